What follows belongs to an exercise in optimizing a design on an open flow for small area; a production flow would make more cautious choices. At most, simulation tests tie the RTL to the original design; equivalence was not proved. Runs are listed by start time; runs that overlapped did not see each other's results, and the first one shown may already differ from the original design. The series may have gaps, and a smaller design here may also do less where the tests do not look. For run 9, only the layout was checked, not whether the RTL still works.

File: flow/design.v
package eth_frame_pkg;
    typedef logic [7:0]  byte_t;       
    typedef logic [47:0] mac_addr_t;
    typedef logic [31:0] ip_addr_t;
    typedef logic [15:0] word16_t;     
    typedef logic [15:0] len_t;        
    localparam word16_t ETH_TYPE_IPV4 = 16'h0800;
    localparam byte_t PREAMBLE_BYTE = 8'h55;
    localparam byte_t SFD_BYTE      = 8'hd5;
    localparam int PREAMBLE_LEN    = 8;    
    localparam int ETH_HDR_LEN     = 14;
    localparam int IP_ICMP_HDR_LEN = 28;   
    localparam int FCS_LEN         = 4;
    localparam int MIN_PAYLOAD_LEN = 18;
    localparam byte_t   IP_TTL        = 8'h80;
    localparam byte_t   IP_PROTO_ICMP = 8'd1;
    localparam word16_t IP_FLAGS_DF   = 16'h4000;   
    localparam byte_t ICMP_ECHO_REPLY = 8'd0;
endpackage
package icmp_tx_pkg;
    typedef struct packed {
        logic [47:0]   dest_mac;
        logic [31:0]    dest_ip;
        logic [15:0]     icmp_id;
        logic [15:0]     icmp_seq;
        logic [15:0]        payload_len;    
        logic [31:0] payload_sum;    
    } tx_request_t;
    typedef struct packed {
        logic [47:0]                      dest_mac;
        logic [47:0]                      src_mac;
        logic [28*8-1:0]        ip_icmp;
        logic [15:0]                           payload_len;
    } frame_hdr_t;
endpackage
module eth_crc32 (
    input  logic                 clk,
    input  logic                 rst_n,
    input  logic                 crc_init,
    input  logic                 crc_en,
    input  logic [7:0] crc_byte,
    output logic [31:0]          crc_value
);
    localparam logic [31:0] CRC_POLY = 32'hedb8_8320;   
    function automatic logic [31:0] crc_step(input logic [31:0] crc, input logic [7:0] data);
        logic [31:0] c;
        c = crc ^ {24'd0, data};
        for (int i = 0; i < 8; i++) begin
            if (c[0])
                c = (c >> 1) ^ CRC_POLY;
            else
                c = c >> 1;
        end
        crc_step = c;
    endfunction
    always_ff @(posedge clk or negedge rst_n) begin
        if (!rst_n) begin
            crc_value <= '1;
        end else if (crc_init) begin
            crc_value <= '1;   
        end else if (crc_en) begin
            crc_value <= crc_step(crc_value, crc_byte);
        end
    end
endmodule
module icmp_hdr_builder #(
    parameter logic [47:0] board_mac = 48'h00_11_22_33_44_55,
    parameter logic [31:0]  board_ip  = {8'd192, 8'd168, 8'd1, 8'd123}
) (
    input  logic                     clk,
    input  logic                     rst_n,
    input  logic                     start,
    input  icmp_tx_pkg::tx_request_t req,
    input  logic                     frame_done,
    output logic                     busy,
    output icmp_tx_pkg::frame_hdr_t  hdr,
    output logic                     hdr_valid
);
    localparam logic [7:0] IP_VER_IHL = 8'h45;   
    typedef enum logic [2:0] {
        st_idle,
        st_capture,
        st_fold_ip,
        st_fold_icmp,
        st_ready
    } state_t;
    state_t      state;
    icmp_tx_pkg::tx_request_t req_q;
    logic [15:0]     ip_id;       
    logic [31:0] ip_sum;
    logic [31:0] icmp_sum;
    logic [15:0]        total_len;
    logic        accept;
    function automatic logic [31:0] fold(input logic [31:0] s);
        fold = 32'(s[31:16]) + 32'(s[15:0]);
    endfunction
    assign busy      = (state != st_idle) & ~frame_done;
    assign accept    = start & ~busy;
    assign total_len = req_q.payload_len + 16'(eth_frame_pkg::IP_ICMP_HDR_LEN);
    always_ff @(posedge clk or negedge rst_n) begin
        if (!rst_n) begin
            state     <= st_idle;
            ip_id     <= '0;
            hdr_valid <= 1'b0;
        end else begin
            hdr_valid <= 1'b0;
            if (accept) begin
                state <= st_capture;
                ip_id <= ip_id + 16'd1;   
            end else begin
                case (state)
                    st_capture:   state <= st_fold_ip;
                    st_fold_ip:   state <= st_fold_icmp;
                    st_fold_icmp: begin
                        state     <= st_ready;
                        hdr_valid <= 1'b1;
                    end
                    st_ready: begin
                        if (frame_done)
                            state <= st_idle;
                    end
                    default:      state <= st_idle;
                endcase
            end
        end
    end
    always_ff @(posedge clk) begin
        if (accept)
            req_q <= req;
        case (state)
            st_capture: begin
                ip_sum   <= 32'({IP_VER_IHL, 8'h00}) + 32'(total_len) + 32'(ip_id)
                          + 32'(eth_frame_pkg::IP_FLAGS_DF) + 32'({eth_frame_pkg::IP_TTL, eth_frame_pkg::IP_PROTO_ICMP})
                          + 32'(board_ip[31:16]) + 32'(board_ip[15:0])
                          + 32'(req_q.dest_ip[31:16]) + 32'(req_q.dest_ip[15:0]);
                icmp_sum <= 32'({eth_frame_pkg::ICMP_ECHO_REPLY, 8'h00}) + 32'(req_q.icmp_id)
                          + 32'(req_q.icmp_seq) + req_q.payload_sum;
            end
            st_fold_ip:   ip_sum   <= fold(fold(ip_sum));
            st_fold_icmp: icmp_sum <= fold(fold(icmp_sum));
            default: ;
        endcase
    end
    always_comb begin
        hdr.dest_mac    = req_q.dest_mac;
        hdr.src_mac     = board_mac;
        hdr.payload_len = req_q.payload_len;
        hdr.ip_icmp     = {IP_VER_IHL, 8'h00, total_len,
                           ip_id, eth_frame_pkg::IP_FLAGS_DF,
                           eth_frame_pkg::IP_TTL, eth_frame_pkg::IP_PROTO_ICMP, ~ip_sum[15:0],
                           board_ip,
                           req_q.dest_ip,
                           eth_frame_pkg::ICMP_ECHO_REPLY, 8'h00, ~icmp_sum[15:0],   
                           req_q.icmp_id, req_q.icmp_seq};
    end
endmodule
module gmii_frame_sequencer (
    input  logic                    clk,
    input  logic                    rst_n,
    input  icmp_tx_pkg::frame_hdr_t hdr,
    input  logic                    hdr_valid,
    input  logic [7:0]    payload_data,
    input  logic [31:0]             crc_value,
    output logic                    payload_rd,
    output logic                    gmii_tx_en,
    output logic [7:0]    gmii_txd,
    output logic                    crc_init,
    output logic                    crc_en,
    output logic [7:0]    crc_byte,
    output logic                    frame_done,
    output logic                    tx_done
);
    typedef enum logic [2:0] {
        st_idle,
        st_preamble,
        st_eth_hdr,
        st_ip_hdr,
        st_payload,
        st_pad,
        st_fcs
    } state_t;
    state_t                   state;
    logic [15:0]                     cnt;        
    logic [15:0]                     len;
    logic [7:0]                    tx_byte;
    logic [eth_frame_pkg::ETH_HDR_LEN*8-1:0] eth_vec;
    logic                     done_q;
    assign len     = hdr.payload_len;
    assign eth_vec = {hdr.dest_mac, hdr.src_mac, eth_frame_pkg::ETH_TYPE_IPV4};
    always_ff @(posedge clk or negedge rst_n) begin
        if (!rst_n) begin
            state  <= st_idle;
            cnt    <= '0;
            done_q <= 1'b0;
        end else begin
            done_q <= 1'b0;
            cnt    <= cnt + 16'(1);
            case (state)
                st_idle: begin
                    cnt <= '0;
                    if (hdr_valid)
                        state <= st_preamble;
                end
                st_preamble: begin
                    if (cnt == 16'(eth_frame_pkg::PREAMBLE_LEN - 1)) begin
                        state <= st_eth_hdr;
                        cnt   <= '0;
                    end
                end
                st_eth_hdr: begin
                    if (cnt == 16'(eth_frame_pkg::ETH_HDR_LEN - 1)) begin
                        state <= st_ip_hdr;
                        cnt   <= '0;
                    end
                end
                st_ip_hdr: begin
                    if (cnt == 16'(eth_frame_pkg::IP_ICMP_HDR_LEN - 1)) begin
                        state <= (len == '0) ? st_pad : st_payload;   
                        cnt   <= '0;
                    end
                end
                st_payload: begin
                    if (cnt == len - 16'(1)) begin
                        if (len < 16'(eth_frame_pkg::MIN_PAYLOAD_LEN)) begin
                            state <= st_pad;
                        end else begin
                            state <= st_fcs;
                            cnt   <= '0;
                        end
                    end
                end
                st_pad: begin
                    if (cnt == 16'(eth_frame_pkg::MIN_PAYLOAD_LEN - 1)) begin
                        state <= st_fcs;
                        cnt   <= '0;
                    end
                end
                st_fcs: begin
                    if (cnt == 16'(eth_frame_pkg::FCS_LEN - 1)) begin
                        state  <= st_idle;
                        cnt    <= '0;
                        done_q <= 1'b1;
                    end
                end
                default: state <= st_idle;
            endcase
        end
    end
    always_comb begin
        case (state)
            st_preamble: tx_byte = (cnt == 16'(eth_frame_pkg::PREAMBLE_LEN - 1)) ? eth_frame_pkg::SFD_BYTE : eth_frame_pkg::PREAMBLE_BYTE;
            st_eth_hdr:  tx_byte = eth_vec[(eth_frame_pkg::ETH_HDR_LEN - 1 - int'(cnt)) * 8 +: 8];
            st_ip_hdr:   tx_byte = hdr.ip_icmp[(eth_frame_pkg::IP_ICMP_HDR_LEN - 1 - int'(cnt)) * 8 +: 8];
            st_payload:  tx_byte = payload_data;
            st_fcs:      tx_byte = ~crc_value[int'(cnt[1:0]) * 8 +: 8];
            default:     tx_byte = '0;   
        endcase
    end
    assign gmii_tx_en = (state != st_idle);
    assign gmii_txd   = tx_byte;
    assign crc_init = hdr_valid & (state == st_idle);
    assign crc_en   = (state == st_eth_hdr) || (state == st_ip_hdr) ||
                      (state == st_payload) || (state == st_pad);
    assign crc_byte = tx_byte;
    assign payload_rd = ((state == st_ip_hdr) && (cnt == 16'(eth_frame_pkg::IP_ICMP_HDR_LEN - 1))
                         && (len != '0))
                     || ((state == st_payload) && (cnt + 16'(1) < len));
    assign frame_done = done_q;
    assign tx_done    = done_q;
endmodule
module icmp_tx_top #(
    parameter logic [47:0] board_mac = 48'h00_11_22_33_44_55,
    parameter logic [31:0]  board_ip  = {8'd192, 8'd168, 8'd1, 8'd123}
) (
    input  logic        clk,
    input  logic        rst_n,
    input  logic        start,
    input  logic [47:0] req_dest_mac,
    input  logic [31:0] req_dest_ip,
    input  logic [15:0] req_icmp_id,
    input  logic [15:0] req_icmp_seq,
    input  logic [15:0] req_payload_len,
    input  logic [31:0] req_payload_sum,
    input  logic [7:0]  payload_data,
    output logic        busy,
    output logic        payload_rd,
    output logic        gmii_tx_en,
    output logic [7:0]  gmii_txd,
    output logic        tx_done
);
    icmp_tx_pkg::tx_request_t req;
    icmp_tx_pkg::frame_hdr_t  hdr;
    logic        hdr_valid;
    logic        frame_done;
    logic        crc_init;
    logic        crc_en;
    logic [7:0]       crc_byte;
    logic [31:0] crc_value;
    assign req.dest_mac    = req_dest_mac;
    assign req.dest_ip     = req_dest_ip;
    assign req.icmp_id     = req_icmp_id;
    assign req.icmp_seq    = req_icmp_seq;
    assign req.payload_len = req_payload_len;
    assign req.payload_sum = req_payload_sum;
    icmp_hdr_builder #(
        .board_mac (board_mac),
        .board_ip  (board_ip)
    ) hdr_builder0 (
        .clk        (clk),
        .rst_n      (rst_n),
        .start      (start),
        .req        (req),
        .frame_done (frame_done),
        .busy       (busy),
        .hdr        (hdr),
        .hdr_valid  (hdr_valid)
    );
    gmii_frame_sequencer frame_seq0 (
        .clk          (clk),
        .rst_n        (rst_n),
        .hdr          (hdr),
        .hdr_valid    (hdr_valid),
        .payload_data (payload_data),
        .crc_value    (crc_value),
        .payload_rd   (payload_rd),
        .gmii_tx_en   (gmii_tx_en),
        .gmii_txd     (gmii_txd),
        .crc_init     (crc_init),
        .crc_en       (crc_en),
        .crc_byte     (crc_byte),
        .frame_done   (frame_done),
        .tx_done      (tx_done)
    );
    eth_crc32 crc0 (
        .clk       (clk),
        .rst_n     (rst_n),
        .crc_init  (crc_init),
        .crc_en    (crc_en),
        .crc_byte  (crc_byte),
        .crc_value (crc_value)
    );
endmodule
File: flow/config.mk
export PLATFORM = sky130hd
export DESIGN_NAME = icmp_tx_top
export DESIGN_NICKNAME = icmp_tx_top
export VERILOG_FILES = /design/flow/design.v
export SDC_FILE = /design/flow/constraint.sdc
export NUM_CORES = 4
export LEC_CHECK = 0
export CAP_MARGIN = 20
export CORE_MARGIN = 2
export CORE_UTILIZATION = 40
export PLACE_DENSITY = 0.6
export SLEW_MARGIN = 20
File: flow/run.sh
#!/bin/bash
# synth_recipe.tcl (not shown) runs the flow's synth.tcl, then flattens the netlist and writes it again
# the make line also repeats each setting of config.mk as NAME=value (left out here)
make -C /OpenROAD-flow-scripts/flow DESIGN_CONFIG=/design/flow/config.mk WORK_HOME=/design/flow/orfs CLKGATE_MAP_FILE= SYNTH_SCRIPT=/design/flow/synth_recipe.tcl finish
File: flow/constraint.sdc
create_clock -name core_clock -period 8.0 [get_ports {clk}]
set_input_delay 1.6000 -clock core_clock [delete_from_list [all_inputs] [get_ports {clk}]]
set_output_delay 1.6000 -clock core_clock [all_outputs]
set_load 0.01 [all_outputs]
==> summary.md, run 1 <==
| Metric | Value |
|---|---|
| Status | timing/DRC/antenna clean |
| Primary FF master, synth | edfxtp_1 |
| Global-route wire length before repair | about 86000 µm |
| Crit Path Max Fanout | 63 |
| Row Count | between 80 and 90 |
| Via count | 14900 |
| Most common cell in the netlist | edfxtp_1 |
| Startpoint Class | flop |
| # port buffers | roughly 180 |
| Synthesized Nets | between 2000 and 2500 |
| Setup Skew | ~24 ps |
| Core area | a little under 0.05 mm² |
| Post-route ant nets | 0 |
| Share of cells above drive strength 1 | 8.37% |
| Critical path arrival | roughly 4900 ps |
| Minimum clock period | about 6500 ps |
| Final HPWL from detailed placement | 43000 µm |
| Sequential area share after synthesis | 41.7% |
| CTS Buffer Depth | 3 |
| Nets | between 2000 and 2500 |
| Die H | between 200 and 250 µm |
| Max-cap viol count | 0 |
| Distinct cells, synth | 97 |
| Ys async rst share | between 20% and 30% |
| CP Capture Type | output pin |
| DP Cell Count | around 2600 |
| DRT iter0 DRCs | 1221 |
| Mapped Cells | 1860 |
| Post-CTS setup buffer count | 0 |
| Worst Path Required | 6400 ps |
| Fillcell total | approximately 4400 |
| F_max | about 150 MHz |
| GRT overflow | 0 |
| Yosys Warn Count | 3 |
| Setup TNS Final | 0 ps |
| Drt first pass iters | 7 |
| Sink Count | 284 |
| Hold crit path type | reg -> reg |
| Syn_area_per_cell | 10.6 µm² |
| RSZ-0062 raised after global routing | no |
| IO Count | ~180 |
| Final Cycle Share | 80.9% |
| Routed wire length | approximately 56000 µm |
| Area contributors post-synth | edfxtp_1 (32%), ha_1 (7.7%), xnor2_1 (7.3%) |
| H-tree depth | 2 |
| Yosys reg bits | 284 |
| Clock Latency Late Sink | slightly below 600 ps |
| Post-synth top area cell | edfxtp_1 |
| Clock-pin slew on the worst setup and hold paths | about 60 ps |
| CTS tree | done |
| Post-CTS Resized | 0 |
| Synth Cell Area | a little under 0.02 mm² |
| Clk root buf | clkbuf_16 |
| Area share of the largest cell type after synthesis | roughly 32% |
| Vias in the first global route | 14800 |
| DRC Markers | 0 |
| Initial core utilization | between 40% and 50% |
| Commonest cells post-synth | edfxtp_1 (212), xnor2_1 (165), nor2_1 (141) |
| Placement Cell Area | 0.0220 mm² |
| Crit Path Category | reg -> out |
| Final hold violations | 0 |
| Worst-case headroom to the max-slew limit | 30.7% |
| Non-filler cells, final | between 2000 and 3000 |
| Number of synthesized flops with an enable pin | ~210 |
| Synth-to-Final Area Change | 18.2% |
| CTS buffer count | 36 |
| Hold-fix buffers, CTS | 0 |
| Slew Viols, Final | 0 |
| Largest net degree at the start of global routing | 99 |
| Finished Cell Area | ~0.023 mm² |
| Least-Margin Pin Slew | 1010 ps |
| Die X | around 230 µm |
| Total track usage | 22.2% |
| Sequential Area | roughly 0.0082 mm² |
| Finish-stage setup viols | 0 |
| Area taken by multi-input logic gates | around 0.011 mm² |
| Gpl congestion | ~0.90 |
| Initial antenna violation count | 1 |
| Die area | approximately 0.05 mm² |
| Vias per std cell | between 5 and 6 |
| Drt wl/cell | about 21 µm |
[registers in the layout, indices dropped and copies added, names as in the netlist]
name,cells
crc0.crc_value,32
frame_seq0.cnt,16
frame_seq0.done_q,1
frame_seq0.state,3
hdr_builder0.hdr_valid,1
hdr_builder0.icmp_sum,32
hdr_builder0.ip_id,16
hdr_builder0.ip_sum,20
hdr_builder0.req_q,160
hdr_builder0.state,3
[cell families (layout without fill, tap and decap cells)]
| family | Yosys count | in the layout | synth area share [%] |
|---|---|---|---|
| AO/OA/AOI/OAI | 407 | 407 | 13.5 |
| flip-flops | 284 | 284 | 41.7 |
| XOR/XNOR | 237 | 237 | 11.5 |
| AND/OR/NAND/NOR | 518 | 518 | 13.0 |
| buffers and inverters | 190 | 374 | 4.40 |
| multiplexers | 66 | 66 | 4.43 |
| adder cells (fa/ha/maj) | 158 | 158 | 11.4 |
| other | 0 | 1 | 0 |
[area by class of cell]
cell class / instances / area share, %
multi-input cells: 1386 / 45.6
flip-flops and latches: 284 / 35.3
repair buffers: 195 / 8.24
clock buffers: 46 / 4.21
well taps: 664 / 3.58
inverters: 114 / 1.86
clock inverters: 19 / 1.14
diodes: 1 / 0.0108
[metal layers]
layer	wire [µm]	up-vias	track usage, %	part of all wire [%]
met5	0	-	0	0
met3	4320	100	4.40	7.7
li1	-	7081	-	-
met2	25200	510	34.6	45
met4	1680	0	7.46	3.0
met1	25000	7246	30.8	44
[worst max-delay path, cell delays in order, from the launching register on]
cell and delay [ps]:
dfrtp_2 570, buf_4 680, ha_1 490, a21oi_4 140
xnor2_1 440, a21oi_1 120, a2111oi_0 910, nor3_1 120
o21ai_2 180, clkdlybuf4s50_1 600
[cell usage in the layout, fill, tap and decap left out, drive strengths merged, types with 21 or more instances in the layout]
cell type      Yosys  layout
or3               23      23
nor3              53      53
a21oi            129     129
nand4             25      25
xnor2            170     170
clkdlybuf4s50      0     181
nand2            117     117
clkbuf            31      46
inv              113     113
dfstp             32      32
nand3             46      46
xor2              66      66
mux2i             45      45
o21ai             82      82
nor4              21      21
dfrtp             40      40
edfxtp           212     212
fa                36      36
ha               121     121
nor2             141     141
[stage by stage]
step           worst slack (ps)  hold WS, ps  utilization [%]
6_report                   1530          517             47.7
5_1_grt                    1330          541             47.7
4_1_cts                    1590          519             47.7
3_5_place_dp               2210          509             45.1
3_3_place_gp               2290          505             45.1
2_1_floorplan              1570          486                -
[worst paths after layout]
kind	from	endpoint	slack, ps	cells after the start
min in group asynchronous	rst_n	hdr_builder0.state[1]	860	1
worst max register to register	hdr_builder0.req_q[48]	hdr_builder0.icmp_sum[20]	2460	21
worst min-delay path	crc0.crc_value[9]	crc0.crc_value[9]	520	2
max in group asynchronous	rst_n	frame_seq0.cnt[0]	5850	2
worst max-delay path	frame_seq0.cnt[1]	gmii_txd[7]	1530	9
worst min register to register	crc0.crc_value[9]	crc0.crc_value[9]	520	2
Power of run 1 is not shown: the default activity estimate is doubtful for this run.
==> run 2: changes to the inputs <==
==> flow/design.v (replaced) <==
module icmp_tx_top #(
    parameter logic [47:0] board_mac = 48'h00_11_22_33_44_55,
    parameter logic [31:0]  board_ip  = {8'd192, 8'd168, 8'd1, 8'd123}
) (
    input  logic        clk,
    input  logic        rst_n,
    input  logic        start,
    input  logic [47:0] req_dest_mac,
    input  logic [31:0] req_dest_ip,
    input  logic [15:0] req_icmp_id,
    input  logic [15:0] req_icmp_seq,
    input  logic [15:0] req_payload_len,
    input  logic [31:0] req_payload_sum,
    input  logic [7:0]  payload_data,
    output logic        busy,
    output logic        payload_rd,
    output logic        gmii_tx_en,
    output logic [7:0]  gmii_txd,
    output logic        tx_done
);
    localparam logic [6:0] F_PRE   = 7'd4;     
    localparam logic [6:0] F_HDR   = 7'd12;    
    localparam logic [6:0] F_BODY  = 7'd54;    
    localparam logic [6:0] F_BLAST = 7'd71;    
    localparam logic [6:0] F_FCS   = 7'd72;
    localparam logic [6:0] F_DONE  = 7'd76;
    localparam logic [6:0] F_IDLE  = 7'd77;
    localparam logic [31:0] CRC_POLY = 32'hedb8_8320;
    localparam logic [31:0] IP_CONST = 32'h0000_4500 + 32'h0000_4000 + 32'h0000_8001
                                     + 32'(board_ip[31:16]) + 32'(board_ip[15:0]);
    localparam logic [15:0] IP_K = IP_CONST[15:0] + 16'(IP_CONST[31:16]);
    function automatic logic [31:0] crc_tbl(input logic [7:0] x);
        logic [31:0] c;
        c = {24'd0, x};
        for (int i = 0; i < 8; i++) begin
            if (c[0])
                c = (c >> 1) ^ CRC_POLY;
            else
                c = c >> 1;
        end
        crc_tbl = c;
    endfunction
    logic [6:0]  f;
    logic        idle;
    logic        accept;
    logic        rd;
    logic        rd_q;
    logic [15:0] tlen;       
    logic [15:0] ip_id;
    logic [7:0]  mac_r [6];
    logic [7:0]  dip_r [4];
    logic [7:0]  ids_r [4];
    logic [7:0]  ipa [2];    
    logic [7:0]  ica [2];    
    logic        ipc, icc;   
    logic [31:0] crc;
    logic [7:0]  tx;
    assign idle   = (f == F_IDLE) | (f == F_DONE);
    assign busy   = ~idle;
    assign accept = start & idle;
    assign rd     = (f >= F_BODY - 7'd1) & (f <= F_BLAST) & (tlen != 16'd28);
    always_ff @(posedge clk or negedge rst_n) begin
        if (!rst_n) begin
            f     <= F_IDLE;
            ip_id <= '0;
        end else begin
            if (accept) begin
                f     <= '0;
                ip_id <= ip_id + 16'd1;
            end else if (f != F_IDLE && !(f == F_BLAST && rd)) begin
                f <= f + 7'd1;
            end
        end
    end
    logic [7:0] ipa_in, ipa_b, ica_b;
    logic [8:0] ipa_s, ica_s;
    always_comb begin
        ipa_in = ipa[0];
        if (f == 7'd2) ipa_in = IP_K[15:8];
        if (f == 7'd3) ipa_in = IP_K[7:0];
        ipa_b = 8'd0;
        case (f)
            7'd2: ipa_b = tlen[15:8];
            7'd3: ipa_b = tlen[7:0];
            7'd4: ipa_b = ip_id[15:8];
            7'd5: ipa_b = ip_id[7:0];
            7'd6, 7'd7, 7'd8, 7'd9: ipa_b = dip_r[0];
            default: ;
        endcase
        ica_b = 8'd0;
        case (f)
            7'd0, 7'd1: ica_b = ipa[0];
            7'd2, 7'd3, 7'd4, 7'd5: ica_b = ids_r[0];
            default: ;
        endcase
        ipa_s = 9'(ipa_in) + 9'(ipa_b) + 9'(ipc);
        ica_s = 9'(ica[0]) + 9'(ica_b) + 9'(icc);
    end
    always_ff @(posedge clk) begin
        rd_q <= rd;
        if (idle) begin
            tlen <= req_payload_len + 16'd28;
            for (int i = 0; i < 6; i++) mac_r[i] <= req_dest_mac[47 - 8*i -: 8];
            dip_r[2] <= req_dest_ip[31:24];
            dip_r[3] <= req_dest_ip[23:16];
            dip_r[0] <= req_dest_ip[15:8];
            dip_r[1] <= req_dest_ip[7:0];
            ids_r[2] <= req_icmp_id[15:8];
            ids_r[3] <= req_icmp_id[7:0];
            ids_r[0] <= req_icmp_seq[15:8];
            ids_r[1] <= req_icmp_seq[7:0];
            ipa[0]   <= req_payload_sum[31:24];
            ipa[1]   <= req_payload_sum[23:16];
            ica[0]   <= req_payload_sum[15:8];
            ica[1]   <= req_payload_sum[7:0];
            ipc      <= 1'b0;
            icc      <= 1'b0;
        end else begin
            tlen <= tlen - 16'(rd);
            for (int i = 0; i < 5; i++) mac_r[i] <= mac_r[i+1];
            mac_r[5] <= mac_r[0];
            for (int i = 0; i < 3; i++) begin
                dip_r[i] <= dip_r[i+1];
                ids_r[i] <= ids_r[i+1];
            end
            dip_r[3] <= dip_r[0];
            ids_r[3] <= ids_r[0];
            ipa[0] <= ipa[1];
            ipa[1] <= ipa_s[7:0];
            ipc    <= ipa_s[8];
            ica[0] <= ica[1];
            ica[1] <= ica_s[7:0];
            icc    <= ica_s[8];
        end
    end
    always_comb begin
        tx = 8'h00;
        if (f >= F_PRE && f < F_HDR - 7'd1) tx = 8'h55;
        case (f)
            7'd11: tx = 8'hd5;
            7'd12, 7'd13, 7'd14, 7'd15, 7'd16, 7'd17: tx = mac_r[0];
            7'd18: tx = board_mac[47:40];
            7'd19: tx = board_mac[39:32];
            7'd20: tx = board_mac[31:24];
            7'd21: tx = board_mac[23:16];
            7'd22: tx = board_mac[15:8];
            7'd23: tx = board_mac[7:0];
            7'd24: tx = 8'h08;
            7'd26: tx = 8'h45;
            7'd28: tx = tlen[15:8];
            7'd29: tx = tlen[7:0];
            7'd30: tx = ip_id[15:8];
            7'd31: tx = ip_id[7:0];
            7'd32: tx = 8'h40;
            7'd34: tx = 8'h80;
            7'd35: tx = 8'h01;
            7'd36, 7'd37: tx = ~ipa[0];
            7'd38: tx = board_ip[31:24];
            7'd39: tx = board_ip[23:16];
            7'd40: tx = board_ip[15:8];
            7'd41: tx = board_ip[7:0];
            7'd42, 7'd43, 7'd44, 7'd45: tx = dip_r[0];
            7'd48, 7'd49: tx = ~ica[0];
            7'd50, 7'd51, 7'd52, 7'd53: tx = ids_r[0];
            default: ;
        endcase
        if (f >= F_BODY && f <= F_BLAST && rd_q) tx = payload_data;
        if (f >= F_FCS && f < F_DONE) tx = ~crc[7:0];
    end
    logic       crc_on;
    logic [7:0] crc_x;
    assign crc_on = (f >= F_HDR) && (f <= F_BLAST);
    assign crc_x  = crc_on ? (crc[7:0] ^ tx) : 8'h00;
    always_ff @(posedge clk) begin
        crc <= {(crc_on ? 8'h00 : 8'hff), crc[31:8]} ^ crc_tbl(crc_x);
    end
    assign gmii_tx_en = (f >= F_PRE) && (f < F_DONE);
    assign gmii_txd   = tx;
    assign payload_rd = rd;
    assign tx_done    = (f == F_DONE);
endmodule
==> run 2 against run 1 <==
Still clean. Sequential share of layout area shrank 2.7 points. Final cell count down 32%. Core utilization up 3.4 points.
==> summary.md, run 2 <==
| Metric | Value |
|---|---|
| CTS buffer count | 25 (-31%) |
| F_max | 168 MHz (+8.9%) |
| Initial antenna violation count | 0 (-1) |
| GR peak layer | met2 |
| # port buffers | 182 (unchanged) |
| CP Capture Type | output pin |
| Setup Skew | 16.2 ps (-7.66 ps) |
| Crit Path Category | reg -> out |
| Final Cycle Share | 74.3% (-6.6 points) |
| Distinct cells, synth | 97 (unchanged) |
| Final hold violations | 0 (unchanged) |
| Initial core utilization | 40.5% (+0.21 points) |
| RSZ-0062 raised after global routing | no |
| Max-cap viol count | 0 (unchanged) |
| Via count | 9439 (-37%) |
| Commonest non-fill, non-tap cell in the layout | nand2_1 |
| Status | timing/DRC/antenna clean |
| H-tree depth | 1 (-1) |
| IO Count | 183 (unchanged) |
| Least-Margin Pin Slew | 914 ps (-99.3 ps) |
| Reg2reg setup slack | 3400 ps (+940 ps) |
| Slew Viols, Final | 0 (unchanged) |
| Synth Cell Area | 0.0109 mm² (-45%) |
| Met1 Use GR | 31.9% (+1.1 points) |
| Primary FF master, synth | dfxtp_1 |
| Commonest cells after routing, fill and taps aside | nand2_1 (447), dfxtp_1 (195), clkdlybuf4s50_1 (182) |
| Hold crit path type | reg -> reg |
| Post-CTS Resized | 0 (unchanged) |
| Total track usage | 23.5% (+1.3 points) |
| Final HPWL from detailed placement | 25800 µm (-40%) |
| Routed wire length | 33800 µm (-40%) |
| Synthesized Nets | 1524 (-30%) |
| Commonest cells post-synth | nand2_1 (447), dfxtp_1 (195), nor2_1 (69) |
| Core area | 0.0269 mm² (-45%) |
| Vias per std cell | 5.15 (-6.7%) |
| Finish-stage setup viols | 0 (unchanged) |
| Setup WS post-layout | 2060 ps (+529 ps) |
| Row Count | 60 (-26%) |
| Met3 Track Usage GR | 3.95% (-0.45 points) |
| Drt wl/cell | 18.4 µm (-11%) |
| Die H | 169 µm (-25%) |
| Vias in the first global route | 9317 (-37%) |
| DRT iter0 DRCs | 710 (-42%) |
| Die X | 169 µm (-25%) |
| Minimum clock period | 5940 ps (-529 ps) |
| Number of synthesized flops with an enable pin | 0 (-100%) |
| Share of cells above drive strength 1 | 5.76% (-2.6 points) |
| Area share of the largest cell type after synthesis | 35.8% (+3.4 points) |
| Worst-case headroom to the max-slew limit | 38.6% (+7.9 points) |
| Largest net degree at the start of global routing | 89 (-10%) |
| Critical path arrival | 4340 ps (-530 ps) |
| Biggest register | mac_r |
| Drt first pass iters | 6 (-1) |
| Nets | 1672 (-29%) |
| Die area | 0.0286 mm² (-44%) |
| Clk root buf | clkbuf_16 |
| Setup TNS Final | 0 ps (unchanged) |
| Sink Count | 218 (-23%) |
| Clock Latency Late Sink | 550 ps (-30 ps) |
| CTS Buffer Depth | 3 (unchanged) |
| GRT overflow | 0 (unchanged) |
| Most common cell in the netlist | nand2_1 |
| ANT cells | 0 (-1) |
| Pre-CTS WS | 2700 ps (+492 ps) |
| Hold-fix buffers, CTS | 0 (unchanged) |
| Post-CTS setup buffer count | 0 (unchanged) |
| Post-route ant nets | 0 (unchanged) |
| CTS tree | done |
| Gpl congestion | 0.931 (+3.6%) |
| DRC Markers | 0 (unchanged) |
| Crit Path Max Fanout | 13 (-79%) |
| Post-synth top area cell | dfxtp_1 |
| Ys async rst share | 10.6% (-15 points) |
| Sequential area share after synthesis | 41.2% (-0.59 points) |
| Max reg flops | 48 (-70%) |
| Clock-pin slew on the worst setup and hold paths | 60 ps (about the same) |
| Synth-to-Final Area Change | 26.0% |
| Yosys Warn Count | 6 (+3) |
| Area contributors post-synth | dfxtp_1 (36%), nand2_1 (15%), xnor2_1 (5.4%) |
| Syn_area_per_cell | 8.22 µm² (-22%) |
| Startpoint Class | flop |
| Worst Path Required | 6400 ps (about the same) |
| Yosys reg bits | 218 (-23%) |
| Global-route wire length before repair | 52000 µm (-40%) |
| WHS | 408 ps (-109 ps) |
| Grt met2 use | 38.2% (+3.6 points) |
| Mapped Cells | 1326 (-29%) |
[run 2: cells by family after synthesis]
group / count (synthesis) / share of synthesized area, %
flops: 218 / 41.2
xor+xnor: 116 / 10.6
simple gates: 680 / 27.6
fa+ha+maj: 27 / 3.38
compound gates: 187 / 13.1
buf+inv: 92 / 3.51
mux: 6 / 0.735
[run 2: metal layers]
metal,vias up,part of all wire [%]
li1,4763,-
met1,4373,47
met2,250,45
met3,53,5.3
met4,0,3.2
met5,-,0
[run 2: path summary, 6_finish.rpt]
check | from | to | depth (start not counted)
min in group asynchronous | rst_n | f[4] | 2
max reg2reg | f[0] | crc[20] | 12
max | f[0] | gmii_txd[2] | 10
max in group asynchronous | rst_n | f[0] | 2
min reg2reg | mac_r[2][5] | mac_r[1][5] | 2
min | mac_r[2][5] | mac_r[1][5] | 2
[run 2: per-stage QoR]
step                cell area, µm²  cells  utilization [%]
floorplan                    10900   1326                -
global placement             12900   1788             48.0
detailed placement           12900   1788             48.0
CTS                          13700   1834             51.1
global route                 13700   1834             51.1
finish                       13700   1834             51.1
[run 2: layout make-up]
| type | instances | area, µm² |
|---|---|---|
| sequential | 218 | 4480 |
| multi-input combinational | 1016 | 6030 |
| clock inverter | 11 | 129 |
| inverter | 24 | 92.6 |
| timing repair buffer | 189 | 1870 |
| tap | 341 | 427 |
| fill | 2653 | 13100 |
| clock buffer | 35 | 693 |
[run 2: critical path: stages (launching register included)]
cell             delay, ps
dfstp_2                690
inv_1                  110
ha_1                   300
nor2_2                 430
a21oi_1                220
a311oi_1               520
and2_1                 330
a21oi_1                140
o31a_1                 320
o21ai_0                130
clkdlybuf4s50_1        600
Power of run 2 is not shown: the default activity estimate is doubtful for this run.
==> run 3: changes to the inputs <==
==> flow/flow/run.sh (new file) <==
#!/bin/bash
# Standard layout, except that the port buffers are the smallest buffer cell.
set -euo pipefail
export BUFFER_PORTS_ARGS="-buffer_cell sky130_fd_sc_hd__buf_1"
bash standard.sh > standard_flow.log 2>&1
==> flow/standard.sh (new file) <==
#!/bin/bash
# synth_recipe.tcl (not shown) runs the flow's synth.tcl, then flattens the netlist and writes it again
# the make line also repeats each setting of config.mk as NAME=value (left out here)
make -C /OpenROAD-flow-scripts/flow DESIGN_CONFIG=/design/flow/config.mk WORK_HOME=/design/flow/orfs CLKGATE_MAP_FILE= SYNTH_SCRIPT=/design/flow/synth_recipe.tcl "${@:-finish}"
removed: flow/run.sh
==> run 3 against run 2 <==
Still clean on timing, DRC and antenna. Synthesized area unchanged. Fmax increased by 7.6%. Worst hold slack improved by 7.8 ps. Flip-flop and latch count unchanged. First-iteration DRC count decreased by 0.85%. Die area unchanged. Critical path depth unchanged. Routed wire length decreased by 1.4%. Register-to-register slack got worse by 180 ps. Synthesized cell count unchanged. Sequential share of layout area increased by 3.0 points. Worst setup slack improved by 420 ps. Critical path type unchanged. Highest routed layer unchanged.
==> summary.md, run 3 <==
| Metric | Value |
|---|---|
| Final hold violations | 0 (unchanged) |
| Gpl congestion | 0.951 (+2.1%) |
| Utilization after layout | 46.8% (-4.3 points) |
| Hold Path Depth | 2 (unchanged) |
| Largest net degree at the start of global routing | 167 (+88%) |
| Clock-pin slew on the worst setup and hold paths | 60 ps (about the same) |
| Die area | 0.0286 mm² (unchanged) |
| Setup Skew | 14.2 ps (-1.93 ps) |
| Post-synth top area cell | dfxtp_1 |
| Vias in the first global route | 9188 (-1.4%) |
| Setup TNS Final | 0 ps (unchanged) |
| Startpoint Class | flop |
| Status | timing/DRC/antenna clean |
| CP Capture Type | output pin |
| Initial antenna violation count | 2 (+2) |
| R2r worst-path depth | 12 (unchanged) |
| CTS tree | done |
| Yosys Warn Count | 6 (unchanged) |
| Syn_area_per_cell | 8.22 µm² (unchanged) |
| Least-Margin Pin Slew | 1050 ps (+138 ps) |
| Crit Path Max Fanout | 13 (unchanged) |
| Finish-stage setup viols | 0 (unchanged) |
| Synthesized Nets | 1524 (unchanged) |
| RR Endpoint | crc[24] |
| Worst-case headroom to the max-slew limit | 28.0% (-11 points) |
| Min-delay src | dip_r[1][6] |
| Max-cap viol count | 0 (unchanged) |
| Biggest register | mac_r |
| Post-CTS Resized | 0 (unchanged) |
| Primary FF master, synth | dfxtp_1 |
| Final HPWL from detailed placement | 25100 µm (-2.7%) |
| Area share of the largest cell type after synthesis | 35.8% (unchanged) |
| DRT iter0 DRCs | 704 (-0.85%) |
| Drt first pass iters | 7 (+1) |
| Commonest non-fill, non-tap cell in the layout | nand2_1 |
| Most common cell in the netlist | nand2_1 |
| Hold-fix buffers, CTS | 0 (unchanged) |
| Die H | 169 µm (unchanged) |
| ANT cells | 0 (unchanged) |
| Global-route wire length before repair | 51400 µm (-1.2%) |
| Ys async rst share | 10.6% (unchanged) |
| Routed wire length | 33300 µm (-1.4%) |
| Clk root buf | clkbuf_16 |
| Synth Cell Area | 0.0109 mm² (unchanged) |
| Mapped Cells | 1326 (unchanged) |
| Commonest cells post-synth | nand2_1 (447), dfxtp_1 (195), nor2_1 (69) |
| Area contributors post-synth | dfxtp_1 (36%), nand2_1 (15%), xnor2_1 (5.4%) |
| Max reg flops | 48 (unchanged) |
| Share of cells above drive strength 1 | 5.32% (-0.44 points) |
| IO Count | 183 (unchanged) |
| Vias per std cell | 5.18 (+0.63%) |
| GRT overflow | 0 (unchanged) |
| Row Count | 60 (unchanged) |
| Total track usage | 23.1% (-0.38 points) |
| Reg2reg setup slack | 3220 ps (-180 ps) |
| Minimum clock period | 5520 ps (-419 ps) |
| Post-route ant nets | 0 (unchanged) |
| DRC Markers | 0 (unchanged) |
| Synth-to-Final Area Change | 15.4% |
| Slew Viols, Final | 0 (unchanged) |
| Drt wl/cell | 18.2 µm (-1.1%) |
| Hold crit path type | reg -> reg |
| Post-CTS setup buffer count | 0 (unchanged) |
| Die X | 169 µm (unchanged) |
| Distinct cells, synth | 97 (unchanged) |
| Nets | 1669 (-0.18%) |
| Worst r2r src | f[0] |
| Worst Path Required | 6400 ps (about the same) |
| Final Cycle Share | 69.0% (-5.2 points) |
| Sequential area share after synthesis | 41.2% (unchanged) |
| Initial core utilization | 40.5% (unchanged) |
| Critical path arrival | 3920 ps (-420 ps) |
| Number of synthesized flops with an enable pin | 0 (unchanged) |
| F_max | 181 MHz (+7.6%) |
| CTS Buffer Depth | 3 (unchanged) |
| Via count | 9462 (+0.24%) |
| Crit Path Category | reg -> out |
| RSZ-0062 raised after global routing | no |
| Core area | 0.0269 mm² (unchanged) |
| Clock Latency Late Sink | 550 ps (about the same) |
| WHS | 416 ps (+7.81 ps) |
| CTS buffer count | 25 (unchanged) |
| Yosys reg bits | 218 (unchanged) |
| WHS Endpoint | dip_r[0][6] |
| Sink Count | 218 (unchanged) |
| Commonest cells after routing, fill and taps aside | nand2_1 (447), dfxtp_1 (195), buf_1 (182) |
| H-tree depth | 1 (unchanged) |
| # port buffers | 182 (unchanged) |
-- run 3: cell counts after synthesis --
Identical to the previous run, type by type.
-- run 3: final cells by class --
cell class	instances	area, µm²
clock buffer	37	743
clock inverter	5	70.1
fill	2725	14300
inverter	24	92.6
multi-input combinational	1016	6030
sequential	218	4480
tap	341	427
timing repair buffer	186	726
-- run 3: cells by family (layout without fill, tap and decap cells) --
group                      count (synthesis)  in the layout  share of synthesized area (%)
buffers and inverters                     92            252                           3.51
xor gates and xnor gates                 116            116                           10.6
AOI/OAI and AO/OA                        187            187                           13.1
DFF                                      218            218                           41.2
adders and majority gates                 27             27                           3.38
muxes                                      6              6                          0.735
and+or+nand+nor                          680            680                           27.6
-- run 3: worst max-delay path by stage --
stage | from | endpoint | slack (ps) | depth (start not counted)
floorplan | f[0] | gmii_txd[2] | 3700 | 10
global placement | f[0] | gmii_txd[2] | 3160 | 10
detailed placement | f[0] | gmii_txd[2] | 3020 | 10
CTS | f[0] | gmii_txd[2] | 2410 | 10
global route | f[0] | gmii_txd[2] | 2110 | 10
finish | f[0] | gmii_txd[2] | 2480 | 10
-- run 3: through the flow --
| stage | area [µm²] | setup WS (ps) | cells |
|---|---|---|---|
| floorplan | 10900 | 3700 | 1326 |
| global placement | 11800 | 3160 | 1785 |
| detailed placement | 11800 | 3020 | 1785 |
| CTS | 12600 | 2410 | 1827 |
| global route | 12600 | 2110 | 1827 |
| finish | 12600 | 2480 | 1827 |
-- run 3: critical path: stages, from the launching register on --
cell and delay [ps]:
dfstp_2 680, inv_1 100, ha_1 300, nor2_1 480, nor3_1 270, a2111oi_0 510
nand4_1 200, a21oi_1 260, o31a_1 250, o21ai_0 140, buf_1 170
-- run 3: layer usage --
layer  up-vias  GRT usage, %  routed length, µm
met3        60          4.70               2250
met4         0          7.66               1170
met2       282          36.3              14700
met1      4369          31.8              15200
li1       4751             -                  -
met5         -             0                  0
Power of run 3 is not shown: the default activity estimate is doubtful for this run.
==> run 4: changes to the inputs <==
--- a/flow/config.mk
+++ b/flow/config.mk
@@ -8,5 +8,8 @@
 export CAP_MARGIN = 20
 export CORE_MARGIN = 2
 export CORE_UTILIZATION = 40
+export CTS_BUF_LIST = sky130_fd_sc_hd__clkbuf_16
+export CTS_CLUSTER_DIAMETER = 100
+export CTS_CLUSTER_SIZE = 30
 export PLACE_DENSITY = 0.6
 export SLEW_MARGIN = 20
==> run 4 against run 3 <==
Still clean on timing, DRC and antenna. Die area unchanged. Worst hold slack improved by 4.0 ps. Routed wire length decreased by 1.4%. Final cell count decreased by 1.4%. Largest cell class unchanged.
==> summary.md, run 4 <==
| Metric | Value |
|---|---|
| H-tree depth | 1 (unchanged) |
| Yosys Warn Count | 6 (unchanged) |
| Critical path arrival | 3850 ps (-70 ps) |
| Least-Margin Pin Slew | 1040 ps (-15.6 ps) |
| Final Cycle Share | 68.1% (-0.93 points) |
| CTS Buffer Depth | 3 (unchanged) |
| GRT overflow | 0 (unchanged) |
| Post-CTS setup buffer count | 0 (unchanged) |
| Synth-to-Final Area Change | 10.8% |
| Status | timing/DRC/antenna clean |
| Biggest register | mac_r |
| Utilization after layout | 44.9% (-1.9 points) |
| F_max | 184 MHz (+1.4%) |
| Final HPWL from detailed placement | 25100 µm (unchanged) |
| Hold-fix buffers, CTS | 0 (unchanged) |
| Primary FF master, synth | dfxtp_1 |
| DRT iter0 DRCs | 708 (+0.57%) |
| Die H | 169 µm (unchanged) |
| Crit Path Max Fanout | 12 (-1) |
| # port buffers | 182 (unchanged) |
| Synthesized Nets | 1524 (unchanged) |
| Grt met2 use | 36.0% (-0.29 points) |
| Mapped Cells | 1326 (unchanged) |
| GR peak layer | met2 |
| Met1 Use GR | 31.6% (-0.22 points) |
| Area contributors post-synth | dfxtp_1 (36%), nand2_1 (15%), xnor2_1 (5.4%) |
| Drt wl/cell | 18.2 µm (about the same) |
| Finish-stage setup viols | 0 (unchanged) |
| Commonest cells after routing, fill and taps aside | nand2_1 (447), dfxtp_1 (195), buf_1 (182) |
| Setup Skew | 30.0 ps (+15.7 ps) |
| Final hold violations | 0 (unchanged) |
| Post-CTS Resized | 0 (unchanged) |
| Row Count | 60 (unchanged) |
| DRC Markers | 0 (unchanged) |
| Ys async rst share | 10.6% (unchanged) |
| Fillcell total | 2788 (+2.3%) |
| IO Count | 183 (unchanged) |
| Initial antenna violation count | 2 (unchanged) |
| Total track usage | 22.7% (-0.38 points) |
| Share of cells above drive strength 1 | 3.90% (-1.4 points) |
| Startpoint Class | flop |
| Number of synthesized flops with an enable pin | 0 (unchanged) |
| Nets | 1655 (-0.84%) |
| Core area | 0.0269 mm² (unchanged) |
| Commonest non-fill, non-tap cell in the layout | nand2_1 |
| Die X | 169 µm (unchanged) |
| Max-cap viol count | 0 (unchanged) |
| Sink Count | 218 (unchanged) |
| Crit Path Category | reg -> out |
| Area share of the largest cell type after synthesis | 35.8% (unchanged) |
| Slew Viols, Final | 0 (unchanged) |
| Synth Cell Area | 0.0109 mm² (unchanged) |
| Most common cell in the netlist | nand2_1 |
| Initial core utilization | 40.5% (unchanged) |
| Post-route ant nets | 0 (unchanged) |
| Drt first pass iters | 7 (unchanged) |
| Clk root buf | clkbuf_16 |
| Clock Latency Late Sink | 480 ps (-70 ps) |
| Minimum clock period | 5450 ps (-74.2 ps) |
| Largest net degree at the start of global routing | 167 (unchanged) |
| Syn_area_per_cell | 8.22 µm² (unchanged) |
| Yosys reg bits | 218 (unchanged) |
| Distinct cells, synth | 97 (unchanged) |
| RSZ-0062 raised after global routing | no |
| Commonest cells post-synth | nand2_1 (447), dfxtp_1 (195), nor2_1 (69) |
| Gpl congestion | 0.951 (unchanged) |
| Max reg flops | 48 (unchanged) |
| CP Capture Type | output pin |
| Routed wire length | 32900 µm (-1.4%) |
| ANT cells | 0 (unchanged) |
| Global-route wire length before repair | 50600 µm (-1.5%) |
| Via count | 9375 (-0.92%) |
| Sequential area share after synthesis | 41.2% (unchanged) |
| CTS buffer count | 11 (-56%) |
| Vias per std cell | 5.21 (+0.51%) |
| Setup TNS Final | 0 ps (unchanged) |
| Hold crit path type | reg -> reg |
| Worst Path Required | 6400 ps (about the same) |
| CTS tree | done |
| Worst-case headroom to the max-slew limit | 29.1% (+1.1 points) |
| Post-synth top area cell | dfxtp_1 |
| Clock-pin slew on the worst setup and hold paths | 120 ps (+60 ps) |
| Vias in the first global route | 9005 (-2.0%) |
| Met3 Track Usage GR | 4.09% (-0.61 points) |
| Die area | 0.0286 mm² (unchanged) |
[run 4: cell types whose count changed in the layout (fill, tap and decap cells not counted)]
cell,previous run,this run
bufinv_16,1,0
clkbuf_1,7,0
inv_1,23,26
inv_12,0,1
clkinvlp_4,2,0
clkbuf_16,27,11
clkinv_2,1,0
inv_16,1,0
clkinv_4,0,1
clkbuf_8,3,0
[run 4: logic make-up after synthesis]
kind of cell,count (synthesis),synth area share [%]
multiplexers,6,0.735
adder cells (fa/ha/maj),27,3.38
XOR/XNOR,116,10.6
AO/OA/AOI/OAI,187,13.1
buffers and inverters,92,3.51
AND/OR/NAND/NOR,680,27.6
flip-flops,218,41.2
[run 4: path summary, 6_finish.rpt]
check	endpoint	depth (start not counted)	startpoint	slack [ps]
worst max-delay path	gmii_txd[2]	10	f[1]	2550
min in group asynchronous	ip_id[10]	2	rst_n	1110
worst min-delay path	dip_r[0][7]	2	dip_r[1][7]	420
worst min register to register	dip_r[0][7]	2	dip_r[1][7]	420
max in group asynchronous	f[0]	2	rst_n	6570
worst max register to register	crc[24]	12	f[0]	3260
[run 4: worst max-delay path, cell delays in order, from the launching register on]
cell and delay [ps]:
dfrtp_1 590, inv_1 160, ha_1 350, nor2_2 450
a21oi_1 240, a311oi_1 470, and2_1 320, and3_1 250
o31a_1 240, o21ai_0 150, buf_1 170
[run 4: stage by stage]
stage	instance area, µm²	hold slack, ps	setup WS (ps)	std cells
after floorplan	10900	399	3700	1326
after global placement	11800	403	3160	1785
after detailed placement	11800	406	3020	1785
after CTS	12100	421	2500	1801
after global routing	12100	430	2180	1801
final	12100	420	2550	1801
[run 4: cell type report]
type                            count  area, µm²  share of cell area [%]
Sequential cell                   218       4480                    37.1
Clock buffer                       11        275                    2.28
Clock inverter                      5       36.3                   0.300
Timing Repair Buffer              186        726                    6.01
Inverter                           24       92.6                   0.767
Multi-Input combinational cell   1016       6030                    50.0
Tap cell                          341        427                    3.53
[run 4: routing by layer]
layer	share of wire, %	vias up
met5	0	-
met4	3.2	0
met3	6.6	57
met2	44	266
met1	46	4335
li1	-	4717
Power of run 4 is not shown: the default activity estimate is doubtful for this run.
==> run 5: changes to the inputs <==
--- a/flow/config.mk
+++ b/flow/config.mk
@@ -8,8 +8,8 @@
 export CAP_MARGIN = 20
 export CORE_MARGIN = 2
 export CORE_UTILIZATION = 40
-export CTS_BUF_LIST = sky130_fd_sc_hd__clkbuf_16
-export CTS_CLUSTER_DIAMETER = 100
-export CTS_CLUSTER_SIZE = 30
+export CTS_BUF_LIST = sky130_fd_sc_hd__clkbuf_8
+export CTS_CLUSTER_DIAMETER = 60
+export CTS_CLUSTER_SIZE = 18
 export PLACE_DENSITY = 0.6
 export SLEW_MARGIN = 20
==> run 5 against run 4 <==
Synthesized cell count did not move. Global-route usage rose by 0.17 points. Die area did not move. Sequential share of layout area fell by 0.68 points. Core utilization rose by 0.84 points. Still clean on timing, DRC and antenna. Worst setup slack got worse by 88 ps. Non-clock buffer count did not move. Clock-buffer cell count rose by 14. Synthesized area did not move. First-iteration DRC count fell by 12%. Clock skew rose by 17 ps.
==> summary.md, run 5 <==
| Metric | Value |
|---|---|
| Minimum clock period | 5540 ps (+87.5 ps) |
| CTS Buffer Depth | 3 (unchanged) |
| Post-CTS Resized | 0 (unchanged) |
| Commonest non-fill, non-tap cell in the layout | nand2_1 |
| DRT iter0 DRCs | 620 (-12%) |
| Synth Cell Area | 0.0109 mm² (unchanged) |
| Setup TNS Final | 0 ps (unchanged) |
| Commonest cells post-synth | nand2_1 (447), dfxtp_1 (195), nor2_1 (69) |
| Synth-to-Final Area Change | 12.9% |
| Commonest cells after routing, fill and taps aside | nand2_1 (447), dfxtp_1 (195), buf_1 (182) |
| Die area | 0.0286 mm² (unchanged) |
| Crit Path Category | reg -> out |
| Post-CTS setup buffer count | 0 (unchanged) |
| Most common cell in the netlist | nand2_1 |
| Startpoint Class | flop |
| Mapped Cells | 1326 (unchanged) |
| Clock-pin slew on the worst setup and hold paths | 80 ps (-40 ps) |
| Final hold violations | 0 (unchanged) |
| Distinct cells, synth | 97 (unchanged) |
| Area contributors post-synth | dfxtp_1 (36%), nand2_1 (15%), xnor2_1 (5.4%) |
| Post-route ant nets | 0 (unchanged) |
| ANT cells | 0 (unchanged) |
| Global-route wire length before repair | 51100 µm (+0.97%) |
| Ys async rst share | 10.6% (unchanged) |
| Setup Skew | 47.1 ps (+17.2 ps) |
| Vias in the first global route | 9173 (+1.9%) |
| Share of cells above drive strength 1 | 5.66% (+1.8 points) |
| CTS buffer count | 22 (+11) |
| Yosys Warn Count | 6 (unchanged) |
| Vias per std cell | 5.19 (-0.37%) |
| Hold-fix buffers, CTS | 0 (unchanged) |
| Synthesized Nets | 1524 (unchanged) |
| H-tree depth | 1 (unchanged) |
| Hold Path Depth | 2 (unchanged) |
| DRC Markers | 0 (unchanged) |
| Core area | 0.0269 mm² (unchanged) |
| Slew Viols, Final | 0 (unchanged) |
| Clk root buf | clkbuf_8 |
| Finish-stage setup viols | 0 (unchanged) |
| Worst setup path startpoint | f[0] |
| Syn_area_per_cell | 8.22 µm² (unchanged) |
| Max reg flops | 48 (unchanged) |
| Gpl congestion | 0.951 (unchanged) |
| Routed wire length | 33100 µm (+0.85%) |
| Via count | 9465 (+0.96%) |
| Clock Latency Late Sink | 580 ps (+100 ps) |
| Min-delay src | ica[1][0] |
| GRT overflow | 0 (unchanged) |
| Slowest Stage Delay on Critical Path | 700 ps (+110 ps) |
| Final Cycle Share | 69.2% (+1.1 points) |
| Sequential area share after synthesis | 41.2% (unchanged) |
| Number of synthesized flops with an enable pin | 0 (unchanged) |
| Final HPWL from detailed placement | 25100 µm (unchanged) |
| Drt wl/cell | 18.2 µm (-0.47%) |
| Row Count | 60 (unchanged) |
| CTS tree | done |
| Area share of the largest cell type after synthesis | 35.8% (unchanged) |
| R2r worst-path depth | 12 (unchanged) |
| Worst r2r src | f[0] |
| Post-synth top area cell | dfxtp_1 |
| Crit Path Max Fanout | 13 (+1) |
| RSZ-0062 raised after global routing | no |
| Max-cap viol count | 0 (unchanged) |
| Primary FF master, synth | dfxtp_1 |
| Initial core utilization | 40.5% (unchanged) |
| Fillcell total | 2759 (-1.0%) |
| Status | timing/DRC/antenna clean |
| F_max | 181 MHz (-1.6%) |
| CP cell instances | inv_1 > ha_1 > nor2_1 > nor3_1 > a2111oi_0 > nand4_1 > a21oi_1 > o31a_1 > o21ai_0 > buf_1 |
| Total track usage | 22.9% (+0.17 points) |
| Sink Count | 218 (unchanged) |
| Worst-case headroom to the max-slew limit | 30.0% (+0.95 points) |
| # port buffers | 182 (unchanged) |
| IO Count | 183 (unchanged) |
| Drt first pass iters | 7 (unchanged) |
| Die H | 169 µm (unchanged) |
| CP Capture Type | output pin |
| Critical path arrival | 3940 ps (+90 ps) |
| Largest net degree at the start of global routing | 167 (unchanged) |
| Die X | 169 µm (unchanged) |
| Worst Path Required | 6400 ps (about the same) |
| Crit-path slowest cell | dfstp_2 |
| Biggest register | mac_r |
| Least-Margin Pin Slew | 1020 ps (-13.9 ps) |
| Hold crit path type | reg -> reg |
| Yosys reg bits | 218 (unchanged) |
| Initial antenna violation count | 2 (unchanged) |
| Nets | 1666 (+0.66%) |
==> run 5: cell counts after synthesis <==
No cell type changed its count.
==> run 5: area by class of cell <==
class / count / area, µm² / area share, %
Multi-Input combinational cell: 1016 / 6030 / 49.1
Sequential cell: 218 / 4480 / 36.5
Timing Repair Buffer: 186 / 726 / 5.90
Tap cell: 341 / 427 / 3.47
Clock buffer: 25 / 344 / 2.80
Clock inverter: 15 / 194 / 1.58
Inverter: 24 / 92.6 / 0.753
==> run 5: cell families after synthesis <==
family	count (synthesis)	share of synthesized area [%]
compound gates	187	13.1
xor+xnor	116	10.6
fa+ha+maj	27	3.38
buf+inv	92	3.51
flops	218	41.2
mux	6	0.735
simple gates	680	27.6
==> run 5: metrics by stage <==
step / setup slack [ps] / instance area (µm²) / hold slack (ps) / std cells / utilization, %
after floorplan: 3700 / 10900 / 399 / 1326 / -
after global placement: 3160 / 11800 / 403 / 1785 / 43.8
after detailed placement: 3020 / 11800 / 406 / 1785 / 43.8
after CTS: 2400 / 12300 / 409 / 1825 / 45.8
after global routing: 2080 / 12300 / 428 / 1825 / 45.8
final: 2460 / 12300 / 407 / 1825 / 45.8
==> run 5: final timing paths <==
check / to / slack, ps
min in group asynchronous: ip_id[13] / 1020
max in group asynchronous: f[3] / 6660
worst min register to register: ica[0][0] / 410
worst max-delay path: gmii_txd[2] / 2460
worst min-delay path: ica[0][0] / 410
worst max register to register: crc[24] / 3280
==> run 5: critical path, delay by kind of cell (launching register included) <==
kind                       cells  cell delay (ps)
and+or+nand+nor                3              940
buffers and inverters          2              280
adders and majority gates      1              300
AOI/OAI and AO/OA              4             1170
DFF                            1              700
==> run 5: per-layer routing <==
layer  track usage [%]  routed length (µm)
met1              31.3               15100
met2              36.1               14600
met3              4.51                2140
met4              8.03                1270
met5                 0                   0
Power of run 5 is not shown: the default activity estimate is doubtful for this run.
==> run 6: changes to the inputs <==
--- a/flow/design.v
+++ b/flow/design.v
@@ -47,11 +47,11 @@
     logic        rd_q;
     logic [15:0] tlen;       
     logic [15:0] ip_id;
-    logic [7:0]  mac_r [6];
-    logic [7:0]  dip_r [4];
-    logic [7:0]  ids_r [4];
-    logic [7:0]  ipa [2];    
-    logic [7:0]  ica [2];    
+    logic [5:0][7:0] mac_r;
+    logic [3:0][7:0] dip_r;
+    logic [3:0][7:0] ids_r;
+    logic [1:0][7:0] ipa;    
+    logic [1:0][7:0] ica;    
     logic        ipc, icc;   
     logic [31:0] crc;
     logic [7:0]  tx;
@@ -71,6 +71,17 @@
                 f <= f + 7'd1;
             end
         end
+    end
+    logic [15:0] tborrow;
+    logic [15:0] tlen_dec;
+    logic [15:0] len28;
+    logic [31:0] req_ids;
+    assign req_ids  = {req_icmp_id, req_icmp_seq};
+    assign len28    = req_payload_len + 16'd28;
+    assign tlen_dec = tlen ^ tborrow;
+    always_comb begin
+        tborrow[0] = rd;
+        for (int i = 1; i < 16; i++) tborrow[i] = tborrow[i-1] & ~tlen[i-1];
     end
     logic [7:0] ipa_in, ipa_b, ica_b;
     logic [8:0] ipa_s, ica_s;
@@ -96,42 +107,38 @@
         ipa_s = 9'(ipa_in) + 9'(ipa_b) + 9'(ipc);
         ica_s = 9'(ica[0]) + 9'(ica_b) + 9'(icc);
     end
+    logic [5:0][7:0] mac_d;
+    logic [3:0][7:0] dip_d;
+    logic [3:0][7:0] ids_d;
+    logic [1:0][7:0] ipa_d;
+    logic [1:0][7:0] ica_d;
+    logic [15:0] tlen_d;
+    for (genvar i = 0; i < 6; i++) begin : g_mac
+        cap_mux8 u_cap (.ld(idle), .hd(busy), .a(req_dest_mac[47 - 8*i -: 8]),
+                        .b(mac_r[(i + 1) % 6]), .y(mac_d[i]));
+    end
+    for (genvar i = 0; i < 4; i++) begin : g_ring4
+        cap_mux8 u_dip (.ld(idle), .hd(busy), .a(req_dest_ip[31 - 8*((i + 2) % 4) -: 8]),
+                        .b(dip_r[(i + 1) % 4]), .y(dip_d[i]));
+        cap_mux8 u_ids (.ld(idle), .hd(busy), .a(req_ids[31 - 8*((i + 2) % 4) -: 8]),
+                        .b(ids_r[(i + 1) % 4]), .y(ids_d[i]));
+    end
+    cap_mux8 u_ipa0 (.ld(idle), .hd(busy), .a(req_payload_sum[31:24]), .b(ipa[1]),     .y(ipa_d[0]));
+    cap_mux8 u_ipa1 (.ld(idle), .hd(busy), .a(req_payload_sum[23:16]), .b(ipa_s[7:0]), .y(ipa_d[1]));
+    cap_mux8 u_ica0 (.ld(idle), .hd(busy), .a(req_payload_sum[15:8]),  .b(ica[1]),     .y(ica_d[0]));
+    cap_mux8 u_ica1 (.ld(idle), .hd(busy), .a(req_payload_sum[7:0]),   .b(ica_s[7:0]), .y(ica_d[1]));
+    cap_mux8 u_tl0  (.ld(idle), .hd(busy), .a(len28[7:0]),  .b(tlen_dec[7:0]),  .y(tlen_d[7:0]));
+    cap_mux8 u_tl1  (.ld(idle), .hd(busy), .a(len28[15:8]), .b(tlen_dec[15:8]), .y(tlen_d[15:8]));
     always_ff @(posedge clk) begin
-        rd_q <= rd;
-        if (idle) begin
-            tlen <= req_payload_len + 16'd28;
-            for (int i = 0; i < 6; i++) mac_r[i] <= req_dest_mac[47 - 8*i -: 8];
-            dip_r[2] <= req_dest_ip[31:24];
-            dip_r[3] <= req_dest_ip[23:16];
-            dip_r[0] <= req_dest_ip[15:8];
-            dip_r[1] <= req_dest_ip[7:0];
-            ids_r[2] <= req_icmp_id[15:8];
-            ids_r[3] <= req_icmp_id[7:0];
-            ids_r[0] <= req_icmp_seq[15:8];
-            ids_r[1] <= req_icmp_seq[7:0];
-            ipa[0]   <= req_payload_sum[31:24];
-            ipa[1]   <= req_payload_sum[23:16];
-            ica[0]   <= req_payload_sum[15:8];
-            ica[1]   <= req_payload_sum[7:0];
-            ipc      <= 1'b0;
-            icc      <= 1'b0;
-        end else begin
-            tlen <= tlen - 16'(rd);
-            for (int i = 0; i < 5; i++) mac_r[i] <= mac_r[i+1];
-            mac_r[5] <= mac_r[0];
-            for (int i = 0; i < 3; i++) begin
-                dip_r[i] <= dip_r[i+1];
-                ids_r[i] <= ids_r[i+1];
-            end
-            dip_r[3] <= dip_r[0];
-            ids_r[3] <= ids_r[0];
-            ipa[0] <= ipa[1];
-            ipa[1] <= ipa_s[7:0];
-            ipc    <= ipa_s[8];
-            ica[0] <= ica[1];
-            ica[1] <= ica_s[7:0];
-            icc    <= ica_s[8];
-        end
+        rd_q  <= rd;
+        mac_r <= mac_d;
+        dip_r <= dip_d;
+        ids_r <= ids_d;
+        ipa   <= ipa_d;
+        ica   <= ica_d;
+        tlen  <= tlen_d;
+        ipc   <= busy & ipa_s[8];
+        icc   <= busy & ica_s[8];
     end
     always_comb begin
         tx = 8'h00;
@@ -179,3 +186,12 @@
     assign payload_rd = rd;
     assign tx_done    = (f == F_DONE);
 endmodule
+module cap_mux8 (
+    input  logic       ld,
+    input  logic       hd,
+    input  logic [7:0] a,
+    input  logic [7:0] b,
+    output logic [7:0] y
+);
+    assign y = (a & {8{ld}}) | (b & {8{hd}});
+endmodule
==> flow/flow/run.sh (replaced) <==
#!/bin/bash
# The standard layout with two changes: the combinational logic is mapped
# with an area-oriented ABC script (flow/area.abc), and the port buffers are
# the smallest buffer cell. Everything else is standard.sh unchanged.
set -euo pipefail
W=$PWD
export BUFFER_PORTS_ARGS="-buffer_cell sky130_fd_sc_hd__buf_1"
export MY_ABC_SCRIPT=$W/flow/area.abc
cat flow/abc_override.tcl synth_recipe.tcl > my_synth.tcl
sed "s#SYNTH_SCRIPT=[^ ]*#SYNTH_SCRIPT=$W/my_synth.tcl#" standard.sh > my_standard.sh
grep -q "SYNTH_SCRIPT=$W/my_synth.tcl" my_standard.sh
bash my_standard.sh > standard_flow.log 2>&1
==> flow/flow/abc_override.tcl (new file) <==
# Map the combinational logic with the area-oriented ABC script in MY_ABC_SCRIPT
# instead of ORFS's speed script. Registers are mapped before ABC runs, so they
# are the same as in the standard synthesis.
proc abc {args} {
  set i [lsearch $args -script]
  if {$i >= 0 && [info exists ::env(MY_ABC_SCRIPT)]} { lset args [expr {$i+1}] $::env(MY_ABC_SCRIPT) }
  yosys abc {*}$args
}
==> flow/flow/area.abc (new file) <==
strash
ifraig
balance -l
resub -K 6 -l
rewrite -l
resub -K 6 -N 2 -l
refactor -l
resub -K 8 -l
balance -l
resub -K 8 -N 2 -l
rewrite -l
resub -K 10 -l
rewrite -z -l
resub -K 10 -N 2 -l
balance -l
resub -K 12 -l
refactor -z -l
resub -K 12 -N 2 -l
rewrite -z -l
balance -l
strash
&get -n
&st
&dch -f
&nf -R 1000
&put
strash
&get -n
&st
&dch -f
&nf -R 1000
&put
buffer -c
topo
dnsize -c
--- a/flow/config.mk
+++ b/flow/config.mk
@@ -8,8 +8,8 @@
 export CAP_MARGIN = 20
 export CORE_MARGIN = 2
 export CORE_UTILIZATION = 40
-export CTS_BUF_LIST = sky130_fd_sc_hd__clkbuf_8
-export CTS_CLUSTER_DIAMETER = 60
-export CTS_CLUSTER_SIZE = 18
+export CTS_BUF_LIST = sky130_fd_sc_hd__clkbuf_16
+export CTS_CLUSTER_DIAMETER = 100
+export CTS_CLUSTER_SIZE = 28
 export PLACE_DENSITY = 0.6
 export SLEW_MARGIN = 20
==> run 6 against run 5 <==
Clock-buffer cell count shrank 13. Highest routed layer unchanged. Synthesized area down 9.3%. Still clean. Critical path type unchanged. Die area fell by 9.1%. Flip-flop and latch count is the same.
==> summary.md, run 6 <==
| Metric | Value |
|---|---|
| DR top layer | met4 |
| Crit Path Max Fanout | 9 (-4) |
| Startpoint Class | flop |
| Post-CTS setup buffer count | 0 (unchanged) |
| Most common cell in the netlist | nand2_1 |
| Max reg flops | 48 (unchanged) |
| Mapped Cells | 1247 (-6.0%) |
| Minimum clock period | 5830 ps (+296 ps) |
| Drt first pass iters | 8 (+1) |
| Worst-case headroom to the max-slew limit | 27.7% (-2.3 points) |
| Non-filler cells, final | 1717 (-5.9%) |
| F_max | 171 MHz (-5.1%) |
| Post-CTS Resized | 0 (unchanged) |
| Synthesized Nets | 1457 (-4.4%) |
| Initial core utilization | 40.6% (+0.084 points) |
| Sink Count | 218 (unchanged) |
| Gpl congestion | 0.951 (about the same) |
| CP Buf/Inv Count | 2 (unchanged) |
| Routed wire length | 28700 µm (-13%) |
| Die X | 161 µm (-4.7%) |
| Initial antenna violation count | 0 (-2) |
| Area contributors post-synth | dfxtp_1 (40%), nand2_1 (18%), xnor2_1 (5.2%) |
| Clock Latency Late Sink | 500 ps (-80 ps) |
| Largest net degree at the start of global routing | 102 (-39%) |
| Final HPWL from detailed placement | 21900 µm (-13%) |
| Clk root buf | clkbuf_16 |
| DRT iter0 DRCs | 701 (+13%) |
| Ys async rst share | 10.6% (unchanged) |
| Global-route wire length before repair | 45000 µm (-12%) |
| Hold crit path type | reg -> reg |
| Vias per std cell | 5.06 (-2.4%) |
| Worst Path Required | 6400 ps (about the same) |
| Top delay family on crit path | simple AND/OR/NAND/NOR gates |
| Post-route ant nets | 0 (unchanged) |
| Primary FF master, synth | dfxtp_1 |
| Most frequent CP cell | o21ai_0 |
| Core area | 0.0243 mm² (-9.5%) |
| Crit-path slowest cell | dfstp_2 |
| Area share of the largest cell type after synthesis | 39.5% (+3.7 points) |
| Clock-pin slew on the worst setup and hold paths | 100 ps (+20 ps) |
| Number of synthesized flops with an enable pin | 0 (unchanged) |
| Hold-fix buffers, CTS | 0 (unchanged) |
| Yosys reg bits | 218 (unchanged) |
| GRT overflow | 0 (unchanged) |
| Finish-stage setup viols | 0 (unchanged) |
| CTS tree | done |
| WHS | 412 ps (+4.22 ps) |
| Slowest Stage Delay on Critical Path | 630 ps (-70 ps) |
| Via count | 8691 (-8.2%) |
| IO Count | 183 (unchanged) |
| Commonest cells post-synth | nand2_1 (482), dfxtp_1 (195), nor2_1 (59), xnor2_1 (59), clkbuf_1 (50) |
| ANT cells | 0 (unchanged) |
| Die H | 161 µm (-4.7%) |
| Metal2 WL | 12300 µm (-16%) |
| Met1 WL | 13100 µm (-14%) |
| Post-synth top area cell | dfxtp_1 |
| WL met3 | 2150 µm (+0.28%) |
| Die area | 0.0260 mm² (-9.1%) |
| Row Count | 57 (-5.0%) |
| Sequential area share after synthesis | 45.4% (+4.2 points) |
| Commonest non-fill, non-tap cell in the layout | nand2_1 |
| # port buffers | 182 (unchanged) |
| Syn_area_per_cell | 7.92 µm² (-3.6%) |
| CP cell instances | inv_1 > ha_1 > o21ai_0 > or3_1 > nand4_1 > or4_1 > nor4_1 > a21oi_1 > o21ai_0 > nand2_1 > o21bai_1 > buf_1 |
| Commonest cells after routing, fill and taps aside | nand2_1 (481), dfxtp_1 (195), buf_1 (182) |
| Least-Margin Pin Slew | 1080 ps (+52.8 ps) |
| Yosys Warn Count | 1 (-5) |
| Final Cycle Share | 72.9% (+3.7 points) |
| Max-cap viol count | 0 (unchanged) |
| CTS Buffer Depth | 3 (unchanged) |
| Setup TNS Final | 0 ps (unchanged) |
| Nets | 1600 (-4.0%) |
| Biggest register | mac_r |
| Final hold violations | 0 (unchanged) |
| Drt wl/cell | 16.7 µm (-7.8%) |
| Share of cells above drive strength 1 | 2.01% (-3.7 points) |
| Crit Path Category | reg -> out |
| H-tree depth | 1 (unchanged) |
| Slew Viols, Final | 0 (unchanged) |
| DRC Markers | 0 (unchanged) |
| DP Cell Count | 1700 (-4.8%) |
| Setup Skew | 32.7 ps (-14.5 ps) |
| Synth Cell Area | 0.00988 mm² (-9.3%) |
| Synth-to-Final Area Change | 12.9% (about the same) |
| Vias in the first global route | 8254 (-10%) |
| CP Capture Type | output pin |
| CTS buffer count | 12 (-45%) |
| Status | timing/DRC/antenna clean |
| Critical path arrival | 4230 ps (+290 ps) |
| Distinct cells, synth | 49 (-49%) |
| RSZ-0062 raised after global routing | no |
| Total track usage | 21.9% (-1.0 points) |
[run 6: cell count changes in the layout (fill, tap and decap cells not counted), moves of 8 or more]
cell,before,now
a22oi_1,17,9
a21oi_1,38,49
clkbuf_8,25,0
xor2_1,38,30
clkbuf_16,0,12
nor2_1,69,59
nand2_1,447,481
ha_1,23,35
o21ai_0,34,47
xnor2_1,67,59
inv_1,23,33
nand3_1,22,13
nand2b_1,13,5
nor3_1,24,9
[run 6: through the flow]
stage               utilization [%]  worst slack (ps)  cell area, µm²
global route                   45.9              1890           11200
finish                         45.9              2170           11200
global placement               44.4              2770           10800
detailed placement             44.4              2620           10800
CTS                            45.9              2220           11200
floorplan                         -              3420            9880
[run 6: kinds of logic after synthesis]
group	Yosys count	synth area share [%]
buf+inv	90	3.49
mux	3	0.317
compound gates	185	12.1
fa+ha+maj	39	5.24
xor+xnor	89	7.89
flops	218	45.4
simple gates	623	25.5
[run 6: cell type report]
cell class	instances	area [µm²]
inverter	33	126
multi-input combinational	939	5060
clock inverter	5	63.8
sequential	218	4480
fill	2527	13200
timing repair buffer	186	713
tap	324	405
clock buffer	12	300
[run 6: final timing paths]
| path | startpoint | endpoint | slack [ps] | cells past startpoint |
|---|---|---|---|---|
| min | ids_r[19] | ids_r[11] | 410 | 2 |
| min in group asynchronous | rst_n | f[4] | 1080 | 2 |
| max in group asynchronous | rst_n | f[3] | 6640 | 2 |
| min reg2reg | ids_r[19] | ids_r[11] | 410 | 2 |
| max | f[0] | gmii_txd[0] | 2170 | 12 |
| max reg2reg | f[0] | crc[23] | 2560 | 17 |
[run 6: worst min-delay path, delay by kind of cell (launching register included)]
family           cells  cell delay (ps)
DFF                  1              320
and+or+nand+nor      2               80
[run 6: routing by layer]
metal	global-route usage (%)	vias up
met5	0	-
met4	8.81	0
met3	5.08	68
met2	33.6	302
met1	29.8	3937
li1	-	4384
Power of run 6 is not shown: the default activity estimate is doubtful for this run.
==> run 7: changes to the inputs <==
--- a/flow/config.mk
+++ b/flow/config.mk
@@ -13,3 +13,5 @@
 export CTS_CLUSTER_SIZE = 28
 export PLACE_DENSITY = 0.6
 export SLEW_MARGIN = 20
+export SYNTH_HIERARCHICAL = 1
+export SYNTH_MINIMUM_KEEP_SIZE = 0
==> run 7 against run 6 <==
Final cell count is 16% lower. Sequential share of layout area up 1.0 points. Global-route usage down 1.0 points. Core utilization increased by 0.23 points. Critical path type unchanged. Still clean. Synthesized area shrank 2.3%. First-iteration DRC count grew 14%. Die area is 2.2% lower. Via count fell by 9.6%. Synthesized cell count is 21% lower. Worst setup slack better by 85 ps.
==> summary.md, run 7 <==
| Metric | Value |
|---|---|
| Critical path arrival | 4150 ps (-80 ps) |
| Area share of the largest cell type after synthesis | 40.4% (+0.93 points) |
| Slew Viols, Final | 0 (unchanged) |
| Post-route ant nets | 0 (unchanged) |
| CTS tree | done |
| CP Capture Type | output pin |
| R2r worst-path depth | 17 (unchanged) |
| CTS Buffer Depth | 3 (unchanged) |
| Worst r2r src | f[0] |
| Worst setup path startpoint | f[0] |
| CP Buf/Inv Count | 2 (unchanged) |
| RR Endpoint | crc[23] |
| Commonest non-fill, non-tap cell in the layout | dfxtp_1 |
| Global-route wire length before repair | 42000 µm (-6.7%) |
| WP depth | 13 (+1) |
| Sequential area share after synthesis | 46.4% (+1.1 points) |
| Initial antenna violation count | 0 (unchanged) |
| Final Cycle Share | 71.8% (-1.1 points) |
| Final HPWL from detailed placement | 20800 µm (-5.2%) |
| Sink Count | 218 (unchanged) |
| Setup Skew | 12.6 ps (-20.1 ps) |
| Nets | 1328 (-17%) |
| Synth-to-Final Area Change | 12.7% |
| Startpoint Class | flop |
| Ys async rst share | 10.6% (unchanged) |
| H-tree depth | 1 (unchanged) |
| Syn_area_per_cell | 9.85 µm² (+24%) |
| Fillcell total | 2315 (-8.4%) |
| Drt first pass iters | 9 (+1) |
| Max reg flops | 48 (unchanged) |
| Minimum clock period | 5750 ps (-85.1 ps) |
| ANT cells | 0 (unchanged) |
| Commonest cells post-synth | dfxtp_1 (195), a22o_1 (168), clkbuf_1 (60) |
| Commonest cells after routing, fill and taps aside | dfxtp_1 (195), buf_1 (182), a22o_1 (168) |
| Top delay family on crit path | compound AO/OA/AOI/OAI gates |
| CP cell instances | inv_1 > ha_1 > or2_2 > o311ai_0 > o21ai_1 > nand4b_1 > nor4_1 > nand2_1 > o21ai_0 > a31oi_1 > a21oi_1 > o21ai_0 > buf_1 |
| Mapped Cells | 980 (-21%) |
| Crit Path Category | reg -> out |
| Routed wire length | 27400 µm (-4.6%) |
| Reg2reg setup slack | 2740 ps (+180 ps) |
| Setup TNS Final | 0 ps (unchanged) |
| Finish-stage setup viols | 0 (unchanged) |
| Primary FF master, synth | dfxtp_1 |
| Yosys Warn Count | 7 (+6) |
| Most frequent CP cell | o21ai_0 |
| RSZ-0062 raised after global routing | no |
| Via count | 7860 (-9.6%) |
| IO Count | 183 (unchanged) |
| DRT iter0 DRCs | 802 (+14%) |
| Worst Path Required | 6400 ps (about the same) |
| Post-synth top area cell | dfxtp_1 |
| Total track usage | 20.9% (-1.0 points) |
| Share of cells above drive strength 1 | 2.32% (+0.31 points) |
| # port buffers | 182 (unchanged) |
| Clock-pin slew on the worst setup and hold paths | 110 ps (about the same) |
| Vias per std cell | 5.46 (+7.8%) |
| Worst-case headroom to the max-slew limit | 26.8% (-0.90 points) |
| Synthesized Nets | 1190 (-18%) |
| Row Count | 56 (-1.8%) |
| Gpl congestion | 0.972 (+2.1%) |
| Distinct cells, synth | 49 (unchanged) |
| Final hold violations | 0 (unchanged) |
| Largest net degree at the start of global routing | 165 (+62%) |
| Crit Path Max Fanout | 11 (+2) |
| Area contributors post-synth | dfxtp_1 (40%), a22o_1 (15%), xnor2_1 (5.4%) |
| Post-CTS Resized | 0 (unchanged) |
| F_max | 174 MHz (+1.5%) |
| Drt wl/cell | 19.0 µm (+14%) |
| CTS buffer count | 11 (-1) |
| Die X | 159 µm (-1.1%) |
| Synth Cell Area | 0.00965 mm² (-2.3%) |
| Die H | 159 µm (-1.1%) |
| Status | timing/DRC/antenna clean |
| Hold crit path type | reg -> reg |
| Slowest Stage Delay on Critical Path | 650 ps (+20 ps) |
| Post-CTS setup buffer count | 0 (unchanged) |
| Biggest register | mac_r |
| Initial core utilization | 40.9% (+0.26 points) |
| WHS | 429 ps (+17.3 ps) |
| Number of synthesized flops with an enable pin | 0 (unchanged) |
| Setup crit end | gmii_txd[6] |
| Vias in the first global route | 7503 (-9.1%) |
| Clk root buf | clkbuf_16 |
| GRT overflow | 0 (unchanged) |
| Core area | 0.0236 mm² (-2.9%) |
| DRC Markers | 0 (unchanged) |
| Crit-path slowest cell | dfstp_2 |
| Hold-fix buffers, CTS | 0 (unchanged) |
| Most common cell in the netlist | dfxtp_1 |
| Clock Latency Late Sink | 470 ps (-30 ps) |
| Min-delay src | crc[28] |
| Yosys reg bits | 218 (unchanged) |
| Least-Margin Pin Slew | 1090 ps (+13.3 ps) |
| Die area | 0.0254 mm² (-2.2%) |
| Max-cap viol count | 0 (unchanged) |
[run 7: changes by cell type in the layout (fill, tap and decap cells not counted), moves of 9 or more]
cell,delta
a21oi_1,-18
a21o_1,+9
o21ai_0,-18
xor2_1,+12
inv_1,+21
nand2_1,-422
a22o_1,+158
[run 7: worst min path at each step]
stage,end,cells past startpoint
floorplan,crc[0],1
global placement,crc[23],1
detailed placement,crc[20],1
CTS,crc[20],1
global route,crc[23],1
finish,crc[20],1
[run 7: cell type report]
class	count	area [µm²]	area share (%)
inverter	52	198	1.82
timing repair buffer	187	733	6.74
clock inverter	5	45.0	0.414
sequential	218	4480	41.2
multi-input combinational	648	4750	43.6
tap	319	399	3.67
clock buffer	11	275	2.53
[run 7: per-module statistics from Yosys (local to each module, per instance)]
module | cells inside | area (µm²) | copies in the design
icmp_tx_top | 780 | 8100 | 1
cap_mux8 | 10 | 77.6 | 20
[run 7: stage by stage]
step	worst slack, ps	instances	area, µm²	utilization, %
final	2250	1440	10900	46.1
after global routing	1930	1440	10900	46.1
after CTS	2250	1440	10900	46.1
after detailed placement	2780	1424	10600	44.7
after global placement	2910	1424	10600	44.7
after floorplan	3110	980	9650	-
[run 7: logic make-up (layout without fill, tap and decap cells)]
logic type,count (synthesis),in the layout,share of synthesized area (%)
compound gates,309,309,24.9
flops,218,218,46.4
simple gates,196,196,9.36
buf+inv,114,255,4.43
xor+xnor,101,101,9.16
fa+ha+maj,39,39,5.37
mux,3,3,0.324
[run 7: worst register-to-register path, cell delays in order (launching register included)]
cell	delay [ps]
dfstp_2	650
inv_1	90
ha_1	260
or2_2	370
o311ai_0	330
o21ai_1	320
nand4b_1	280
nor4_1	180
nand2_1	180
o21ai_0	400
a31oi_1	100
a21oi_1	220
o21ai_0	100
a31oi_1	770
xor2_1	370
xor2_1	220
xnor2_1	130
xor2_1	190
[run 7: metal layers]
metal | track usage, % | share of wire, %
met5 | 0 | 0
met4 | 7.36 | 3.5
met3 | 4.01 | 7.4
met2 | 30.1 | 41
met1 | 30.9 | 49
Power of run 7 is not shown: the default activity estimate is doubtful for this run.
==> run 8: changes to the inputs <==
==> flow/design.v (replaced) <==
module icmp_tx_top #(
    parameter logic [47:0] board_mac = 48'h00_11_22_33_44_55,
    parameter logic [31:0]  board_ip  = {8'd192, 8'd168, 8'd1, 8'd123}
) (
    input  logic        clk,
    input  logic        rst_n,
    input  logic        start,
    input  logic [47:0] req_dest_mac,
    input  logic [31:0] req_dest_ip,
    input  logic [15:0] req_icmp_id,
    input  logic [15:0] req_icmp_seq,
    input  logic [15:0] req_payload_len,
    input  logic [31:0] req_payload_sum,
    input  logic [7:0]  payload_data,
    output logic        busy,
    output logic        payload_rd,
    output logic        gmii_tx_en,
    output logic [7:0]  gmii_txd,
    output logic        tx_done
);
    localparam logic [6:0] F_PRE   = 7'd4;     
    localparam logic [6:0] F_HDR   = 7'd12;    
    localparam logic [6:0] F_BODY  = 7'd54;    
    localparam logic [6:0] F_BLAST = 7'd71;    
    localparam logic [6:0] F_FCS   = 7'd72;
    localparam logic [6:0] F_DONE  = 7'd76;
    localparam logic [6:0] F_IDLE  = 7'd77;
    localparam logic [31:0] IP_CONST = 32'h0000_4500 + 32'h0000_4000 + 32'h0000_8001
                                     + 32'(board_ip[31:16]) + 32'(board_ip[15:0]);
    localparam logic [15:0] IP_K = IP_CONST[15:0] + 16'(IP_CONST[31:16]);
    logic [6:0]  f;
    logic        idle;
    logic        accept;
    logic        rd;
    logic        rd_q;
    logic [15:0] ntl;        
    logic [15:0] ip_id;
    logic [5:0][7:0] mac_r;
    logic [3:0][7:0] dip_r;
    logic [3:0][7:0] ids_r;
    logic [1:0][7:0] ipa;    
    logic [1:0][7:0] ica;    
    logic        ipc, icc;   
    logic [31:0] crc;
    logic [7:0]  tx;
    assign idle   = (f == F_IDLE) | (f == F_DONE);
    assign busy   = ~idle;
    assign accept = start & idle;
    assign rd     = (f >= F_BODY - 7'd1) & (f <= F_BLAST) & (ntl != ~16'd28);
    logic [15:0] ip_id_nxt;
    id_inc u_id (.en(accept), .q(ip_id), .d(ip_id_nxt));
    always_ff @(posedge clk or negedge rst_n) begin
        if (!rst_n) begin
            f     <= F_IDLE;
            ip_id <= '0;
        end else begin
            ip_id <= ip_id_nxt;
            if (accept)
                f <= '0;
            else if (f != F_IDLE && !(f == F_BLAST && rd))
                f <= f + 7'd1;
        end
    end
    logic [7:0] ipa_in, ipa_b, ica_b;
    logic [8:0] ipa_s, ica_s;
    always_comb begin
        ipa_in = ipa[0];
        if (f == 7'd2) ipa_in = IP_K[15:8];
        if (f == 7'd3) ipa_in = IP_K[7:0];
        ipa_b = 8'd0;
        case (f)
            7'd2: ipa_b = ~ntl[15:8];
            7'd3: ipa_b = ~ntl[7:0];
            7'd4: ipa_b = ip_id[15:8];
            7'd5: ipa_b = ip_id[7:0];
            7'd6, 7'd7, 7'd8, 7'd9: ipa_b = dip_r[0];
            default: ;
        endcase
        ica_b = 8'd0;
        case (f)
            7'd0, 7'd1: ica_b = ipa[0];
            7'd2, 7'd3, 7'd4, 7'd5: ica_b = ids_r[0];
            default: ;
        endcase
    end
    add8 u_ipadd (.a(ipa_in), .b(ipa_b), .ci(ipc), .s(ipa_s));
    add8 u_icadd (.a(ica[0]), .b(ica_b), .ci(icc), .s(ica_s));
    logic [5:0][7:0] mac_d;
    logic [3:0][7:0] dip_d;
    logic [3:0][7:0] ids_d;
    logic [1:0][7:0] ipa_d;
    logic [1:0][7:0] ica_d;
    logic [15:0]     ntl_d;
    logic [15:0]     ntl_inc;
    logic [15:0]     nlen28;
    logic [31:0]     req_ids;
    assign req_ids = {req_icmp_id, req_icmp_seq};
    len_unit u_len (.len(req_payload_len), .nt(ntl), .rd(rd), .nlen28(nlen28), .ntinc(ntl_inc));
    for (genvar i = 0; i < 6; i++) begin : g_mac
        cap_mux8 u_cap (.ld(idle), .hd(busy), .a(req_dest_mac[47 - 8*i -: 8]),
                        .b(mac_r[(i + 1) % 6]), .y(mac_d[i]));
    end
    for (genvar i = 0; i < 4; i++) begin : g_ring4
        cap_mux8 u_dip (.ld(idle), .hd(busy), .a(req_dest_ip[31 - 8*((i + 2) % 4) -: 8]),
                        .b(dip_r[(i + 1) % 4]), .y(dip_d[i]));
        cap_mux8 u_ids (.ld(idle), .hd(busy), .a(req_ids[31 - 8*((i + 2) % 4) -: 8]),
                        .b(ids_r[(i + 1) % 4]), .y(ids_d[i]));
    end
    cap_mux8 u_ipa0 (.ld(idle), .hd(busy), .a(req_payload_sum[31:24]), .b(ipa[1]),     .y(ipa_d[0]));
    cap_mux8 u_ipa1 (.ld(idle), .hd(busy), .a(req_payload_sum[23:16]), .b(ipa_s[7:0]), .y(ipa_d[1]));
    cap_mux8 u_ica0 (.ld(idle), .hd(busy), .a(req_payload_sum[15:8]),  .b(ica[1]),     .y(ica_d[0]));
    cap_mux8 u_ica1 (.ld(idle), .hd(busy), .a(req_payload_sum[7:0]),   .b(ica_s[7:0]), .y(ica_d[1]));
    cap_mux8 u_tl0  (.ld(idle), .hd(busy), .a(nlen28[7:0]),  .b(ntl_inc[7:0]),  .y(ntl_d[7:0]));
    cap_mux8 u_tl1  (.ld(idle), .hd(busy), .a(nlen28[15:8]), .b(ntl_inc[15:8]), .y(ntl_d[15:8]));
    always_ff @(posedge clk) begin
        rd_q  <= rd;
        mac_r <= mac_d;
        dip_r <= dip_d;
        ids_r <= ids_d;
        ipa   <= ipa_d;
        ica   <= ica_d;
        ntl   <= ntl_d;
        ipc   <= busy & ipa_s[8];
        icc   <= busy & ica_s[8];
    end
    tx_sel #(.board_mac(board_mac), .board_ip(board_ip)) u_tx (
        .f(f), .mac(mac_r[0]), .ntl(ntl), .ip_id(ip_id), .ipa(ipa[0]), .dip(dip_r[0]),
        .ica(ica[0]), .ids(ids_r[0]), .payload_data(payload_data), .rd_q(rd_q),
        .crc(crc[7:0]), .tx(tx));
    logic        crc_on;
    logic [31:0] crc_nxt;
    assign crc_on = (f >= F_HDR) && (f <= F_BLAST);
    crc32_step u_crc (.crc(crc), .d(tx), .on(crc_on), .nxt(crc_nxt));
    always_ff @(posedge clk) begin
        crc <= crc_nxt;
    end
    assign gmii_tx_en = (f >= F_PRE) && (f < F_DONE);
    assign gmii_txd   = tx;
    assign payload_rd = rd;
    assign tx_done    = (f == F_DONE);
endmodule
module cap_mux8 (
    input  logic       ld,
    input  logic       hd,
    input  logic [7:0] a,
    input  logic [7:0] b,
    output logic [7:0] y
);
    assign y = (a & {8{ld}}) | (b & {8{hd}});
endmodule
module add8 (
    input  logic [7:0] a,
    input  logic [7:0] b,
    input  logic       ci,
    output logic [8:0] s
);
    logic [8:0] c;
    always_comb begin
        c[0] = ci;
        for (int i = 0; i < 8; i++) begin
            s[i]   = a[i] ^ b[i] ^ c[i];
            c[i+1] = (a[i] & b[i]) | (a[i] & c[i]) | (b[i] & c[i]);
        end
        s[8] = c[8];
    end
endmodule
module id_inc (
    input  logic        en,
    input  logic [15:0] q,
    output logic [15:0] d
);
    logic [16:0] c;
    always_comb begin
        c[0] = en;
        for (int i = 0; i < 16; i++) begin
            d[i]   = q[i] ^ c[i];
            c[i+1] = q[i] & c[i];
        end
    end
endmodule
module len_unit (
    input  logic [15:0] len,
    input  logic [15:0] nt,
    input  logic        rd,
    output logic [15:0] nlen28,
    output logic [15:0] ntinc
);
    logic [16:0] c;
    logic [11:0] k;
    always_comb begin
        c[0] = rd;
        for (int i = 0; i < 16; i++) begin
            ntinc[i] = nt[i] ^ c[i];
            c[i+1]   = nt[i] & c[i];
        end
        nlen28[1:0] = ~len[1:0];
        nlen28[2]   = len[2];
        nlen28[3]   = len[3] ^ len[2];
        nlen28[4]   = len[4] ^ (len[2] | len[3]);
        k[0]        = len[2] | len[3] | len[4];
        for (int i = 0; i < 11; i++) begin
            nlen28[5+i] = ~(len[5+i] ^ k[i]);
            k[i+1]      = len[5+i] & k[i];
        end
    end
endmodule
module tx_sel #(
    parameter logic [47:0] board_mac = 48'h00_11_22_33_44_55,
    parameter logic [31:0]  board_ip  = {8'd192, 8'd168, 8'd1, 8'd123}
) (
    input  logic [6:0]  f,
    input  logic [7:0]  mac,
    input  logic [15:0] ntl,
    input  logic [15:0] ip_id,
    input  logic [7:0]  ipa,
    input  logic [7:0]  dip,
    input  logic [7:0]  ica,
    input  logic [7:0]  ids,
    input  logic [7:0]  payload_data,
    input  logic        rd_q,
    input  logic [7:0]  crc,
    output logic [7:0]  tx
);
    always_comb begin
        tx = 8'h00;
        if (f >= 7'd4 && f <= 7'd10) tx = 8'h55;
        case (f)
            7'd11: tx = 8'hd5;
            7'd12, 7'd13, 7'd14, 7'd15, 7'd16, 7'd17: tx = mac;
            7'd18: tx = board_mac[47:40];
            7'd19: tx = board_mac[39:32];
            7'd20: tx = board_mac[31:24];
            7'd21: tx = board_mac[23:16];
            7'd22: tx = board_mac[15:8];
            7'd23: tx = board_mac[7:0];
            7'd24: tx = 8'h08;
            7'd26: tx = 8'h45;
            7'd28: tx = ~ntl[15:8];
            7'd29: tx = ~ntl[7:0];
            7'd30: tx = ip_id[15:8];
            7'd31: tx = ip_id[7:0];
            7'd32: tx = 8'h40;
            7'd34: tx = 8'h80;
            7'd35: tx = 8'h01;
            7'd36, 7'd37: tx = ~ipa;
            7'd38: tx = board_ip[31:24];
            7'd39: tx = board_ip[23:16];
            7'd40: tx = board_ip[15:8];
            7'd41: tx = board_ip[7:0];
            7'd42, 7'd43, 7'd44, 7'd45: tx = dip;
            7'd48, 7'd49: tx = ~ica;
            7'd50, 7'd51, 7'd52, 7'd53: tx = ids;
            default: ;
        endcase
        if (f >= 7'd54 && f <= 7'd71 && rd_q) tx = payload_data;
        if (f >= 7'd72 && f <= 7'd75) tx = ~crc;
    end
endmodule
module crc32_step (
    input  logic [31:0] crc,
    input  logic [7:0]  d,
    input  logic        on,
    output logic [31:0] nxt
);
    localparam logic [31:0] CRC_POLY = 32'hedb8_8320;
    function automatic logic [31:0] crc_tbl(input logic [7:0] x);
        logic [31:0] c;
        c = {24'd0, x};
        for (int i = 0; i < 8; i++) begin
            if (c[0])
                c = (c >> 1) ^ CRC_POLY;
            else
                c = c >> 1;
        end
        crc_tbl = c;
    endfunction
    logic [7:0] x;
    assign x   = on ? (crc[7:0] ^ d) : 8'h00;
    assign nxt = {(on ? 8'h00 : 8'hff), crc[31:8]} ^ crc_tbl(x);
endmodule
==> run 8 against run 7 <==
Final area shrank 3.6%. Still clean on timing, DRC and antenna. Critical path depth is 6 higher. Via count down 9.3%. Clock skew grew 3.2 ps. Non-clock buffer count up 2. Highest routed layer unchanged. Worst hold slack improved by 1.0 ps. Sequential share of layout area is 1.5 points higher. Die area decreased by 3.8%. Fmax rose by 0.46%. Largest cell class is now sequential cells. Core utilization rose by 0.11 points. Clock-buffer cell count stayed put. Final cell count down 9.7%.
==> summary.md, run 8 <==
| Metric | Value |
|---|---|
| Nets | 1245 (-6.3%) |
| Most common cell in the netlist | dfxtp_1 |
| Routed wire length | 25900 µm (-5.5%) |
| Core area | 0.0227 mm² (-3.8%) |
| Post-CTS Resized | 0 (unchanged) |
| Via count | 7126 (-9.3%) |
| Slowest Stage Delay on Critical Path | 760 ps (+110 ps) |
| IO Count | 183 (unchanged) |
| Worst setup path startpoint | f[3] |
| Primary FF master, synth | dfxtp_1 |
| Max reg flops | 48 (unchanged) |
| Max-cap viol count | 0 (unchanged) |
| Commonest cells after routing, fill and taps aside | dfxtp_1 (195), buf_1 (182), a22o_1 (170) |
| Initial antenna violation count | 0 (unchanged) |
| Crit-path slowest cell | dfstp_2 |
| Crit Path Max Fanout | 20 (+9) |
| Vias per std cell | 5.48 (+0.35%) |
| Area taken by multi-input logic gates | 0.00444 mm² (-6.5%) |
| Setup Skew | 15.8 ps (+3.20 ps) |
| Number of synthesized flops with an enable pin | 0 (unchanged) |
| Die area | 0.0244 mm² (-3.8%) |
| F_max | 175 MHz (+0.46%) |
| Yosys Warn Count | 12 (+5) |
| Final Cycle Share | 71.5% (-0.33 points) |
| Startpoint Class | flop |
| Post-route ant nets | 0 (unchanged) |
| # port buffers | 182 (unchanged) |
| Drt wl/cell | 19.9 µm (+4.6%) |
| Clk root buf | clkbuf_16 |
| CP cell instances | or3_1 > nor3_1 > nand2_1 > nand2_1 > or3_1 > a22o_1 > inv_1 > fa_1 > inv_1 > fa_1 > fa_1 > fa_1 > fa_1 > fa_1 > fa_1 > inv_1 > fa_1 > inv_1 > a22o_1 |
| Commonest non-fill, non-tap cell in the layout | dfxtp_1 |
| R2r worst-path depth | 19 (+2) |
| Hold crit path type | reg -> reg |
| Row Count | 55 (-1.8%) |
| CP Capture Type | flop |
| Final HPWL from detailed placement | 19500 µm (-5.8%) |
| Worst r2r src | f[3] |
| Distinct cells, synth | 53 (+8.2%) |
| CTS tree | done |
| DRT iter0 DRCs | 742 (-7.5%) |
| ANT cells | 0 (unchanged) |
| Area share of the largest cell type after synthesis | 42.1% (+1.6 points) |
| Fillcell total | 2259 (-2.4%) |
| WP depth | 19 (+6) |
| Setup crit end | ica[15] |
| Sequential area share after synthesis | 48.3% (+1.9 points) |
| DRC Markers | 0 (unchanged) |
| GRT overflow | 0 (unchanged) |
| Finish-stage setup viols | 0 (unchanged) |
| Crit Path Category | reg -> reg |
| CP Buf/Inv Count | 4 (+2) |
| Share of cells above drive strength 1 | 3.15% (+0.83 points) |
| Top delay family on crit path | adder cells |
| CTS Buffer Depth | 3 (unchanged) |
| Setup TNS Final | 0 ps (unchanged) |
| Worst-case headroom to the max-slew limit | 31.1% (+4.3 points) |
| Status | timing/DRC/antenna clean |
| Sink Count | 218 (unchanged) |
| Largest net degree at the start of global routing | 107 (-35%) |
| Gpl congestion | 0.969 (-0.30%) |
| Die X | 156 µm (-1.9%) |
| Vias in the first global route | 6687 (-11%) |
| Synthesized Nets | 1101 (-7.5%) |
| Die H | 156 µm (-1.9%) |
| RR Endpoint | ica[15] |
| Critical path arrival | 6130 ps (+1980 ps) |
| Post-synth top area cell | dfxtp_1 |
| Clock-pin slew on the worst setup and hold paths | 110 ps (about the same) |
| Syn_area_per_cell | 10.7 µm² (+8.5%) |
| H-tree depth | 1 (unchanged) |
| Ys async rst share | 10.6% (unchanged) |
| Initial core utilization | 40.9% (about the same) |
| Final hold violations | 0 (unchanged) |
| Least-Margin Pin Slew | 1030 ps (-56.3 ps) |
| Synth Cell Area | 0.00928 mm² (-3.9%) |
| Total track usage | 20.9% (about the same) |
| Slew Viols, Final | 0 (unchanged) |
| RSZ-0062 raised after global routing | no |
| Post-CTS setup buffer count | 0 (unchanged) |
| Worst Path Required | 8410 ps (+2010 ps) |
| CTS buffer count | 11 (unchanged) |
| Synth-to-Final Area Change | 13.1% |
| Drt first pass iters | 8 (-1) |
| Hold-fix buffers, CTS | 0 (unchanged) |
| Global-route wire length before repair | 38900 µm (-7.5%) |
| Biggest register | mac_r |
| Most frequent CP cell | fa_1 |
| Clock Latency Late Sink | 470 ps (about the same) |
| Yosys reg bits | 218 (unchanged) |
| Sequential Area | 0.00448 mm² (unchanged) |
| Minimum clock period | 5720 ps (-26.5 ps) |
| Area contributors post-synth | dfxtp_1 (42%), a22o_1 (16%), ha_1 (6.2%) |
| Reg2reg setup slack | 2280 ps (-460 ps) |
| Mapped Cells | 868 (-11%) |
| Commonest cells post-synth | dfxtp_1 (195), a22o_1 (170), clkbuf_1 (54), nand2_1 (54), ha_1 (46) |
run 8: cell count changes in the layout (fill, tap and decap cells not counted), moves of 14 or more:
| cell | previous run | this run |
|---|---|---|
| xnor2_1 | 59 | 37 |
| a21o_1 | 14 | 0 |
| nor2_1 | 58 | 31 |
| a21oi_1 | 31 | 10 |
| o21ai_0 | 29 | 11 |
| o22ai_1 | 3 | 23 |
run 8: cell type report:
cell class / instances / share of cell area, %
flip-flops and latches: 218 / 42.7
multi-input cells: 552 / 42.3
well taps: 285 / 3.40
clock inverters: 6 / 0.465
inverters: 40 / 1.45
repair buffers: 189 / 7.01
clock buffers: 11 / 2.62
run 8: how the worst min path moves through the flow:
stage | slack, ps | cells after the start | from | to
global placement | 410 | 1 | crc[20] | crc[12]
finish | 430 | 1 | crc[20] | crc[12]
global route | 450 | 1 | crc[31] | crc[23]
CTS | 430 | 1 | crc[20] | crc[12]
detailed placement | 410 | 1 | crc[20] | crc[12]
floorplan | 410 | 1 | crc[20] | crc[12]
run 8: layer usage:
metal  up-vias  track usage [%]  share of wire, %
li1       3471                -                 -
met1      3319             31.5                48
met2       291             29.6                40
met3        45             4.65               9.1
met4         0             6.03               2.9
met5         -                0                 0
run 8: metrics by stage:
step | worst slack (ps) | hold slack (ps) | cells | util, % | area, µm²
finish | 2280 | 430 | 1301 | 46.2 | 10500
floorplan | 2690 | 409 | 868 | - | 9280
CTS | 2310 | 431 | 1301 | 46.2 | 10500
global route | 1950 | 446 | 1301 | 46.2 | 10500
detailed placement | 2330 | 414 | 1284 | 44.8 | 10200
global placement | 2430 | 412 | 1284 | 44.7 | 10200
run 8: logic make-up (layout without fill, tap and decap cells):
logic type      Yosys count  count (layout)  share of synthesized area [%]
flops                   218             218                           48.3
simple gates            153             153                           7.83
mux                       2               2                          0.216
xor+xnor                 68              68                           6.42
compound gates          267             267                           23.5
fa+ha+maj                62              62                           9.65
buf+inv                  98             246                           4.03
run 8: modules after synthesis, one instance, submodules excluded, excerpt:
| module | flip-flops and latches | cell area [µm²] |
|---|---|---|
| add8 | 0 | 198 |
| icmp_tx_top | 218 | 5240 |
| cap_mux8 | 0 | 77.6 |
| len_unit | 0 | 423 |
| crc32_step | 0 | 696 |
| id_inc | 0 | 196 |
Power of run 8 is not shown: the default activity estimate is doubtful for this run.
==> run 9: changes to the inputs <==
--- a/flow/design.v
+++ b/flow/design.v
@@ -25,8 +25,7 @@
     localparam logic [6:0] F_FCS   = 7'd72;
     localparam logic [6:0] F_DONE  = 7'd76;
     localparam logic [6:0] F_IDLE  = 7'd77;
-    localparam logic [31:0] IP_CONST = 32'h0000_4500 + 32'h0000_4000 + 32'h0000_8001
-                                     + 32'(board_ip[31:16]) + 32'(board_ip[15:0]);
+    localparam logic [31:0] IP_CONST = 32'h0000_8001 + 32'(board_ip[31:16]) + 32'(board_ip[15:0]);
     localparam logic [15:0] IP_K = IP_CONST[15:0] + 16'(IP_CONST[31:16]);
     logic [6:0]  f;
     logic        idle;
@@ -65,17 +64,11 @@
     logic [8:0] ipa_s, ica_s;
     always_comb begin
         ipa_in = ipa[0];
-        if (f == 7'd2) ipa_in = IP_K[15:8];
-        if (f == 7'd3) ipa_in = IP_K[7:0];
+        if (f == 7'd20) ipa_in = IP_K[15:8];
+        if (f == 7'd21) ipa_in = IP_K[7:0];
         ipa_b = 8'd0;
-        case (f)
-            7'd2: ipa_b = ~ntl[15:8];
-            7'd3: ipa_b = ~ntl[7:0];
-            7'd4: ipa_b = ip_id[15:8];
-            7'd5: ipa_b = ip_id[7:0];
-            7'd6, 7'd7, 7'd8, 7'd9: ipa_b = dip_r[0];
-            default: ;
-        endcase
+        if (f >= 7'd22 && f <= 7'd25) ipa_b = dip_r[0];
+        if (f >= 7'd26 && f <= 7'd33) ipa_b = tx;
         ica_b = 8'd0;
         case (f)
             7'd0, 7'd1: ica_b = ipa[0];
@@ -252,7 +245,7 @@
             7'd50, 7'd51, 7'd52, 7'd53: tx = ids;
             default: ;
         endcase
-        if (f >= 7'd54 && f <= 7'd71 && rd_q) tx = payload_data;
+        if (rd_q) tx = payload_data;   
         if (f >= 7'd72 && f <= 7'd75) tx = ~crc;
     end
 endmodule
--- a/flow/config.mk
+++ b/flow/config.mk
@@ -8,7 +8,7 @@
 export CAP_MARGIN = 20
 export CORE_MARGIN = 2
 export CORE_UTILIZATION = 40
-export CTS_BUF_LIST = sky130_fd_sc_hd__clkbuf_16
+export CTS_BUF_LIST = sky130_fd_sc_hd__clkbuf_8 sky130_fd_sc_hd__clkbuf_16
 export CTS_CLUSTER_DIAMETER = 100
 export CTS_CLUSTER_SIZE = 28
 export PLACE_DENSITY = 0.6
==> run 9 against run 8 <==
Still clean. Critical path depth increased by 2. Clock-buffer cell count rose by 1. Flip-flop and latch count is the same. Final cell count shrank 0.77%. Worst hold slack better by 1.2 ps. Routed wire length shrank 1.5%. Core utilization shrank 0.15 points. Register-to-register slack got worse by 380 ps.
==> summary.md, run 9 <==
| Metric | Value |
|---|---|
| GRT overflow | 0 (unchanged) |
| Mapped Cells | 859 (-1.0%) |
| Max reg flops | 48 (unchanged) |
| Primary FF master, synth | dfxtp_1 |
| Syn_area_per_cell | 10.7 µm² (+0.37%) |
| Post-synth top area cell | dfxtp_1 |
| Core area | 0.0226 mm² (-0.30%) |
| DRC Markers | 0 (unchanged) |
| H-tree depth | 1 (unchanged) |
| Commonest cells post-synth | dfxtp_1 (195), a22o_1 (177), clkbuf_1 (53) |
| Non-filler cells, final | 1291 (-0.77%) |
| Yosys reg bits | 218 (unchanged) |
| Ys async rst share | 10.6% (unchanged) |
| CTS buffer count | 11 (unchanged) |
| Vias per std cell | 5.38 (-1.8%) |
| Min-delay src | crc[31] |
| Synthesized Nets | 1092 (-0.82%) |
| Worst-case headroom to the max-slew limit | 31.9% (+0.75 points) |
| Largest net degree at the start of global routing | 108 (+0.93%) |
| Final hold violations | 0 (unchanged) |
| CTS tree | done |
| Post-CTS Resized | 0 (unchanged) |
| Gpl congestion | 0.909 (-6.1%) |
| Synth Cell Area | 0.00922 mm² (-0.67%) |
| Initial antenna violation count | 0 (unchanged) |
| Share of cells above drive strength 1 | 2.68% (-0.47 points) |
| RR Endpoint | ipa[15] |
| Minimum clock period | 6100 ps (+380 ps) |
| DP Cell Count | 1275 (-0.70%) |
| Initial core utilization | 40.7% (-0.15 points) |
| Critical path arrival | 6520 ps (+390 ps) |
| Total track usage | 20.7% (-0.18 points) |
| Setup Skew | 8.13 ps (-7.64 ps) |
| Worst Path Required | 8420 ps (about the same) |
| Biggest register | mac_r |
| Hold Path Depth | 1 (unchanged) |
| Worst setup path startpoint | f[3] |
| Finish-stage setup viols | 0 (unchanged) |
| Clock Latency Late Sink | 470 ps (about the same) |
| Nets | 1236 (-0.72%) |
| RSZ-0062 raised after global routing | no |
| Area contributors post-synth | dfxtp_1 (42%), a22o_1 (17%), ha_1 (6.2%) |
| Final Cycle Share | 76.3% (+4.7 points) |
| IO Count | 183 (unchanged) |
| Row Count | 55 (unchanged) |
| Slew Viols, Final | 0 (unchanged) |
| Post-route ant nets | 0 (unchanged) |
| Distinct cells, synth | 49 (-7.5%) |
| Synth-to-Final Area Change | 13.1% (about the same) |
| Max-cap viol count | 0 (unchanged) |
| Sequential area share after synthesis | 48.6% (+0.33 points) |
| Die area | 0.0243 mm² (-0.66%) |
| R2r worst-path depth | 21 (+2) |
| Crit Path Category | reg -> reg |
| Setup TNS Final | 0 ps (unchanged) |
| Sink Count | 218 (unchanged) |
| CTS Buffer Depth | 3 (unchanged) |
| Commonest non-fill, non-tap cell in the layout | dfxtp_1 |
| Yosys Warn Count | 12 (unchanged) |
| Status | timing/DRC/antenna clean |
| WHS | 431 ps (+1.19 ps) |
| F_max | 164 MHz (-6.2%) |
| CP Capture Type | flop |
| Die H | 156 µm (-0.33%) |
| Via count | 6947 (-2.5%) |
| Clk root buf | clkbuf_16 |
| Startpoint Class | flop |
| Global-route wire length before repair | 39000 µm (+0.14%) |
| Hold-fix buffers, CTS | 0 (unchanged) |
| Post-CTS setup buffer count | 0 (unchanged) |
| Number of synthesized flops with an enable pin | 0 (unchanged) |
| Hold crit path type | reg -> reg |
| ANT cells | 0 (unchanged) |
| Reg2reg setup slack | 1900 ps (-380 ps) |
| Final HPWL from detailed placement | 18700 µm (-4.2%) |
| Setup WS post-layout | 1900 ps (-380 ps) |
| WHS Endpoint | crc[23] |
| Pre-CTS WS | 1950 ps (-374 ps) |
| Area share of the largest cell type after synthesis | 42.4% (+0.29 points) |
| Routed wire length | 25500 µm (-1.5%) |
| Commonest cells after routing, fill and taps aside | dfxtp_1 (195), buf_1 (182), a22o_1 (177) |
| Worst r2r src | f[3] |
| Vias in the first global route | 6676 (-0.16%) |
| Drt wl/cell | 19.8 µm (-0.78%) |
| Die X | 156 µm (-0.33%) |
| DRT iter0 DRCs | 623 (-16%) |
| Drt first pass iters | 5 (-3) |
| Clock-pin slew on the worst setup and hold paths | 110 ps (about the same) |
| # port buffers | 182 (unchanged) |
| Least-Margin Pin Slew | 1020 ps (-13.4 ps) |
| Crit Path Max Fanout | 20 (unchanged) |
| Most common cell in the netlist | dfxtp_1 |
-- run 9: cell types whose count changed after synthesis, moves of 5 or more --
cell      change
o22ai_1       -7
nor2_1       +11
o221ai_1      +5
a221oi_1     -13
a22o_1        +7
nand2_1      -14
o21ai_0       +9
nor3_1        -6
-- run 9: cell families after synthesis --
logic type	synth area share, %
muxes	0.217
DFF	48.6
adders and majority gates	9.72
AOI/OAI and AO/OA	23.3
xor gates and xnor gates	6.37
buffers and inverters	4.02
and+or+nand+nor	7.68
-- run 9: area by class of cell --
cell class,instances,area (µm²)
timing repair buffer,187,724
sequential,218,4480
multi-input combinational,544,4370
inverter,41,156
tap,285,357
fill,2227,12200
clock buffer,12,289
clock inverter,4,41.3
-- run 9: worst max path at each step --
stage / endpoint / slack (ps)
floorplan: ipa[15] / 2520
global placement: ipa[15] / 2080
detailed placement: ipa[15] / 1950
CTS: ipa[15] / 1920
global route: ipa[15] / 1580
finish: ipa[15] / 1900
-- run 9: critical path, stage by stage, from the launching register on --
cell and delay (ps):
dfstp_2 760, nor2b_1 170, nor2b_1 200, nand2_1 270
o21ai_0 140, or4_1 480, a211oi_1 280, o22ai_1 210
a22o_1 260, inv_1 70, fa_1 160, inv_1 50
fa_1 380, fa_1 420, fa_1 400, fa_1 390
fa_1 390, fa_1 370, inv_1 80, fa_1 410
inv_1 60, a22o_1 100
-- run 9: through the flow --
stage / utilization (%) / instance area [µm²]
after floorplan: - / 9220
after detailed placement: 44.6 / 10100
after global placement: 44.6 / 10100
after global routing: 46.0 / 10400
final: 46.0 / 10400
after CTS: 46.0 / 10400
-- run 9: Yosys stat by module, one instance, submodules excluded, a selection --
module       cells inside  area [µm²]
cap_mux8               10        77.6
id_inc                 16         196
icmp_tx_top           332        5160
len_unit               46         423
add8                   18         198
crc32_step             91         696
-- run 9: metal layers --
layer	routed length, µm	part of all wire, %	track usage, %	vias to the layer above
met5	0	0	0	-
li1	-	-	-	3421
met3	1110	4.3	2.53	18
met4	317	1.2	3.32	0
met1	12200	48	30.3	3336
met2	11900	47	33.4	172
Power of run 9 is not shown: the default activity estimate is doubtful for this run.
==> run 10: changes to the inputs <==
--- a/flow/design.v
+++ b/flow/design.v
@@ -84,14 +84,14 @@
     logic [1:0][7:0] ipa_d;
     logic [1:0][7:0] ica_d;
     logic [15:0]     ntl_d;
-    logic [15:0]     ntl_inc;
-    logic [15:0]     nlen28;
+    logic [15:0]     ntl_ninc;
+    logic [15:0]     len28;
     logic [31:0]     req_ids;
     assign req_ids = {req_icmp_id, req_icmp_seq};
-    len_unit u_len (.len(req_payload_len), .nt(ntl), .rd(rd), .nlen28(nlen28), .ntinc(ntl_inc));
+    len_unit u_len (.len(req_payload_len), .nt(ntl), .rd(rd), .len28(len28), .ntninc(ntl_ninc));
     for (genvar i = 0; i < 6; i++) begin : g_mac
-        cap_mux8 u_cap (.ld(idle), .hd(busy), .a(req_dest_mac[47 - 8*i -: 8]),
-                        .b(mac_r[(i + 1) % 6]), .y(mac_d[i]));
+        cap_mux8i u_cap (.ld(idle), .hd(busy), .a(req_dest_mac[47 - 8*i -: 8]),
+                         .b(mac_r[(i + 1) % 6]), .y(mac_d[i]));
     end
     for (genvar i = 0; i < 4; i++) begin : g_ring4
         cap_mux8 u_dip (.ld(idle), .hd(busy), .a(req_dest_ip[31 - 8*((i + 2) % 4) -: 8]),
@@ -103,17 +103,22 @@
     cap_mux8 u_ipa1 (.ld(idle), .hd(busy), .a(req_payload_sum[23:16]), .b(ipa_s[7:0]), .y(ipa_d[1]));
     cap_mux8 u_ica0 (.ld(idle), .hd(busy), .a(req_payload_sum[15:8]),  .b(ica[1]),     .y(ica_d[0]));
     cap_mux8 u_ica1 (.ld(idle), .hd(busy), .a(req_payload_sum[7:0]),   .b(ica_s[7:0]), .y(ica_d[1]));
-    cap_mux8 u_tl0  (.ld(idle), .hd(busy), .a(nlen28[7:0]),  .b(ntl_inc[7:0]),  .y(ntl_d[7:0]));
-    cap_mux8 u_tl1  (.ld(idle), .hd(busy), .a(nlen28[15:8]), .b(ntl_inc[15:8]), .y(ntl_d[15:8]));
+    cap_mux8i u_tl0 (.ld(idle), .hd(busy), .a(len28[7:0]),  .b(ntl_ninc[7:0]),  .y(ntl_d[7:0]));
+    cap_mux8i u_tl1 (.ld(idle), .hd(busy), .a(len28[15:8]), .b(ntl_ninc[15:8]), .y(ntl_d[15:8]));
+    always_ff @(posedge clk or negedge rst_n) begin
+        if (!rst_n)
+            rd_q <= 1'b0;
+        else
+            rd_q <= rd;
+    end
     always_ff @(posedge clk) begin
-        rd_q  <= rd;
         mac_r <= mac_d;
         dip_r <= dip_d;
         ids_r <= ids_d;
         ipa   <= ipa_d;
         ica   <= ica_d;
         ntl   <= ntl_d;
-        ipc   <= busy & ipa_s[8];
+        ipc   <= ipa_s[8];   
         icc   <= busy & ica_s[8];
     end
     tx_sel #(.board_mac(board_mac), .board_ip(board_ip)) u_tx (
@@ -132,6 +137,23 @@
     assign payload_rd = rd;
     assign tx_done    = (f == F_DONE);
 endmodule
+module cap_mux8i (
+    input  logic       ld,
+    input  logic       hd,
+    input  logic [7:0] a,
+    input  logic [7:0] b,
+    output logic [7:0] y
+);
+    assign y = ~((a | {8{hd}}) & (b | {8{ld}}));
+endmodule
+module cap_mux8n (
+    input  logic       hd,
+    input  logic [7:0] na,
+    input  logic [7:0] b,
+    output logic [7:0] y
+);
+    assign y = hd ? b : ~na;
+endmodule
 module cap_mux8 (
     input  logic       ld,
     input  logic       hd,
@@ -148,14 +170,21 @@
     output logic [8:0] s
 );
     logic [8:0] c;
-    always_comb begin
-        c[0] = ci;
-        for (int i = 0; i < 8; i++) begin
-            s[i]   = a[i] ^ b[i] ^ c[i];
-            c[i+1] = (a[i] & b[i]) | (a[i] & c[i]) | (b[i] & c[i]);
-        end
-        s[8] = c[8];
-    end
+    assign c[0] = ci;
+    for (genvar i = 0; i < 8; i++) begin : g_bit
+        full_add u_fa (.a(a[i]), .b(b[i]), .ci(c[i]), .s(s[i]), .co(c[i+1]));
+    end
+    assign s[8] = c[8];
+endmodule
+module full_add (
+    input  logic a,
+    input  logic b,
+    input  logic ci,
+    output logic s,
+    output logic co
+);
+    assign s  = a ^ b ^ ci;
+    assign co = (a & b) | (a & ci) | (b & ci);
 endmodule
 module id_inc (
     input  logic        en,
@@ -175,26 +204,33 @@
     input  logic [15:0] len,
     input  logic [15:0] nt,
     input  logic        rd,
-    output logic [15:0] nlen28,
-    output logic [15:0] ntinc
+    output logic [15:0] len28,
+    output logic [15:0] ntninc
 );
     logic [16:0] c;
     logic [11:0] k;
-    always_comb begin
-        c[0] = rd;
-        for (int i = 0; i < 16; i++) begin
-            ntinc[i] = nt[i] ^ c[i];
-            c[i+1]   = nt[i] & c[i];
+    inc_carry u_c (.q(nt), .ci(rd), .c(c));
+    assign ntninc = ~(nt ^ c[15:0]);
+    always_comb begin
+        len28[1:0] = len[1:0];
+        len28[2]   = ~len[2];
+        len28[3]   = ~(len[3] ^ len[2]);
+        len28[4]   = ~(len[4] ^ (len[2] | len[3]));
+        k[0]       = len[2] | len[3] | len[4];
+        for (int i = 0; i < 11; i++) begin
+            len28[5+i] = len[5+i] ^ k[i];
+            k[i+1]     = len[5+i] & k[i];
         end
-        nlen28[1:0] = ~len[1:0];
-        nlen28[2]   = len[2];
-        nlen28[3]   = len[3] ^ len[2];
-        nlen28[4]   = len[4] ^ (len[2] | len[3]);
-        k[0]        = len[2] | len[3] | len[4];
-        for (int i = 0; i < 11; i++) begin
-            nlen28[5+i] = ~(len[5+i] ^ k[i]);
-            k[i+1]      = len[5+i] & k[i];
-        end
+    end
+endmodule
+module inc_carry (
+    input  logic [15:0] q,
+    input  logic        ci,
+    output logic [16:0] c
+);
+    always_comb begin
+        c[0] = ci;
+        for (int i = 0; i < 16; i++) c[i+1] = q[i] & c[i];
     end
 endmodule
 module tx_sel #(
@@ -219,7 +255,8 @@
         if (f >= 7'd4 && f <= 7'd10) tx = 8'h55;
         case (f)
             7'd11: tx = 8'hd5;
-            7'd12, 7'd13, 7'd14, 7'd15, 7'd16, 7'd17: tx = mac;
+            7'd12, 7'd14, 7'd16: tx = ~mac;
+            7'd13, 7'd15, 7'd17: tx = mac;
             7'd18: tx = board_mac[47:40];
             7'd19: tx = board_mac[39:32];
             7'd20: tx = board_mac[31:24];
==> flow/flow/run.sh (replaced) <==
#!/bin/bash
# The standard layout with these changes:
#  - synthesis maps the combinational logic with area-oriented ABC scripts
#    (flow/abc_*.script); it is run once per script and the smallest netlist is
#    kept. Registers are mapped before ABC, so every run has the standard
#    synthesis's registers.
#  - the port buffers are the smallest buffer cell.
#  - the clock tree's root and branch buffers are smaller than its leaf buffers.
# Everything else is standard.sh unchanged. Each run's output is logged here.
set -euo pipefail
W=$PWD
RES=$W/orfs/results/sky130hd/icmp_tx_top/base
LOGS=$W/orfs/logs/sky130hd/icmp_tx_top/base
LIB=$FLOW_HOME/platforms/sky130hd/lib/sky130_fd_sc_hd__tt_025C_1v80.lib
export BUFFER_PORTS_ARGS="-buffer_cell sky130_fd_sc_hd__buf_1"
# Clock tree: strong leaf buffers for large clusters, smaller root and tree buffers
export CTS_ARGS="-sink_clustering_enable -repair_clock_nets -sink_clustering_size 28 -sink_clustering_max_diameter 100 -buf_list sky130_fd_sc_hd__clkbuf_16 -sink_clustering_buffer sky130_fd_sc_hd__clkbuf_16 -root_buf sky130_fd_sc_hd__clkbuf_4 -tree_buf sky130_fd_sc_hd__clkbuf_4"
cat flow/abc_override.tcl synth_recipe.tcl > my_synth.tcl
sed "s#SYNTH_SCRIPT=[^ ]*#SYNTH_SCRIPT=$W/my_synth.tcl#" standard.sh > my_standard.sh
grep -q "SYNTH_SCRIPT=$W/my_synth.tcl" my_standard.sh

best=""
best_area=""
for s in flow/abc_*.script; do
  n=$(basename "$s" .script)
  rm -f "$RES/1_2_yosys.v" "$RES/1_2_yosys.sdc"
  MY_ABC_SCRIPT=$W/$s bash my_standard.sh "$RES/1_2_yosys.v" > "synth_$n.log" 2>&1
  cp "$LOGS/1_2_yosys.log" "yosys_$n.log"
  cp "$RES/1_2_yosys.v" "netlist_$n.v"
  cp "$RES/1_2_yosys.sdc" "netlist_$n.sdc"
  a=$(python3 flow/netlist_area.py "$LIB" "netlist_$n.v")
  echo "$n $a" >> synth_areas.txt
  if [[ -z "$best" ]] || python3 -c "import sys; sys.exit(0 if float('$a') < float('$best_area') else 1)"; then
    best=$n
    best_area=$a
  fi
done
echo "kept $best $best_area" >> synth_areas.txt
cp "netlist_$best.v" "$RES/1_2_yosys.v"
cp "netlist_$best.sdc" "$RES/1_2_yosys.sdc"
cp "yosys_$best.log" "$LOGS/1_2_yosys.log"
touch "$RES/1_2_yosys.sdc" "$RES/1_2_yosys.v"
MY_ABC_SCRIPT=$W/flow/$best.script bash my_standard.sh > standard_flow.log 2>&1
==> flow/flow/abc_a11.script (new file) <==
strash
ifraig
balance -l
resub -K 6 -l
rewrite -l
resub -K 6 -N 2 -l
refactor -l
resub -K 8 -l
balance -l
resub -K 8 -N 2 -l
rewrite -l
resub -K 10 -l
rewrite -z -l
resub -K 10 -N 2 -l
balance -l
resub -K 12 -l
refactor -z -l
resub -K 12 -N 2 -l
rewrite -z -l
balance -l
strash
&get -n
&st
&dch -f
&nf -R 1000
&put
buffer -c
topo
dnsize -c
==> flow/flow/abc_a13.script (new file) <==
strash
ifraig
balance -l
resub -K 6 -l
rewrite -l
resub -K 6 -N 2 -l
refactor -l
resub -K 8 -l
balance -l
resub -K 8 -N 2 -l
rewrite -l
resub -K 10 -l
rewrite -z -l
resub -K 10 -N 2 -l
balance -l
resub -K 12 -l
refactor -z -l
resub -K 12 -N 2 -l
rewrite -z -l
balance -l
balance -l
resub -K 6 -l
rewrite -l
resub -K 6 -N 2 -l
refactor -l
resub -K 8 -l
balance -l
resub -K 8 -N 2 -l
rewrite -l
resub -K 10 -l
rewrite -z -l
resub -K 10 -N 2 -l
balance -l
resub -K 12 -l
refactor -z -l
resub -K 12 -N 2 -l
rewrite -z -l
balance -l
strash
&get -n
&st
&dch -f
&nf -R 1000
&put
buffer -c
topo
dnsize -c
==> flow/flow/abc_a14.script (new file) <==
strash
ifraig
balance -l
resub -K 6 -l
rewrite -l
resub -K 6 -N 2 -l
refactor -l
resub -K 8 -l
balance -l
resub -K 8 -N 2 -l
rewrite -l
resub -K 10 -l
rewrite -z -l
resub -K 10 -N 2 -l
balance -l
resub -K 12 -l
refactor -z -l
resub -K 12 -N 2 -l
rewrite -z -l
balance -l
strash
&get -n
&st
&dch -f
&nf -R 1000
&put
strash
&get -n
&st
&dch -f
&nf -R 1000
&put
buffer -c
topo
dnsize -c
==> flow/flow/abc_a7.script (new file) <==
strash
ifraig
dc2
balance
rewrite
refactor
balance
rewrite
rewrite -z
balance
refactor -z
rewrite -z
balance
strash
&get -n
&st
&dch -f
&nf -R 1000
&put
buffer -c
topo
dnsize -c
==> flow/flow/abc_a9.script (new file) <==
strash
ifraig
dc2
balance
rewrite
refactor
balance
rewrite
rewrite -z
balance
refactor -z
rewrite -z
balance
dc2
balance
rewrite
refactor
balance
rewrite
rewrite -z
balance
refactor -z
rewrite -z
balance
strash
&get -n
&st
&dch -f
&nf -R 1000
&put
buffer -c
topo
dnsize -c
==> flow/flow/abc_c1.script (new file) <==
strash
ifraig
dc2
balance
rewrite
refactor
balance
rewrite
rewrite -z
balance
refactor -z
rewrite -z
balance
dc2
balance
rewrite
refactor
balance
rewrite
rewrite -z
balance
refactor -z
rewrite -z
balance
strash
&get -n
&st
&dch -f
&nf -R 2000 -p
&put
buffer -c
topo
dnsize -c
==> flow/flow/abc_c3.script (new file) <==
strash
ifraig
dc2
balance
rewrite
refactor
balance
rewrite
rewrite -z
balance
refactor -z
rewrite -z
balance
dc2
balance
rewrite
refactor
balance
rewrite
rewrite -z
balance
refactor -z
rewrite -z
balance
strash
&get -n
&st
&dch -f
&nf -R 1000
&put
strash
&get -n
&st
&dch -f
&nf -R 1000
&put
buffer -c
topo
dnsize -c
==> flow/flow/abc_d1.script (new file) <==
strash
ifraig
dc2
strash
&get -n
&st
&deepsyn -T 20
&dch -f
&nf -R 1000
&put
buffer -c
topo
dnsize -c
==> flow/flow/netlist_area.py (new file) <==
#!/usr/bin/env python3
"""Standard-cell area of a Yosys netlist, leaving out buffers (the layout flow
removes them before placement). Usage: netlist_area.py LIB NETLIST"""
import collections
import re
import sys

areas = {}
cell = None
with open(sys.argv[1]) as lib:
    for line in lib:
        m = re.match(r'\s*cell\s*\(\s*"?(\w+)"?\s*\)', line)
        if m:
            cell = m.group(1)
        m = re.match(r'\s*area\s*:\s*([\d.]+)', line)
        if m and cell:
            areas[cell] = float(m.group(1))
            cell = None
with open(sys.argv[2]) as f:
    used = collections.Counter(re.findall(r'^\s*(sky130_fd_sc_hd__\w+)\s', f.read(), re.M))
total = sum(areas[c] * n for c, n in used.items() if not re.search(r'__(clk)?buf_\d', c))
print(f"{total:.3f}")
--- a/flow/config.mk
+++ b/flow/config.mk
@@ -8,7 +8,7 @@
 export CAP_MARGIN = 20
 export CORE_MARGIN = 2
 export CORE_UTILIZATION = 40
-export CTS_BUF_LIST = sky130_fd_sc_hd__clkbuf_8 sky130_fd_sc_hd__clkbuf_16
+export CTS_BUF_LIST = sky130_fd_sc_hd__clkbuf_16
 export CTS_CLUSTER_DIAMETER = 100
 export CTS_CLUSTER_SIZE = 28
 export PLACE_DENSITY = 0.6
removed: flow/flow/area.abc
==> run 10 against run 9 <==
Flip-flop and latch count unchanged. Critical path type unchanged. Die area decreased by 2.3%. Global-route usage decreased by 0.42 points. Non-clock buffer count unchanged. Sequential share of layout area increased by 1.6 points. Fmax decreased by 0.80%. Routed wire length decreased by 2.8%. Register-to-register slack got worse by 50 ps. Worst hold slack got worse by 23 ps. Highest routed layer unchanged. Clock-buffer cell count decreased by 1. Final cell count decreased by 1.9%.
==> summary.md, run 10 <==
| Metric | Value |
|---|---|
| Status | timing/DRC/antenna clean |
| Max-cap viol count | 0 (unchanged) |
| Initial antenna violation count | 1 (+1) |
| CTS Buffer Depth | 3 (unchanged) |
| Die H | 154 µm (-1.2%) |
| Finish-stage setup viols | 0 (unchanged) |
| Drt wl/cell | 19.6 µm (-0.88%) |
| CP Capture Type | flop |
| Startpoint Class | flop |
| Gpl congestion | 0.885 (-2.6%) |
| Final hold violations | 0 (unchanged) |
| Nets | 1202 (-2.8%) |
| Vias per std cell | 5.43 (+0.87%) |
| CTS buffer count | 11 (unchanged) |
| Synthesized Nets | 1061 (-2.8%) |
| Largest net degree at the start of global routing | 88 (-19%) |
| Hold-fix buffers, CTS | 0 (unchanged) |
| Total track usage | 20.3% (-0.42 points) |
| Sink Count | 218 (unchanged) |
| Final Cycle Share | 76.9% (+0.61 points) |
| Yosys Warn Count | 12 (unchanged) |
| DRT iter0 DRCs | 588 (-5.6%) |
| Reg2reg setup slack | 1850 ps (-50 ps) |
| Vias in the first global route | 6644 (-0.48%) |
| Fillcell total | 2118 (-4.9%) |
| Synth Cell Area | 0.00900 mm² (-2.4%) |
| IO Count | 183 (unchanged) |
| Worst-case headroom to the max-slew limit | 39.4% (+7.5 points) |
| RSZ-0062 raised after global routing | no |
| DRC Markers | 0 (unchanged) |
| Row Count | 54 (-1.8%) |
| Minimum clock period | 6150 ps (+49.0 ps) |
| Syn_area_per_cell | 10.7 µm² (-0.55%) |
| Sequential Area | 0.00449 mm² (+0.11%) |
| Routed wire length | 24800 µm (-2.8%) |
| Global-route wire length before repair | 37600 µm (-3.4%) |
| Initial core utilization | 41.0% (+0.26 points) |
| Mapped Cells | 843 (-1.9%) |
| GRT overflow | 0 (unchanged) |
| CTS tree | done |
| Worst Path Required | 8500 ps (+80 ps) |
| Setup TNS Final | 0 ps (unchanged) |
| # port buffers | 182 (unchanged) |
| Setup Skew | 14.4 ps (+6.23 ps) |
| F_max | 163 MHz (-0.80%) |
| Post-CTS Resized | 0 (unchanged) |
| Final HPWL from detailed placement | 18400 µm (-1.7%) |
| Die area | 0.0237 mm² (-2.3%) |
| Synth-to-Final Area Change | 11.8% |
| Met1 Use GR | 28.6% (-1.7 points) |
| Crit Path Category | reg -> reg |
| Commonest cells after routing, fill and taps aside | dfxtp_1 (194), buf_1 (182), a22o_1 (113) |
| Biggest register | mac_r |
| Met3 Track Usage GR | 3.47% (+0.94 points) |
| Post-route ant nets | 0 (unchanged) |
| Grt met2 use | 32.2% (-1.2 points) |
| Area taken by multi-input logic gates | 0.00421 mm² (-3.7%) |
| Drt first pass iters | 7 (+2) |
| H-tree depth | 1 (unchanged) |
| R2r worst-path depth | 18 (-14%) |
| Die X | 154 µm (-1.2%) |
| Utilization after layout | 45.8% (-0.24 points) |
| Hold Path Depth | 1 (unchanged) |
| Max reg flops | 48 (unchanged) |
| Critical path arrival | 6650 ps (+130 ps) |
| Core area | 0.0220 mm² (-3.0%) |
| Slew Viols, Final | 0 (unchanged) |
| Via count | 6872 (-1.1%) |
| Clock-pin slew on the worst setup and hold paths | 110 ps (about the same) |
| Post-CTS setup buffer count | 0 (unchanged) |
| Share of cells above drive strength 1 | 2.94% (+0.26 points) |
| Hold crit path type | reg -> reg |
| Least-Margin Pin Slew | 902 ps (-117 ps) |
| Clock Latency Late Sink | 600 ps (+130 ps) |
| Clk root buf | clkbuf_4 |
| GR peak layer | met2 |
| Commonest non-fill, non-tap cell in the layout | dfxtp_1 |
| Crit Path Max Fanout | 16 (-20%) |
## run 10: cell type report
cell class | instances | share of cell area [%]
flip-flops and latches | 218 | 44.6
multi-input cells | 555 | 41.9
repair buffers | 187 | 7.17
well taps | 280 | 3.48
clock buffers | 11 | 2.21
inverters | 11 | 0.435
clock inverters | 3 | 0.162
diodes | 1 | 0.0249
## run 10: per-stage QoR
step	cells	hold WS [ps]	cell area, µm²	worst slack (ps)
6_report	1266	408	10100	1850
5_1_grt	1266	417	10100	1580
4_1_cts	1265	409	10100	1860
3_5_place_dp	1251	394	9820	1900
3_3_place_gp	1251	395	9820	2060
2_1_floorplan	843	388	9000	2490
## run 10: final timing paths
kind,start,end
worst max-delay path,f[6],ipa[15]
worst min-delay path,mac_r[22],mac_r[14]
worst max register to register,f[6],ipa[15]
worst min register to register,mac_r[22],mac_r[14]
max in group asynchronous,rst_n,f[2]
min in group asynchronous,rst_n,f[5]
## run 10: critical path, stage by stage (launching register included)
cell      delay [ps]
dfstp_2          710
nor2_1           120
and3_1           220
and2_1           200
nor2b_1          210
a221oi_1         400
nand4_1          130
o22ai_1          180
a21oi_1          120
a22o_1           270
fa_1             420
fa_1             390
fa_1             420
fa_1             400
fa_1             410
fa_1             400
fa_1             410
fa_1             450
a22o_1           180
## run 10: layer usage
layer / share of wire [%] / wire length [µm]
met2: 45 / 11200
met1: 47 / 11500
met5: 0 / 0
met3: 5.7 / 1420
met4: 2.6 / 634
Power of run 10 is not shown: the default activity estimate is doubtful for this run.

## separate check: timing with driven ports
How much do the figures lean on ideal ports? The routed layouts below were timed once more, with nothing changed but the port constraints.
Step 1: set_driving_cell puts a clkbuf_16 on clk and a buf_2 on each other input, an assumption about the parent block.
Step 2 times the ports against the registers' clock, not the clock port: input delays grow and output delays shrink by t, the midpoint of the rising clock arrivals with the driver on.
a / b / c = ideal ports / drivers / drivers and shift; a / b = the first two.
run | shift t [ns] | setup slack, ns | hold WS [ns]
run 1 | 0.625 | 1.528 / 1.467 / 2.093 | 0.517 / 0.517 / 0.517
run 2 | 0.593 | 2.057 / 2.007 / 2.600 | 0.408 / 0.408 / 0.408
run 3 | 0.589 | 2.477 / 2.428 / 3.016 | 0.416 / 0.416 / 0.416
run 4 | 0.518 | 2.551 / 2.502 / 3.020 | 0.420 / 0.420 / 0.420
run 5 | 0.598 | 2.463 / 2.420 / 3.018 | 0.407 / 0.407 / 0.407
run 6 | 0.530 | 2.167 / 2.121 / 2.558 | 0.412 / 0.412 / 0.412
run 7 | 0.515 | 2.253 / 2.205 / 2.720 | 0.429 / 0.429 / 0.429
run 8 | 0.508 | 2.279 / 2.279 / 2.279 | 0.430 / 0.430 / 0.430
run 9 | 0.511 | 1.899 / 1.899 / 1.899 | 0.431 / 0.431 / 0.431
run 10 | 0.634 | 1.850 / 1.850 / 1.850 | 0.408 / 0.408 / 0.408
After both steps setup and hold are still met in every run listed.
